Source: an optimization exercise on an open RTL-to-GDS flow (aim: small area). Production flows keep margins and buffers that such runs may drop.
Where RTL was checked, it was by simulation tests only, not by an equivalence proof against the original.
Order is by start time. A run may have started before the one above it ended, and the first run may already hold edits.
Some runs may be left out. An edit can pass the tests and still lose a function that they never use.
Function not checked in runs 1 to 3: the RTL went through the layout flow alone.

`flow/design.v`:
```
package motion_pkg;
    localparam int AXES = 5;
    typedef logic signed [31:0] steps_t;
    typedef struct packed {
        logic [AXES-1:0][31:0] speed;    
        steps_t [AXES-1:0]     num;      
    } move_cmd_t;
    typedef enum logic [2:0] {
        ST_IDLE,
        ST_LOAD,
        ST_RUN,
        ST_RELEASE,
        ST_HALT
    } seq_state_t;
    function automatic steps_t partial_steps(input steps_t planned, input logic [31:0] done);
        partial_steps = planned[31] ? -$signed(done) : $signed(done);
    endfunction
endpackage
module move_fifo #(
    parameter int  DEPTH = 8,
    localparam int AW    = $clog2(DEPTH)
) (
    input  logic      clk,
    input  logic      reset,
    input  logic      push_i,
    input  motion_pkg::move_cmd_t data_i,
    input  logic      pop_i,
    input  logic      flush_i,
    output motion_pkg::move_cmd_t data_o,
    output logic [AW:0] count_o,
    output logic      full_o,
    output logic      empty_o
);
    logic [motion_pkg::AXES*64-1:0] mem_q [0:DEPTH-1];
    logic [AW-1:0] wr_ptr_q;
    logic [AW-1:0] rd_ptr_q;
    logic [AW:0]   count_q;
    logic          do_push;
    logic          do_pop;
    assign full_o  = (count_q == (AW+1)'(DEPTH));
    assign empty_o = (count_q == '0);
    assign count_o = count_q;
    assign data_o  = mem_q[rd_ptr_q];
    assign do_push = push_i && !full_o && !flush_i;
    assign do_pop  = pop_i && !empty_o && !flush_i;
    always_ff @(posedge clk) begin
        if (do_push) begin
            mem_q[wr_ptr_q] <= data_i;
        end
    end
    always_ff @(posedge clk) begin
        if (reset || flush_i) begin
            wr_ptr_q <= '0;
            rd_ptr_q <= '0;
            count_q  <= '0;
        end else begin
            if (do_push) begin
                wr_ptr_q <= wr_ptr_q + 1'b1;
            end
            if (do_pop) begin
                rd_ptr_q <= rd_ptr_q + 1'b1;
            end
            case ({do_push, do_pop})
                2'b10:   count_q <= count_q + 1'b1;
                2'b01:   count_q <= count_q - 1'b1;
                default: count_q <= count_q;
            endcase
        end
    end
endmodule
module motion_queue_sequencer #(
    parameter int  DEPTH = 8,
    localparam int AW    = $clog2(DEPTH)
) (
    input  logic               clk,
    input  logic               reset,
    input  logic               cmd_valid,
    output logic               cmd_ready,
    input  logic [31:0]        cmd_speed_x,
    input  logic [31:0]        cmd_speed_y,
    input  logic [31:0]        cmd_speed_z,
    input  logic [31:0]        cmd_speed_e0,
    input  logic [31:0]        cmd_speed_e1,
    input  logic signed [31:0] cmd_num_x,
    input  logic signed [31:0] cmd_num_y,
    input  logic signed [31:0] cmd_num_z,
    input  logic signed [31:0] cmd_num_e0,
    input  logic signed [31:0] cmd_num_e1,
    input  logic               abort,
    input  logic               clear_error,
    output logic [31:0]        speed_x_main,
    output logic [31:0]        speed_y_main,
    output logic [31:0]        speed_z_main,
    output logic [31:0]        speed_e0_main,
    output logic [31:0]        speed_e1_main,
    output logic signed [31:0] num_x_m,
    output logic signed [31:0] num_y_m,
    output logic signed [31:0] num_z_m,
    output logic signed [31:0] num_e0_m,
    output logic signed [31:0] num_e1_m,
    output logic               start_driving_main,
    input  logic               finish,
    input  logic               error,
    input  logic [31:0]        num_x_now,
    input  logic [31:0]        num_y_now,
    input  logic [31:0]        num_z_now,
    input  logic [31:0]        num_e0_now,
    input  logic [31:0]        num_e1_now,
    output logic signed [31:0] pos_x,
    output logic signed [31:0] pos_y,
    output logic signed [31:0] pos_z,
    output logic signed [31:0] pos_e0,
    output logic signed [31:0] pos_e1,
    input  logic               pos_load,
    input  logic signed [31:0] pos_load_x,
    input  logic signed [31:0] pos_load_y,
    input  logic signed [31:0] pos_load_z,
    input  logic signed [31:0] pos_load_e0,
    input  logic signed [31:0] pos_load_e1,
    output logic               busy,
    output logic               halted,
    output logic [AW:0]        count,
    output logic [31:0]        moves_done
);
    motion_pkg::seq_state_t            state_q;
    motion_pkg::seq_state_t            state_d;
    motion_pkg::move_cmd_t             cmd_in;
    motion_pkg::move_cmd_t             head;
    motion_pkg::move_cmd_t             move_q;
    logic [31:0]           moves_done_q;
    logic                  fifo_full;
    logic                  fifo_empty;
    logic                  fifo_push;
    logic                  fifo_flush;
    logic                  abort_act;
    logic [motion_pkg::AXES-1:0][31:0] now_vec;
    assign cmd_in.speed = {cmd_speed_e1, cmd_speed_e0, cmd_speed_z, cmd_speed_y, cmd_speed_x};
    assign cmd_in.num   = {cmd_num_e1, cmd_num_e0, cmd_num_z, cmd_num_y, cmd_num_x};
    assign now_vec      = {num_e1_now, num_e0_now, num_z_now, num_y_now, num_x_now};
    assign abort_act  = abort && (state_q != motion_pkg::ST_HALT);
    assign cmd_ready  = !fifo_full && (state_q != motion_pkg::ST_HALT);
    assign fifo_push  = cmd_valid && cmd_ready && !abort_act;
    assign fifo_flush = abort_act || (state_d == motion_pkg::ST_HALT);
    move_fifo #(.DEPTH(DEPTH)) u_fifo (
        .clk     (clk),
        .reset   (reset),
        .push_i  (fifo_push),
        .data_i  (cmd_in),
        .pop_i   (state_q == motion_pkg::ST_LOAD),
        .flush_i (fifo_flush),
        .data_o  (head),
        .count_o (count),
        .full_o  (fifo_full),
        .empty_o (fifo_empty)
    );
    always_ff @(posedge clk) begin
        if (reset) begin
            state_q <= motion_pkg::ST_IDLE;
        end else begin
            state_q <= state_d;
        end
    end
    always_comb begin
        state_d = state_q;
        case (state_q)
            motion_pkg::ST_IDLE:    if (!fifo_empty) state_d = motion_pkg::ST_LOAD;
            motion_pkg::ST_LOAD:    state_d = motion_pkg::ST_RUN;
            motion_pkg::ST_RUN:     if (finish) state_d = error ? motion_pkg::ST_HALT : motion_pkg::ST_RELEASE;
            motion_pkg::ST_RELEASE: state_d = motion_pkg::ST_IDLE;
            motion_pkg::ST_HALT:    if (clear_error) state_d = motion_pkg::ST_IDLE;
            default:    state_d = motion_pkg::ST_IDLE;
        endcase
        if (abort_act) begin
            state_d = motion_pkg::ST_IDLE;
        end
    end
    always_comb begin
        start_driving_main = (state_q == motion_pkg::ST_RUN);
        halted             = (state_q == motion_pkg::ST_HALT);
        busy               = (state_q != motion_pkg::ST_IDLE) || !fifo_empty;
    end
    always_ff @(posedge clk) begin
        if (reset) begin
            move_q <= '0;
        end else if ((state_q == motion_pkg::ST_LOAD) && !abort_act) begin
            move_q <= head;
        end
    end
    always_ff @(posedge clk) begin
        if (reset) begin
            moves_done_q <= '0;
        end else if ((state_q == motion_pkg::ST_RUN) && (state_d == motion_pkg::ST_RELEASE)) begin
            moves_done_q <= moves_done_q + 1'b1;
        end
    end
    assign moves_done    = moves_done_q;
    assign speed_x_main  = move_q.speed[0];
    assign speed_y_main  = move_q.speed[1];
    assign speed_z_main  = move_q.speed[2];
    assign speed_e0_main = move_q.speed[3];
    assign speed_e1_main = move_q.speed[4];
    assign num_x_m       = move_q.num[0];
    assign num_y_m       = move_q.num[1];
    assign num_z_m       = move_q.num[2];
    assign num_e0_m      = move_q.num[3];
    assign num_e1_m      = move_q.num[4];
    motion_pkg::steps_t [motion_pkg::AXES-1:0] pos_q;
    motion_pkg::steps_t [motion_pkg::AXES-1:0] pos_load_vec;
    assign pos_load_vec = {pos_load_e1, pos_load_e0, pos_load_z, pos_load_y, pos_load_x};
    always_ff @(posedge clk) begin
        if (reset) begin
            pos_q <= '0;
        end else if (pos_load && ((state_q == motion_pkg::ST_IDLE) || (state_q == motion_pkg::ST_HALT))) begin
            pos_q <= pos_load_vec;
        end else if (state_q == motion_pkg::ST_RELEASE) begin
            for (int a = 0; a < motion_pkg::AXES; a++) begin
                pos_q[a] <= pos_q[a] + move_q.num[a];
            end
        end else if ((state_q == motion_pkg::ST_RUN) && ((state_d == motion_pkg::ST_HALT) || abort_act)) begin
            for (int a = 0; a < motion_pkg::AXES; a++) begin
                pos_q[a] <= pos_q[a] + motion_pkg::partial_steps(move_q.num[a], now_vec[a]);
            end
        end
    end
    assign pos_x  = pos_q[0];
    assign pos_y  = pos_q[1];
    assign pos_z  = pos_q[2];
    assign pos_e0 = pos_q[3];
    assign pos_e1 = pos_q[4];
endmodule
```
`flow/run.sh`:
```
#!/bin/bash
# synth_recipe.tcl (not shown) runs the flow's synth.tcl, then flattens the netlist and writes it again
# the make line also repeats each setting of config.mk as NAME=value (left out here)
make -C /OpenROAD-flow-scripts/flow DESIGN_CONFIG=/design/flow/config.mk WORK_HOME=/design/flow/orfs CLKGATE_MAP_FILE= SYNTH_SCRIPT=/design/flow/synth_recipe.tcl finish
```
`flow/config.mk`:
```
export PLATFORM = sky130hd
export DESIGN_NAME = motion_queue_sequencer
export DESIGN_NICKNAME = motion_queue_sequencer
export VERILOG_FILES = /design/flow/design.v
export SDC_FILE = /design/flow/constraint.sdc
export NUM_CORES = 4
export LEC_CHECK = 0
export CAP_MARGIN = 20
export CORE_MARGIN = 2
export CORE_UTILIZATION = 40
export SLEW_MARGIN = 20
```
`flow/constraint.sdc`:
```
create_clock -name core_clock -period 8.0 [get_ports {clk}]
set_input_delay 1.6000 -clock core_clock [delete_from_list [all_inputs] [get_ports {clk}]]
set_output_delay 1.6000 -clock core_clock [all_outputs]
set_load 0.01 [all_outputs]
```
==> results.tsv, run 1 <==
stage	metric	value	unit
run_status	run_status	no timing/DRC/antenna violations	
synth	synth_enable_flop_cells	2560	
synth	yosys_register_bits	3085	
layout	layout.nets	9821	
synth	synth_cell_types	76	
synth	synth_sequential_area_ratio	68.8	%
min_path	worst_hold_startpoint	move_q[189]	
synth	synth-async-reset-ratio	0	%
clocking	clk_latency	0.93	ns
floorplan	pin_count	1168	
layout	layout_commonest_cell	edfxtp_1	
route	detail_route.drc_violations	0	
global_routing	pin_count_of_the_biggest_net_entering_global_routing	169	
global_routing	grt_pass1_vias	75100	
route	drt_first_iter_violations	7706	
synth	synth_area_per_cell	16.3	µm²
floorplan	die-height	568	µm
timing	final_max_slew_viol_count	0	
timing	rsz0062_at_grt	false	
global_routing	antenna_found_initial	156	
timing	finalCritPeriodShare	78.5	%
synth	synth_fp_nets	8634	
route	first_pass_iters	8	
route	num_vias	76400	
worst_setup_path	end_kind	register	
global_routing	grt_pass1_wl	570000	µm
global_routing	globalRouteTotalUtil	24.5	%
route	routed_wire_length_per_instance	30.1	µm
timing	slew_headroom	12.6	%
worst_setup_path	critPathLaunch	num_e0_now[2]	
timing	max_slew.worst_pin.slew	1.31	ns
timing	fmax	159	MHz
place	place_congestion	0.927	
clocking	cts_setup_buffers	0	
clocking	cts_num_sinks	3085	
route	wl	406000	µm
floorplan	rows	206	
global_routing	grt_overflow_total	0	
worst_setup_path	critPathLaunchType	input pin	
route	final_antenna_net_count	0	
synth	netlist_area	0.127	mm²
place	io_buffer_count	1167	
clocking	clock_path_buffers	4	
floorplan	dieWidth	568	µm
synth	netlist_instances	7789	
clocking	ctsRootBufferMaster	clkbuf_16	
worst_setup_path	critical_path.max_fanout	9	
min_path	hp-class	reg2reg	
job	drv.max_cap_violation_count	0	
route	vias_per_cell	5.66	
layout	area_delta_synth_final	22.5	%
timing	clock-skew-final	0.0832	ns
worst_setup_path	cp_class	in2reg	
place	hpwl	271000	µm
timing	fin_crit	6.28	ns
synth	synth.yosys.warnings	2	
layout	utilization	49.4	%
clocking	clkTransAtPathRegs	0.06	ns
clocking	clock_tree.htree_level_count	5	
floorplan	starting_density_of_the_core	40.3	%
clocking	cts_tree	done	
worst_setup_path	worst-endpoint-required	8.72	ns
clocking	cts.hold.buffers_added	0	
worst_setup_path	launch_point_of_the_worst_reg_to_reg_path	state_q[1]	
floorplan	fp.coreArea	0.315	mm²
floorplan	fp.dieArea	0.322	mm²
layout	top_library_cells_by_usage_in_the_layout_fill_and_taps_aside	edfxtp_1, clkdlybuf4s50_1, mux4_2	
layout	post_route_cells_drive_above_1_share	14.6	%
timing	finalHoldViolations	0	
clocking	post_cts.resized_instances	0	
clocking	cts_made_buffers	339	
timing	timing.final.setup_violations	0	
worst_setup_path	worstPathArrival	7.00	ns
layout	layout.filler_cells	26500	
synth	ys.flop_type	edfxtp_1	
[synthesized netlist by cell type, drive strengths merged, types with 29 or more instances]
master	number	area share, %
xnor2	109	0.75
or3	46	0.23
nand3	48	0.19
a21oi	216	0.85
edfxtp	2560	60
o22ai	29	0.14
nor3	45	0.18
o21ai	312	1.2
clkbuf	356	1.1
dfxtp	525	8.3
inv	54	0.16
a211oi	356	2.1
nor2	596	1.8
nand2b	29	0.15
mux2i	335	2.6
mux4	640	11
o41ai	29	0.20
o31ai	42	0.25
xor2	201	1.4
a311oi	73	0.50
nand4	29	0.14
ha	191	1.9
buf	98	0.29
a21o	97	0.57
nand2	481	1.4
[stage by stage]
stage                     hold slack, ns  setup TNS (ns)  instances  instance area, µm²  setup WS, ns
after floorplan                    0.500        -6006.80       7789              127000         -3.47
after global placement             0.483               0      12800              144000         0.775
after detailed placement           0.492               0      12800              144000         0.937
after CTS                          0.500               0      13400              156000          1.86
after global routing               0.517               0      13500              156000          1.46
final                              0.499               0      13500              156000          1.72
[cells by family (layout without fill, tap and decap cells)]
group                    count (synthesis)  after routing  synth area share (%)
AO/OA/AOI/OAI                         1311           1311                  6.83
multiplexers                           975            975                  14.0
flip-flops                            3085           3085                  68.8
adder cells (fa/ha/maj)                197            197                  1.97
XOR/XNOR                               310            310                  2.14
AND/OR/NAND/NOR                       1403           1403                  4.82
buffers and inverters                  508           1987                  1.50
other                                    0             65                     0
[final timing paths]
kind	end	slack (ns)	cells past startpoint
setup / recovery	pos_q[127]	1.72	20
hold / removal	move_q[189]	0.50	2
setup reg to reg	pos_q[88]	2.11	17
hold reg to reg	move_q[189]	0.50	2
[critical path: stages]
cell and delay, ns:
clkdlybuf4s50_1 0.49, or3_1 0.40, or3b_2 0.48, or2_2 0.32
or3_4 0.40, or3_1 0.43, o41ai_1 0.43, xor2_1 0.18
o21ai_0 0.12, ha_1 0.43, a21oi_1 0.16, nor2b_1 0.06
o21ai_0 0.15, nand2b_1 0.09, a21o_1 0.17, a31oi_1 0.32
nor4b_1 0.10, or3_1 0.40, mux2i_1 0.17, a31oi_1 0.09
[per-layer routing]
metal  GRT usage [%]  wire, µm  vias up  part of all wire, %
met2            38.7    189000     2897                   47
met5               0       742        -                 0.18
li1                -         -    33400                    -
met1            33.1    169000    39300                   42
met3            5.92     32300      666                  8.0
met4            8.92     14700      116                  3.6
[flip-flops by register name, indices dropped and copies added, names as in the netlist]
signal	cells
u_fifo.count_q	4
u_fifo.mem_q	2560
u_fifo.wr_ptr_q	3
pos_q	160
state_q	3
u_fifo.rd_ptr_q	3
moves_done_q	32
move_q	320
[layout make-up]
cell class	instances	area, µm²	area share, %
sequential	3085	87400	56.1
multi-input combinational	4196	37900	24.4
timing repair buffer	1300	13300	8.56
clock buffer	458	9380	6.02
tap	4160	5200	3.34
clock inverter	175	2130	1.37
inverter	54	203	0.130
antenna	65	163	0.104
Power of run 1 is not shown: the default activity estimate is doubtful for this run.
==> inputs of run 2 (changes only) <==
==> flow/design.v (replaced) <==
package motion_pkg;
    localparam int AXES = 5;
    localparam int MOVE_W = AXES * 64;
    typedef logic signed [31:0] steps_t;
endpackage
module move_fifo #(
    parameter int  DEPTH = 8,
    parameter int  W     = 320,
    localparam int AW    = $clog2(DEPTH)
) (
    input  logic          clk,
    input  logic          reset,
    input  logic          push_i,    
    input  logic [W-1:0]  data_i,
    input  logic          pop_i,     
    input  logic          ld_i,      
    input  logic          flush_i,
    output logic [W-1:0]  data_o,
    output logic [AW:0]   count_o
);
    logic [W-1:0]  mem_q [0:DEPTH-1];
    logic [AW-1:0] wr_ptr_q;
    logic [AW-1:0] rd_ptr_q;
    logic [AW:0]   count_q;
    logic          do_push;
    logic          do_pop;
    assign count_o = count_q;
    assign do_push = push_i && !flush_i;
    assign do_pop  = pop_i && !flush_i;
    always_ff @(posedge clk) begin
        for (int i = 0; i < DEPTH; i++) begin
            if (do_push && (wr_ptr_q == AW'(i))) begin
                mem_q[i] <= data_i;
            end
        end
    end
    always_comb begin
        data_o = '0;
        for (int i = 0; i < DEPTH; i++) begin
            data_o = data_o | (mem_q[i] & {W{ld_i && (rd_ptr_q == AW'(i))}});
        end
    end
    always_ff @(posedge clk) begin
        if (reset || flush_i) begin
            wr_ptr_q <= '0;
            rd_ptr_q <= '0;
            count_q  <= '0;
        end else begin
            if (do_push) begin
                wr_ptr_q <= wr_ptr_q + 1'b1;
            end
            if (do_pop) begin
                rd_ptr_q <= rd_ptr_q + 1'b1;
            end
            if (do_push && !do_pop) begin
                count_q <= count_q + 1'b1;
            end else if (!do_push && do_pop) begin
                count_q <= count_q - 1'b1;
            end
        end
    end
endmodule
module motion_queue_sequencer #(
    parameter int  DEPTH = 8,
    localparam int AW    = $clog2(DEPTH)
) (
    input  logic               clk,
    input  logic               reset,
    input  logic               cmd_valid,
    output logic               cmd_ready,
    input  logic [31:0]        cmd_speed_x,
    input  logic [31:0]        cmd_speed_y,
    input  logic [31:0]        cmd_speed_z,
    input  logic [31:0]        cmd_speed_e0,
    input  logic [31:0]        cmd_speed_e1,
    input  logic signed [31:0] cmd_num_x,
    input  logic signed [31:0] cmd_num_y,
    input  logic signed [31:0] cmd_num_z,
    input  logic signed [31:0] cmd_num_e0,
    input  logic signed [31:0] cmd_num_e1,
    input  logic               abort,
    input  logic               clear_error,
    output logic [31:0]        speed_x_main,
    output logic [31:0]        speed_y_main,
    output logic [31:0]        speed_z_main,
    output logic [31:0]        speed_e0_main,
    output logic [31:0]        speed_e1_main,
    output logic signed [31:0] num_x_m,
    output logic signed [31:0] num_y_m,
    output logic signed [31:0] num_z_m,
    output logic signed [31:0] num_e0_m,
    output logic signed [31:0] num_e1_m,
    output logic               start_driving_main,
    input  logic               finish,
    input  logic               error,
    input  logic [31:0]        num_x_now,
    input  logic [31:0]        num_y_now,
    input  logic [31:0]        num_z_now,
    input  logic [31:0]        num_e0_now,
    input  logic [31:0]        num_e1_now,
    output logic signed [31:0] pos_x,
    output logic signed [31:0] pos_y,
    output logic signed [31:0] pos_z,
    output logic signed [31:0] pos_e0,
    output logic signed [31:0] pos_e1,
    input  logic               pos_load,
    input  logic signed [31:0] pos_load_x,
    input  logic signed [31:0] pos_load_y,
    input  logic signed [31:0] pos_load_z,
    input  logic signed [31:0] pos_load_e0,
    input  logic signed [31:0] pos_load_e1,
    output logic               busy,
    output logic               halted,
    output logic [AW:0]        count,
    output logic [31:0]        moves_done
);
    localparam int W = motion_pkg::MOVE_W;
    localparam logic [2:0] ST_IDLE    = 3'd0;
    localparam logic [2:0] ST_LOAD    = 3'd1;
    localparam logic [2:0] ST_RUN     = 3'd2;
    localparam logic [2:0] ST_RELEASE = 3'd3;
    localparam logic [2:0] ST_HALT    = 3'd4;
    logic [2:0]   state_q;
    logic [2:0]   state_d;
    logic         s_idle, s_load, s_run, s_rel, s_halt;
    logic [W-1:0] cmd_in;
    logic [W-1:0] head_ld;
    logic [W-1:0] move_q;
    logic [31:0]  moves_done_q;
    logic         abort_act;
    logic         go_halt;
    logic         fifo_flush;
    logic         fifo_push;
    logic         ld;
    logic         interrupt;
    assign s_idle = (state_q == ST_IDLE);
    assign s_load = (state_q == ST_LOAD);
    assign s_run  = (state_q == ST_RUN);
    assign s_rel  = (state_q == ST_RELEASE);
    assign s_halt = (state_q == ST_HALT);
    assign cmd_in = {cmd_num_e1, cmd_num_e0, cmd_num_z, cmd_num_y, cmd_num_x,
                     cmd_speed_e1, cmd_speed_e0, cmd_speed_z, cmd_speed_y, cmd_speed_x};
    assign abort_act  = abort && !s_halt;
    assign go_halt    = (s_run && finish && error && !abort) || (s_halt && !clear_error);
    assign fifo_flush = abort_act || go_halt;
    assign cmd_ready  = !count[3] && !s_halt;
    assign fifo_push  = cmd_valid && cmd_ready && !abort_act;
    assign ld         = s_load && !abort_act;
    assign interrupt  = s_run && (abort || (finish && error));
    move_fifo #(.DEPTH(DEPTH), .W(W)) u_fifo (
        .clk     (clk),
        .reset   (reset),
        .push_i  (fifo_push),
        .data_i  (cmd_in),
        .pop_i   (s_load),
        .ld_i    (ld),
        .flush_i (fifo_flush),
        .data_o  (head_ld),
        .count_o (count)
    );
    always_comb begin
        state_d = state_q;
        case (state_q)
            ST_IDLE:    if (count != '0) state_d = ST_LOAD;
            ST_LOAD:    state_d = ST_RUN;
            ST_RUN:     if (finish) state_d = error ? ST_HALT : ST_RELEASE;
            ST_RELEASE: state_d = ST_IDLE;
            ST_HALT:    if (clear_error) state_d = ST_IDLE;
            default:    state_d = ST_IDLE;
        endcase
        if (abort_act) begin
            state_d = ST_IDLE;
        end
    end
    always_ff @(posedge clk) begin
        if (reset) begin
            state_q <= ST_IDLE;
        end else begin
            state_q <= state_d;
        end
    end
    assign start_driving_main = s_run;
    assign halted             = s_halt;
    assign busy               = !s_idle || (count != '0);
    always_ff @(posedge clk) begin
        move_q <= head_ld | (move_q & {W{!ld}});
    end
    always_ff @(posedge clk) begin
        if (reset) begin
            moves_done_q <= '0;
        end else if (s_run && finish && !error && !abort) begin
            moves_done_q <= moves_done_q + 1'b1;
        end
    end
    assign moves_done    = moves_done_q;
    assign speed_x_main  = move_q[0*32 +: 32];
    assign speed_y_main  = move_q[1*32 +: 32];
    assign speed_z_main  = move_q[2*32 +: 32];
    assign speed_e0_main = move_q[3*32 +: 32];
    assign speed_e1_main = move_q[4*32 +: 32];
    assign num_x_m       = move_q[5*32 +: 32];
    assign num_y_m       = move_q[6*32 +: 32];
    assign num_z_m       = move_q[7*32 +: 32];
    assign num_e0_m      = move_q[8*32 +: 32];
    assign num_e1_m      = move_q[9*32 +: 32];
    logic [4:0][31:0] pos_q;
    logic [4:0][31:0] pos_load_vec;
    logic [4:0][31:0] now_vec;
    logic [4:0][31:0] num_vec;
    assign pos_load_vec = {pos_load_e1, pos_load_e0, pos_load_z, pos_load_y, pos_load_x};
    assign now_vec      = {num_e1_now, num_e0_now, num_z_now, num_y_now, num_x_now};
    assign num_vec      = move_q[W-1:W/2];
    for (genvar a = 0; a < 5; a++) begin : g_pos
        logic        neg;
        logic [31:0] opnd;
        logic [31:0] sum;
        assign neg  = num_vec[a][31] && !s_rel;
        assign opnd = s_rel ? num_vec[a] : (now_vec[a] ^ {32{neg}});
        assign sum  = pos_q[a] + opnd + {31'd0, neg};
        always_ff @(posedge clk) begin
            if (reset) begin
                pos_q[a] <= '0;
            end else if (pos_load && (s_idle || s_halt)) begin
                pos_q[a] <= pos_load_vec[a];
            end else if (s_rel || interrupt) begin
                pos_q[a] <= sum;
            end
        end
    end
    assign pos_x  = pos_q[0];
    assign pos_y  = pos_q[1];
    assign pos_z  = pos_q[2];
    assign pos_e0 = pos_q[3];
    assign pos_e1 = pos_q[4];
endmodule
==> run 2 against run 1 <==
Still clean on timing, DRC and antenna. Die area down 7.2%. Hold slack worse by 0.067 ns. Final area down 6.6%. Utilization up 0.16 points. Count of clock-buffer cells in the layout down 21.
==> results.tsv, run 2 <==
stage	metric	value	unit	change
run_status	run_status	no timing/DRC/antenna violations		
clocking	cts_setup_buffers	0		unchanged
synth	netlist.top_cell.by_area	edfxtp_1		
floorplan	pin_count	1168		unchanged
synth	post-synth-top-area-fraction	65.2	%	+4.7 points
global_routing	grt_pass1_vias	74600		-0.62%
route	vias_per_cell	5.95		+5.1%
timing	rsz0062_at_grt	false		
clocking	clk_latency	0.92	ns	about the same
layout	layout.nets	9762		-0.60%
worst_setup_path	r2r.worst_path.cells	16		-1
route	first_pass_iters	9		+1
synth	netlist_area	0.118	mm²	-7.2%
worst_setup_path	worstPathArrival	6.19	ns	-0.81 ns
synth	synth_sequential_area_ratio	74.1	%	+5.4 points
synth	ys.flop_type	edfxtp_1		
global_routing	grt_overflow_total	0		unchanged
synth	synth_area_per_cell	15.1	µm²	-7.6%
global_routing	antenna_found_initial	142		-9.0%
timing	finalHoldViolations	0		unchanged
min_path	hp-class	reg2reg		
worst_setup_path	ff2ff_setup_slack	2.58	ns	+0.47 ns
route	detail_route.drc_violations	0		unchanged
clocking	cts_num_sinks	3085		unchanged
place	io_buffer_count	1167		unchanged
layout	layout_commonest_cell	edfxtp_1		
timing	final_max_slew_viol_count	0		unchanged
worst_setup_path	regToRegEndpoint	pos_q[28]		
worst_setup_path	end_kind	register		
timing	fmax	185	MHz	+16%
synth	synth.yosys.warnings	3		+1
worst_setup_path	crit_path_frequent_cell	o21ai_0		
layout	layout.filler_cells	24600		-7.0%
clocking	clock_path_buffers	4		unchanged
global_routing	globalRouteTotalUtil	26.6	%	+2.1 points
global_routing	grt_pass1_wl	576000	µm	+0.93%
timing	timing.final.setup_violations	0		unchanged
synth	post-synth-top-count-cell	edfxtp_1		
layout	largest_register_ffs	2560		unchanged
worst_setup_path	critPathLaunch	state_q[0]		
clocking	clock_tree.htree_level_count	5		unchanged
worst_setup_path	slowest_stage	fa_1		
worst_setup_path	timing.critical_path.to	pos_q[28]		
layout	registers.top_by_ff_count	u_fifo.mem_q		
route	wl	415000	µm	+2.2%
layout	reg.largest.list	u_fifo.mem_q x2560, move_q x320, pos_q x160		
worst_setup_path	cp_class	reg2reg		
global_routing	pin_count_of_the_biggest_net_entering_global_routing	169		unchanged
clocking	clkTransAtPathRegs	0.07	ns	about the same
timing	finalCritPeriodShare	67.7	%	-11 points
synth	synth_enable_flop_cells	2560		unchanged
layout	multiInputGateArea	0.0284	mm²	-25%
worst_setup_path	critical_path.max_fanout	127		+118
layout	top_library_cells_by_usage_in_the_layout_fill_and_taps_aside	edfxtp_1, clkdlybuf4s50_1, nor2_1		
timing	slew_headroom	22.9	%	+10 points
synth	synth.top_cells.by_area	edfxtp_1, dfxtp_1, a22oi_1		
route	drt_first_iter_violations	9741		+26%
worst_setup_path	crit_path_cell_chain	nand3b_1, buf_12, nand2_1, o21ai_0, fa_1, fa_1, nand2b_1, a21oi_1, o211ai_1, a311oi_1, o21ai_0, a21oi_1, nand2_1, o21ai_0, xnor2_1, a2111oi_0		
synth	synth_fp_nets	8648		+0.16%
place	hpwl	264000	µm	-2.5%
worst_setup_path	worst-endpoint-required	8.78	ns	+0.06 ns
synth	netlist_instances	7823		+0.44%
route	routed_wire_length_per_instance	31.5	µm	+4.6%
layout	area_delta_synth_final	23.3	%	
floorplan	rows	199		-3.4%
worst_setup_path	longest_individual_stage_delay_on_the_worst_path	0.57	ns	+0.08 ns
timing	fin_crit	5.42	ns	-0.862 ns
place	place_congestion	0.918		-1.0%
worst_setup_path	launch_point_of_the_worst_reg_to_reg_path	state_q[0]		
synth	synth-async-reset-ratio	0	%	unchanged
timing	timing.hold.ws	0.432	ns	-0.0672 ns
worst_setup_path	critPathLaunchType	register		
synth	synth_cell_types	84		+11%
clocking	ctsRootBufferMaster	clkbuf_16		
job	drv.max_cap_violation_count	0		unchanged
floorplan	fp.coreArea	0.294	mm²	-6.9%
clocking	post_cts.resized_instances	0		unchanged
clocking	cts_tree	done		
worst_setup_path	critical_path_buf_inv_count	1		unchanged
floorplan	fp.dieArea	0.299	mm²	-7.2%
timing	max_slew.worst_pin.slew	1.16	ns	-0.156 ns
clocking	cts.hold.buffers_added	0		unchanged
floorplan	die-height	547	µm	-3.7%
worst_setup_path	crit_cells	16		-20%
timing	clock-skew-final	0.0526	ns	-0.0306 ns
synth	yosys_register_bits	3085		unchanged
worst_setup_path	critical-path-top-delay-family	compound AO/OA/AOI/OAI gates		
route	num_vias	78400		+2.7%
route	final_antenna_net_count	0		unchanged
floorplan	starting_density_of_the_core	40.2	%	-0.13 points
layout	layout.area.seq	0.0874	mm²	about the same
synth	netlist_top_cells_count	edfxtp_1, nor2_1, a22oi_1		
clocking	cts_made_buffers	326		-3.8%
floorplan	dieWidth	547	µm	-3.7%
layout	post_route_cells_drive_above_1_share	7.48	%	-7.1 points
[run 2: cell type report]
| cell class | count | area share, % |
|---|---|---|
| flip-flops and latches | 3085 | 60.1 |
| clock buffers | 437 | 6.16 |
| repair buffers | 1309 | 9.18 |
| clock inverters | 162 | 1.43 |
| well taps | 3919 | 3.37 |
| diodes | 51 | 0.0878 |
| inverters | 54 | 0.145 |
| multi-input cells | 4161 | 19.5 |
[run 2: worst min path at each step]
stage	from	to	slack, ns	cells after the start
3_5_place_dp	u_fifo.mem_q[6][83]	move_q[83]	0.45	2
2_1_floorplan	u_fifo.mem_q[6][0]	move_q[0]	0.44	2
3_3_place_gp	u_fifo.mem_q[6][23]	move_q[23]	0.44	2
6_report	u_fifo.mem_q[1][229]	move_q[229]	0.43	2
5_1_grt	u_fifo.mem_q[6][139]	move_q[139]	0.46	2
4_1_cts	u_fifo.mem_q[1][229]	move_q[229]	0.43	2
[run 2: routing by layer]
metal / GRT usage, % / vias to the layer above / share of wire [%]
met1: 35.3 / 39800 / 40
li1: - / 33800 / -
met5: 0 / - / 0.17
met3: 7.77 / 746 / 11
met2: 41.2 / 4041 / 46
met4: 10.4 / 110 / 4.0
[run 2: worst reg2reg max path, delay by kind of cell, from the launching register on]
kind	cells	cell delay, ns
buffers and inverters	1	0.38
XOR/XNOR	1	0.09
AND/OR/NAND/NOR	4	1.25
AO/OA/AOI/OAI	8	2.04
adder cells (fa/ha/maj)	2	1.04
flip-flops	1	0.49
[run 2: logic make-up (layout without fill, tap and decap cells)]
family                     after synthesis  after routing  share of synthesized area, %
muxes                                   12             12                         0.102
other                                    0             51                             0
buffers and inverters                  577           1962                          1.91
xor gates and xnor gates               319            319                          2.37
AOI/OAI and AO/OA                     2139           2139                          13.9
and+or+nand+nor                       1514           1514                          5.66
DFF                                   3085           3085                          74.1
adders and majority gates              177            177                          1.95
[run 2: metrics by stage]
| stage | util [%] | setup slack (ns) | cell area, µm² | instances | TNS (ns) |
|---|---|---|---|---|---|
| floorplan | - | -2.46 | 118000 | 7823 | -3036.63 |
| global placement | 45.7 | 1.98 | 134000 | 12500 | 0 |
| detailed placement | 45.7 | 1.95 | 134000 | 12500 | 0 |
| CTS | 49.5 | 2.69 | 145000 | 13100 | 0 |
| global route | 49.5 | 2.24 | 145000 | 13200 | 0 |
| finish | 49.5 | 2.58 | 145000 | 13200 | 0 |
Power of run 2 is not shown: the default activity estimate is doubtful for this run.
==> inputs of run 3 (changes only) <==
==> flow/flow/run.sh (new file) <==
#!/bin/bash
# Own layout flow: the standard ORFS flow, with
#  - the port buffers made with the smallest buffer (buf_1) instead of
#    buffer_ports' default choice,
#  - clock tree synthesis without dummy loads.
# Every tool's output stays in orfs/logs; make's own output goes to make_finish.log.
set -euo pipefail
export BUFFER_PORTS_ARGS="-buffer_cell sky130_fd_sc_hd__buf_1"
export CTS_ARGS="-sink_clustering_enable -repair_clock_nets -dont_use_dummy_load"
bash standard.sh "BUFFER_PORTS_ARGS=$BUFFER_PORTS_ARGS" "CTS_ARGS=$CTS_ARGS" finish > make_finish.log 2>&1
==> flow/standard.sh (new file) <==
#!/bin/bash
# synth_recipe.tcl (not shown) runs the flow's synth.tcl, then flattens the netlist and writes it again
# the make line also repeats each setting of config.mk as NAME=value (left out here)
make -C /OpenROAD-flow-scripts/flow DESIGN_CONFIG=/design/flow/config.mk WORK_HOME=/design/flow/orfs CLKGATE_MAP_FILE= SYNTH_SCRIPT=/design/flow/synth_recipe.tcl "${@:-finish}"
removed: flow/run.sh
==> run 3 against run 2 <==
Utilization is 3.4 points lower. Area after synthesis stayed put. Die area stayed put. Synthesized cell count stayed put. Via count is 0.21% lower. Routed wire length is 1.0% lower. Register-to-register slack worse by 0.11 ns. Cell count is 1.9% lower. Sequential share of layout area is 4.5 points higher. Count of clock-buffer cells in the layout is 113 lower. First-iteration DRC count is 6.4% higher. Fmax is 2.0% lower. Still clean on timing, DRC and antenna.
==> results.tsv, run 3 <==
stage	metric	value	unit	change
run_status	run_status	no timing/DRC/antenna violations		
worst_setup_path	r2r.worst_path.cells	16		unchanged
synth	netlist.top_cell.by_area	edfxtp_1		
synth	netlist_top_cells_count	edfxtp_1, nor2_1, a22oi_1		
synth	synth_cell_types	84		unchanged
clocking	cts_tree	done		
layout	reg.largest.list	u_fifo.mem_q x2560, move_q x320, pos_q x160		
route	first_pass_iters	10		+1
synth	yosys_register_bits	3085		unchanged
timing	postLayoutSetupSlackWorst	2.47	ns	-0.111 ns
clocking	clkTransAtPathRegs	0.06	ns	about the same
synth	netlist_instances	7823		unchanged
floorplan	pin_count	1168		unchanged
min_path	hp-class	reg2reg		
place	io_buffer_count	1167		unchanged
clocking	cts_num_sinks	3085		unchanged
worst_setup_path	cp_class	reg2reg		
clocking	cts_made_buffers	324		-0.61%
synth	synth_enable_flop_cells	2560		unchanged
clocking	cts_setup_buffers	0		unchanged
floorplan	dieWidth	547	µm	unchanged
layout	layout.filler_cells	25800		+4.8%
clocking	clk_latency	0.89	ns	-0.03 ns
worst_setup_path	regToRegEndpoint	pos_q[122]		
synth	synth.top_cells.by_area	edfxtp_1, dfxtp_1, a22oi_1		
timing	final_max_slew_viol_count	0		unchanged
timing	timing.final.setup_violations	0		unchanged
route	detail_route.drc_violations	0		unchanged
min_path	worst_hold_startpoint	u_fifo.mem_q[6][298]		
synth	ys.flop_type	edfxtp_1		
worst_setup_path	critPathLaunchType	register		
layout	layout_commonest_cell	edfxtp_1		
global_routing	antenna_found_initial	140		-1.4%
clocking	clock_tree.htree_level_count	5		unchanged
clocking	ctsRootBufferMaster	clkbuf_16		
timing	max_slew.worst_pin.slew	1.27	ns	+0.110 ns
floorplan	fp.dieArea	0.299	mm²	unchanged
floorplan	die-height	547	µm	unchanged
layout	top_library_cells_by_usage_in_the_layout_fill_and_taps_aside	edfxtp_1, buf_1, nor2_1		
worst_setup_path	worstPathArrival	6.25	ns	+0.06 ns
global_routing	grt_pass1_wl	569000	µm	-1.2%
route	num_vias	78200		-0.21%
timing	clock-skew-final	0.0861	ns	+0.0335 ns
route	routed_wire_length_per_instance	31.7	µm	+0.87%
clocking	cts.hold.buffers_added	0		unchanged
job	drv.max_cap_violation_count	0		unchanged
global_routing	grt_pass1_vias	74200		-0.60%
clocking	clock_path_buffers	4		unchanged
synth	synth_area_per_cell	15.1	µm²	unchanged
timing	fin_crit	5.53	ns	+0.111 ns
floorplan	fp.coreArea	0.294	mm²	unchanged
synth	synth-async-reset-ratio	0	%	unchanged
synth	synth_fp_nets	8648		unchanged
synth	synth_sequential_area_ratio	74.1	%	unchanged
min_path	min_path_cells	2		unchanged
global_routing	grt_overflow_total	0		unchanged
floorplan	rows	199		unchanged
worst_setup_path	ff2ff_setup_slack	2.47	ns	-0.11 ns
global_routing	globalRouteTotalUtil	26.3	%	-0.27 points
place	dp_slack	2.31	ns	+0.362 ns
worst_setup_path	critPathLaunch	state_q[2]		
route	drt_first_iter_violations	10400		+6.4%
layout	area_delta_synth_final	14.8	%	
clocking	post_cts.resized_instances	0		unchanged
place	place_congestion	0.951		+3.6%
layout	layout.nets	9775		+0.13%
synth	synth.yosys.warnings	3		unchanged
timing	slew_headroom	15.6	%	-7.3 points
timing	fmax	181	MHz	-2.0%
route	wl	410000	µm	-1.0%
worst_setup_path	worst-endpoint-required	8.72	ns	-0.06 ns
layout	post_route_cells_drive_above_1_share	5.97	%	-1.5 points
timing	timing.hold.ws	0.412	ns	-0.0192 ns
global_routing	pin_count_of_the_biggest_net_entering_global_routing	163		-3.6%
layout	registers.top_by_ff_count	u_fifo.mem_q		
route	final_antenna_net_count	0		unchanged
timing	rsz0062_at_grt	false		
min_path	worst_hold_path.endpoint	move_q[298]		
worst_setup_path	launch_point_of_the_worst_reg_to_reg_path	state_q[2]		
synth	post-synth-top-count-cell	edfxtp_1		
timing	finalHoldViolations	0		unchanged
floorplan	starting_density_of_the_core	40.2	%	unchanged
route	vias_per_cell	6.05		+1.7%
synth	post-synth-top-area-fraction	65.2	%	unchanged
layout	largest_register_ffs	2560		unchanged
timing	finalCritPeriodShare	69.1	%	+1.4 points
place	hpwl	262000	µm	-0.75%
worst_setup_path	critical_path.max_fanout	162		+28%
worst_setup_path	end_kind	register		
synth	netlist_area	0.118	mm²	unchanged
run 3: cell types whose count changed in the layout (fill, tap and decap cells not counted), sizes merged:
cell / delta
buf: +1181
clkbuf: -113
diode: +12
bufinv: -31
clkinvlp: -11
inv: -15
clkdlybuf4s50: -1166
clkinv: -105
run 3: kinds of logic (layout without fill, tap and decap cells):
logic type      count (synthesis)  in the layout  share of synthesized area, %
simple gates                 1514           1514                          5.66
fa+ha+maj                     177            177                          1.95
compound gates               2139           2139                          13.9
flops                        3085           3085                          74.1
xor+xnor                      319            319                          2.37
mux                            12             12                         0.102
buf+inv                       577           1702                          1.91
other cells                     0             63                             0
run 3: worst max-delay path by stage:
stage                              end  slack, ns  depth (start not counted)
floorplan           u_fifo.mem_q[2][0]      -2.46                          4
global placement            pos_q[159]       2.31                         15
detailed placement          pos_q[159]       2.31                         15
CTS                         pos_q[159]       2.61                         15
global route                pos_q[122]       2.17                         16
finish                      pos_q[122]       2.47                         16
run 3: final cells by class:
class	count	area [µm²]	share of cell area, %
sequential	3085	87400	64.6
timing repair buffer	1324	6150	4.55
antenna	63	158	0.117
multi-input combinational	4161	28400	21.0
inverter	54	210	0.155
tap	3919	4900	3.62
clock buffer	324	8110	5.99
run 3: critical path: stages (launching register included):
cell and delay, ns:
dfxtp_1 0.50, nand3b_1 0.25, buf_4 0.34, buf_12 0.52, o21ai_0 0.23, fa_1 0.57
fa_1 0.49, nor2b_4 0.16, o211ai_2 0.09, a21oi_2 0.24, o31a_1 0.26, a221oi_4 0.12
o31ai_2 0.47, a22o_1 0.30, a21oi_1 0.10, xor2_1 0.15, a2111oi_0 0.38
run 3: through the flow:
stage | utilization, % | instance area (µm²) | std cells | TNS [ns]
6_report | 46.1 | 135000 | 12900 | 0
5_1_grt | 46.1 | 135000 | 12900 | 0
4_1_cts | 46.0 | 135000 | 12900 | 0
2_1_floorplan | - | 118000 | 7823 | -3036.63
3_5_place_dp | 43.3 | 127000 | 12500 | 0
3_3_place_gp | 43.3 | 127000 | 12500 | 0
run 3: metal layers:
layer,vias to the layer above,global-route usage (%),wire (µm)
met4,106,11.5,19200
met5,-,0,652
met3,804,8.08,44500
met2,4015,40.3,185000
li1,33600,-,-
met1,39800,34.5,161000
Power of run 3 is not shown: the default activity estimate is doubtful for this run.
==> inputs of run 4 (changes only) <==
--- a/flow/design.v
+++ b/flow/design.v
@@ -208,22 +208,26 @@
     logic [4:0][31:0] now_vec;
     logic [4:0][31:0] num_vec;
+    logic             p_load;
+    logic             p_rel;
+    logic             p_int;
     assign pos_load_vec = {pos_load_e1, pos_load_e0, pos_load_z, pos_load_y, pos_load_x};
     assign now_vec      = {num_e1_now, num_e0_now, num_z_now, num_y_now, num_x_now};
     assign num_vec      = move_q[W-1:W/2];
+    assign p_load = !reset && pos_load && (s_idle || s_halt);
+    assign p_rel  = !reset && s_rel;
+    assign p_int  = !reset && interrupt;
     for (genvar a = 0; a < 5; a++) begin : g_pos
         logic        neg;
-        logic [31:0] opnd;
+        logic [31:0] opa;
+        logic [31:0] opb;
         logic [31:0] sum;
-        assign neg  = num_vec[a][31] && !s_rel;
-        assign opnd = s_rel ? num_vec[a] : (now_vec[a] ^ {32{neg}});
-        assign sum  = pos_q[a] + opnd + {31'd0, neg};
+        assign neg = p_int && num_vec[a][31];
+        assign opa = pos_q[a] & {32{!(reset || p_load)}};
+        assign opb = ({32{p_rel}}  & num_vec[a])
+                   | ({32{p_int}}  & (now_vec[a] ^ {32{neg}}))
+                   | ({32{p_load}} & pos_load_vec[a]);
+        assign sum = opa + opb + {31'd0, neg};
         always_ff @(posedge clk) begin
-            if (reset) begin
-                pos_q[a] <= '0;
-            end else if (pos_load && (s_idle || s_halt)) begin
-                pos_q[a] <= pos_load_vec[a];
-            end else if (s_rel || interrupt) begin
-                pos_q[a] <= sum;
-            end
+            pos_q[a] <= sum;
         end
     end
==> flow/flow/run.sh (replaced) <==
#!/bin/bash
# Own layout flow: the standard ORFS flow (standard.sh), with
#  - the port buffers made with the smallest buffer (buf_1) instead of
#    buffer_ports' default choice,
#  - clock tree synthesis without dummy loads, with smaller leaf buffers.
# Every tool's output stays in orfs/logs/; make's own output goes to make_finish.log.
set -euo pipefail
export BUFFER_PORTS_ARGS="-buffer_cell sky130_fd_sc_hd__buf_1"
export CTS_ARGS="-sink_clustering_enable -repair_clock_nets -dont_use_dummy_load -root_buf sky130_fd_sc_hd__clkbuf_16 -buf_list sky130_fd_sc_hd__clkbuf_8 -sink_clustering_size 16 -sink_clustering_max_diameter 50"
bash standard.sh "BUFFER_PORTS_ARGS=$BUFFER_PORTS_ARGS" "CTS_ARGS=$CTS_ARGS" finish > make_finish.log 2>&1
--- a/flow/config.mk
+++ b/flow/config.mk
@@ -8,4 +8,5 @@
 export CAP_MARGIN = 20
 export CORE_MARGIN = 2
-export CORE_UTILIZATION = 40
+export CORE_UTILIZATION = 70
+export PLACE_DENSITY = 0.78
 export SLEW_MARGIN = 20
==> run 4 against run 3 <==
Routed wire length is 12% lower. Count of clock-buffer cells in the layout is 92 lower. Cell count is 17% lower. Utilization is 31 points higher. Critical path type is now in2reg. Critical endpoint is now pos_q[126]. Non-clock buffer count is 67 lower. Critical path depth is 1 lower. Flip-flop and latch count stayed put.
==> results.tsv, run 4 <==
stage	metric	value	unit	change
synth	netlist_instances	7344		-6.1%
route	vias_per_cell	7.14		+18%
timing	max_slew.worst_pin.slew	1.19	ns	-0.0769 ns
worst_setup_path	regToRegEndpoint	pos_q[126]		
layout	final_area	0.126	mm²	-6.7%
worst_setup_path	crit_path_cell_chain	buf_1, a21oi_1, or3_4, buf_4, o21ai_0, fa_1, a21oi_1, o211ai_1, a41oi_1, o21ai_0, a31oi_1, o21ai_0, a21bo_2, a21oi_1, xnor2_1		
synth	netlist.top_cell.by_area	edfxtp_1		
route	num_vias	76200		-2.6%
worst_setup_path	slowest_stage	or3_4		
floorplan	rows	149		-25%
min_path	worst_hold_startpoint	u_fifo.mem_q[0][296]		
synth	synth-compound-area-share	13.5	%	-0.38 points
worst_setup_path	critical_path_buf_inv_count	2		unchanged
place	hpwl	224000	µm	-15%
worst_setup_path	launch_point_of_the_worst_reg_to_reg_path	state_q[0]		
worst_setup_path	critical-path-top-delay-family	compound AO/OA/AOI/OAI gates		
clocking	ctsRootBufferMaster	clkbuf_16		
route	final_antenna_net_count	0		unchanged
floorplan	dieWidth	411	µm	-25%
clocking	cts_setup_buffers	0		unchanged
job	drv.max_cap_violation_count	0		unchanged
global_routing	grt_pass1_wl	502000	µm	-12%
clocking	clk_latency	0.89	ns	about the same
layout	layout.nets	9194		-5.9%
worst_setup_path	r2r.worst_path.cells	16		unchanged
timing	final_max_slew_viol_count	0		unchanged
layout	post_route_cells_drive_above_1_share	4.37	%	-1.6 points
synth	netlist_top_cells_count	edfxtp_1, a22oi_1, dfxtp_1		
clocking	cts.hold.buffers_added	0		unchanged
synth	synth-async-reset-ratio	0	%	unchanged
route	wl	361000	µm	-12%
floorplan	starting_density_of_the_core	70.4	%	+30 points
floorplan	pin_count	1168		unchanged
run_status	run_status	no timing/DRC/antenna violations		
route	routed_wire_length_per_instance	33.8	µm	+6.4%
min_path	hp-class	reg2reg		
worst_setup_path	worstPathArrival	6.12	ns	-0.13 ns
worst_setup_path	end_kind	register		
timing	fmax	187	MHz	+3.1%
synth	yosys.area_share.xor_xnor	2.45	%	+0.078 points
clocking	cts_num_sinks	3085		unchanged
global_routing	pin_count_of_the_biggest_net_entering_global_routing	143		-12%
synth	synth_cell_types	72		-14%
worst_setup_path	ff2ff_setup_slack	2.89	ns	+0.42 ns
synth	yosys_register_bits	3085		unchanged
layout	reg.largest.list	u_fifo.mem_q x2560, move_q x320, pos_q x160		
worst_setup_path	critPathLaunchType	input pin		
global_routing	antenna_found_initial	177		+26%
clocking	clkTransAtPathRegs	0.10	ns	+0.04 ns
synth	synth_enable_flop_cells	2560		unchanged
worst_setup_path	critPathLaunch	abort		
worst_setup_path	worst-endpoint-required	8.76	ns	+0.04 ns
worst_setup_path	critical_path.max_fanout	55		-66%
worst_setup_path	longest_individual_stage_delay_on_the_worst_path	0.71	ns	+0.14 ns
clocking	cts_made_buffers	232		-28%
timing	fin_crit	5.36	ns	-0.166 ns
layout	area_delta_synth_final	8.87	%	
place	place_congestion	1.00		+5.4%
floorplan	fp.dieArea	0.169	mm²	-44%
layout	registers.top_by_ff_count	u_fifo.mem_q		
clocking	post_cts.resized_instances	0		unchanged
timing	rsz0062_at_grt	false		
min_path	worst_hold_path.endpoint	move_q[296]		
synth	netlist_area	0.116	mm²	-1.7%
synth	synth.yosys.warnings	3		unchanged
synth	synth_area_per_cell	15.8	µm²	+4.7%
global_routing	grt_pass1_vias	70200		-5.4%
synth	muxShareOfSynthArea	0.0345	%	-0.067 points
synth	synth-simple-area-share	4.97	%	-0.70 points
layout	layout_commonest_cell	edfxtp_1		
synth	synth_comb_area_leader	compound AO/OA/AOI/OAI gates		
layout	top_library_cells_by_usage_in_the_layout_fill_and_taps_aside	edfxtp_1, buf_1, a22oi_1		
synth	synth_adder_area_share	1.98	%	+0.033 points
timing	finalHoldViolations	0		unchanged
place	placed_cells_incl_taps	10300		-18%
timing	clock-skew-final	0.0821	ns	-0.00402 ns
timing	slew_headroom	20.7	%	+5.1 points
global_routing	globalRouteTotalUtil	41.8	%	+15 points
layout	largest_register_ffs	2560		unchanged
synth	ys.flop_type	edfxtp_1		
worst_setup_path	crit_cells	15		-1
global_routing	grt_overflow_total	0		unchanged
synth	synth_fp_nets	8169		-5.5%
synth	post-synth-top-area-fraction	66.3	%	+1.1 points
route	detail_route.drc_violations	0		unchanged
clocking	cts_tree	done		
synth	synth_sequential_area_ratio	75.4	%	+1.3 points
place	placedInstanceArea	0.123	mm²	-3.4%
layout	post_layout_nonfiller_instances	10700		-17%
route	drt_first_iter_violations	12800		+24%
timing	timing.final.setup_violations	0		unchanged
worst_setup_path	cp_class	in2reg		
min_path	min_path_cells	2		unchanged
place	io_buffer_count	1167		unchanged
route	first_pass_iters	10		unchanged
timing	finalCritPeriodShare	67.0	%	-2.1 points
floorplan	die-height	411	µm	-25%
floorplan	fp.coreArea	0.165	mm²	-44%
synth	post-synth-top-count-cell	edfxtp_1		
clocking	clock_tree.htree_level_count	4		-1
synth	synth.top_cells.by_area	edfxtp_1, dfxtp_1, a22oi_1		
clocking	clock_path_buffers	3		-1
run 4: worst max-delay path by stage:
stage	slack, ns	to
2_1_floorplan	-2.41	u_fifo.mem_q[2][0]
3_3_place_gp	1.93	pos_q[126]
3_5_place_dp	1.89	pos_q[126]
4_1_cts	2.76	pos_q[126]
5_1_grt	2.37	pos_q[126]
6_report	2.64	pos_q[126]
run 4: tightest hold or removal path, delay by kind of cell (launching register included):
kind,cells,cell delay (ns)
flops,1,0.33
simple gates,1,0.06
compound gates,1,0.06
run 4: per-layer routing:
layer / track usage [%] / vias up / wire (µm)
met5: 0 / - / 586
met4: 29.8 / 94 / 28100
met3: 14.6 / 1032 / 52600
met2: 59.5 / 5720 / 160000
met1: 54.0 / 37700 / 120000
li1: - / 31700 / -
run 4: stage by stage:
stage | hold slack, ns | worst slack [ns] | util, % | setup TNS, ns
3_3_place_gp | 0.451 | 1.93 | 74.5 | 0
5_1_grt | 0.436 | 2.37 | 76.6 | 0
4_1_cts | 0.434 | 2.76 | 76.5 | 0
6_report | 0.438 | 2.64 | 76.7 | 0
2_1_floorplan | 0.445 | -2.41 | - | -2975.14
3_5_place_dp | 0.455 | 1.89 | 74.5 | 0
run 4: layout make-up:
| class | count | area, µm² |
|---|---|---|
| flip-flops and latches | 3085 | 87400 |
| fillers | 9815 | 38400 |
| multi-input cells | 3744 | 26700 |
| repair buffers | 1257 | 5610 |
| clock buffers | 232 | 3200 |
| well taps | 2189 | 2740 |
| diodes | 128 | 320 |
| inverters | 49 | 191 |
run 4: cell families (layout without fill, tap and decap cells):
family | after synthesis | count (layout)
AO/OA/AOI/OAI | 2035 | 2035
flip-flops | 3085 | 3085
adder cells (fa/ha/maj) | 177 | 177
multiplexers | 4 | 4
AND/OR/NAND/NOR | 1204 | 1204
other | 0 | 128
buffers and inverters | 515 | 1538
XOR/XNOR | 324 | 324
Power of run 4 is not shown: the default activity estimate is doubtful for this run.
==> inputs of run 5 (changes only) <==
--- a/flow/config.mk
+++ b/flow/config.mk
@@ -8,5 +8,5 @@
 export CAP_MARGIN = 20
 export CORE_MARGIN = 2
-export CORE_UTILIZATION = 70
-export PLACE_DENSITY = 0.78
+export CORE_UTILIZATION = 60
+export PLACE_DENSITY = 0.68
 export SLEW_MARGIN = 20
==> run 5 against run 4 <==
Still clean on timing, DRC and antenna. Sequential share of layout area down 0.73 points. Clock skew down 0.0055 ns. Final area up 1.1%. Critical path depth down 2. Fmax down 7.5%. Cell count up 3.3%. Routed wire length down 2.2%. Global-route usage down 6.9 points. First-iteration DRC count down 22%. Critical path type unchanged.
==> results.tsv, run 5 <==
stage	metric	value	unit	change
run_status	run_status	no timing/DRC/antenna violations		
route	routed_wire_length_per_instance	32.0	µm	-5.3%
synth	synth.top_cells.by_area	edfxtp_1, dfxtp_1, a22oi_1		
clocking	clock_tree.htree_level_count	5		+1
timing	fmax	172	MHz	-7.5%
min_path	worst_hold_startpoint	u_fifo.mem_q[0][97]		
worst_setup_path	launch_point_of_the_worst_reg_to_reg_path	state_q[2]		
synth	synth-async-reset-ratio	0	%	unchanged
place	place_congestion	0.950		-5.2%
place	io_buffer_count	1167		unchanged
clocking	cts.hold.buffers_added	0		unchanged
place	hpwl	218000	µm	-2.7%
route	first_pass_iters	9		-1
clocking	cts_setup_buffers	0		unchanged
worst_setup_path	slowest_stage	or3_4		
min_path	hp-class	reg2reg		
timing	rsz0062_at_grt	false		
timing	timing.final.setup_violations	0		unchanged
floorplan	pin_count	1168		unchanged
synth	netlist_instances	7344		unchanged
worst_setup_path	critPathLaunchType	input pin		
clocking	cts_made_buffers	276		+19%
global_routing	grt_pass1_vias	69600		-0.79%
synth	synth_area_per_cell	15.8	µm²	unchanged
floorplan	fp.dieArea	0.197	mm²	+16%
global_routing	grt_pass1_wl	496000	µm	-1.1%
timing	tns	0	ns	unchanged
clocking	ctsRootBufferMaster	clkbuf_16		
layout	layout_commonest_cell	edfxtp_1		
route	wl	353000	µm	-2.2%
synth	synth_cell_types	72		unchanged
worst_setup_path	worstPathArrival	6.56	ns	+0.44 ns
floorplan	starting_density_of_the_core	60.3	%	-10 points
synth	synth.yosys.warnings	3		unchanged
clocking	clk_latency	0.89	ns	about the same
global_routing	globalRouteTotalUtil	34.8	%	-6.9 points
layout	reg.largest.list	u_fifo.mem_q x2560, move_q x320, pos_q x160		
worst_setup_path	cp_class	in2reg		
layout	layout.filler_cells	13800		+40%
worst_setup_path	crit_path_cell_chain	clkbuf_2, or3_4, buf_12, o21ai_0, fa_1, a211oi_1, o21ai_0, a31oi_1, o21bai_1, a21oi_1, nor3_1, a2111oi_0, xnor2_1		
floorplan	rows	161		+8.1%
route	drt_first_iter_violations	9971		-22%
floorplan	fp.coreArea	0.192	mm²	+17%
layout	area_delta_synth_final	10.0	%	
global_routing	antenna_found_initial	155		-12%
worst_setup_path	r2r.worst_path.cells	14		-2
route	vias_per_cell	6.70		-6.2%
worst_setup_path	crit_path_frequent_cell	o21ai_0		
timing	finalHoldViolations	0		unchanged
synth	netlist_area	0.116	mm²	unchanged
route	final_antenna_net_count	0		unchanged
place	dp_slack	1.46	ns	-0.427 ns
layout	post_route_cells_drive_above_1_share	5.00	%	+0.62 points
timing	slew_headroom	19.7	%	-0.98 points
timing	postLayoutSetupSlackWorst	2.20	ns	-0.436 ns
synth	post-synth-top-area-fraction	66.3	%	unchanged
timing	max_slew.worst_pin.slew	1.20	ns	+0.0147 ns
layout	utilization	66.4	%	-10 points
global_routing	pin_count_of_the_biggest_net_entering_global_routing	155		+8.4%
worst_setup_path	worst-endpoint-required	8.76	ns	about the same
layout	top_library_cells_by_usage_in_the_layout_fill_and_taps_aside	edfxtp_1, buf_1, a22oi_1		
route	detail_route.drc_violations	0		unchanged
clocking	cts_num_sinks	3085		unchanged
layout	layout.nets	9250		+0.61%
clocking	clock_path_buffers	4		+1
timing	final_max_slew_viol_count	0		unchanged
route	num_vias	73900		-3.1%
worst_setup_path	end_kind	register		
floorplan	dieWidth	444	µm	+7.9%
layout	registers.top_by_ff_count	u_fifo.mem_q		
min_path	min_path_cells	2		unchanged
global_routing	grt_overflow_total	0		unchanged
worst_setup_path	regToRegEndpoint	pos_q[48]		
clocking	post_cts.resized_instances	0		unchanged
clocking	clkTransAtPathRegs	0.09	ns	about the same
worst_setup_path	ff2ff_setup_slack	3.11	ns	+0.22 ns
job	drv.max_cap_violation_count	0		unchanged
floorplan	die-height	444	µm	+7.9%
synth	ys.flop_type	edfxtp_1		
timing	finalCritPeriodShare	72.5	%	+5.5 points
synth	synth_sequential_area_ratio	75.4	%	unchanged
synth	synth_enable_flop_cells	2560		unchanged
worst_setup_path	critical_path.max_fanout	69		+25%
synth	yosys_register_bits	3085		unchanged
layout	largest_register_ffs	2560		unchanged
synth	netlist.top_cell.by_area	edfxtp_1		
timing	clock-skew-final	0.0766	ns	-0.00546 ns
timing	fin_crit	5.80	ns	+0.436 ns
min_path	worst_hold_path.endpoint	move_q[97]		
synth	netlist_top_cells_count	edfxtp_1, a22oi_1, dfxtp_1		
synth	synth_fp_nets	8169		unchanged
synth	post-synth-top-count-cell	edfxtp_1		
worst_setup_path	longest_individual_stage_delay_on_the_worst_path	0.86	ns	+0.15 ns
clocking	cts_tree	done		
-- run 5: cell counts after synthesis --
No cell type changed its count.
-- run 5: logic make-up after synthesis --
group,Yosys count,synth area share [%]
flip-flops,3085,75.4
AO/OA/AOI/OAI,2035,13.5
AND/OR/NAND/NOR,1204,4.97
buffers and inverters,515,1.67
XOR/XNOR,324,2.45
adder cells (fa/ha/maj),177,1.98
multiplexers,4,0.0345
-- run 5: metal layers --
| layer | track usage, % | up-vias | wire, µm |
|---|---|---|---|
| li1 | - | 31700 | - |
| met4 | 22.8 | 64 | 23800 |
| met5 | 0 | - | 398 |
| met1 | 44.6 | 37100 | 128000 |
| met2 | 54.2 | 4112 | 168000 |
| met3 | 7.51 | 843 | 33000 |
-- run 5: worst max path at each step --
stage	start	endpoint	slack, ns	cells past startpoint
floorplan	abort	u_fifo.mem_q[2][0]	-2.41	4
global placement	reset	pos_q[48]	1.55	13
detailed placement	reset	pos_q[48]	1.46	13
CTS	reset	pos_q[48]	2.34	13
global route	reset	pos_q[48]	1.90	13
finish	reset	pos_q[48]	2.20	13
-- run 5: worst max-delay path: cells and delay by family --
kind,cells,cell delay [ns]
compound gates,7,2.08
xor+xnor,1,0.17
buf+inv,2,1.02
simple gates,2,0.95
fa+ha+maj,1,0.51
-- run 5: through the flow --
stage                     cell area [µm²]  hold slack [ns]  cells
after global placement             123000            0.450  10700
after global routing               127000            0.453  11000
final                              128000            0.441  11000
after detailed placement           123000            0.459  10700
after floorplan                    116000            0.445   7344
after CTS                          127000            0.442  10900
-- run 5: layout make-up --
type                    instances  area [µm²]  area share [%]
repair buffers               1269        5670            4.45
inverters                      49         191           0.150
well taps                    2526        3160            2.48
multi-input cells            3744       26700            21.0
clock buffers                 276        4170            3.27
diodes                         87         218           0.171
flip-flops and latches       3085       87400            68.5
Power of run 5 is not shown: the default activity estimate is doubtful for this run.
==> inputs of run 6 (changes only) <==
--- a/flow/design.v
+++ b/flow/design.v
@@ -227,5 +227,14 @@
                    | ({32{p_int}}  & (now_vec[a] ^ {32{neg}}))
                    | ({32{p_load}} & pos_load_vec[a]);
-        assign sum = opa + opb + {31'd0, neg};
+        logic [31:0] p, g;
+        logic [32:0] cy;
+        assign p     = opa ^ opb;
+        assign g     = opa & opb;
+        assign cy[0] = neg;
+        for (genvar i = 0; i < 32; i += 2) begin : g_pair
+            assign cy[i+1] = g[i] | (p[i] & cy[i]);
+            assign cy[i+2] = g[i+1] | (p[i+1] & g[i]) | (p[i+1] & p[i] & cy[i]);
+        end
+        assign sum = p ^ cy[31:0];
         always_ff @(posedge clk) begin
             pos_q[a] <= sum;
--- a/flow/flow/run.sh
+++ b/flow/flow/run.sh
@@ -7,4 +7,4 @@
 set -euo pipefail
 export BUFFER_PORTS_ARGS="-buffer_cell sky130_fd_sc_hd__buf_1"
-export CTS_ARGS="-sink_clustering_enable -repair_clock_nets -dont_use_dummy_load -root_buf sky130_fd_sc_hd__clkbuf_16 -buf_list sky130_fd_sc_hd__clkbuf_8 -sink_clustering_size 16 -sink_clustering_max_diameter 50"
+export CTS_ARGS="-sink_clustering_enable -repair_clock_nets -dont_use_dummy_load -root_buf sky130_fd_sc_hd__clkbuf_16 -buf_list sky130_fd_sc_hd__clkbuf_8 -sink_clustering_size 18 -sink_clustering_max_diameter 50"
 bash standard.sh "BUFFER_PORTS_ARGS=$BUFFER_PORTS_ARGS" "CTS_ARGS=$CTS_ARGS" finish > make_finish.log 2>&1
--- a/flow/config.mk
+++ b/flow/config.mk
@@ -6,7 +6,8 @@
 export NUM_CORES = 4
 export LEC_CHECK = 0
-export CAP_MARGIN = 20
+export CAP_MARGIN = 10
 export CORE_MARGIN = 2
 export CORE_UTILIZATION = 60
+export GPL_TIMING_DRIVEN = 0
 export PLACE_DENSITY = 0.68
-export SLEW_MARGIN = 20
+export SLEW_MARGIN = 10
==> run 6 against run 5 <==
Worst setup slack got worse by 2.4 ns. Routed wire length increased by 13%. Fmax decreased by 29%. Global-route usage increased by 4.9 points. Now fails the layout checks on max-capacitance violations, max-slew violations, negative setup slack. Final area increased by 0.54%. Count of clock-buffer cells in the layout decreased by 42. Largest cell class unchanged. Non-clock buffer count increased by 426. Highest routed layer unchanged. Utilization increased by 0.92 points. Clock skew increased by 0.020 ns. Critical endpoint is now pos_q[31].
==> results.tsv, run 6 <==
stage	metric	value	unit	change
route	wl	399000	µm	+13%
layout	top_library_cells_by_usage_in_the_layout_fill_and_taps_aside	edfxtp_1, buf_1, a22oi_1		
layout	registers.top_by_ff_count	u_fifo.mem_q		
synth	synth-simple-area-share	4.30	%	-0.67 points
floorplan	dieWidth	443	µm	-0.23%
worst_setup_path	worst-endpoint-required	8.73	ns	-0.03 ns
worst_setup_path	end_kind	register		
synth	synth.yosys.warnings	3		unchanged
synth	post-synth-top-count-cell	edfxtp_1		
synth	synth_sequential_area_ratio	75.7	%	+0.35 points
synth	netlist_top_cells_count	edfxtp_1, a22oi_1, dfxtp_1		
layout	layout.nets	9557		+3.3%
layout	post_route_cells_drive_above_1_share	4.19	%	-0.81 points
synth	synth_cell_types	64		-11%
synth	ys.flop_type	edfxtp_1		
floorplan	rows	160		-0.62%
synth	netlist.top_cell.by_area	edfxtp_1		
timing	fmax	122	MHz	-29%
worst_setup_path	worstPathArrival	8.93	ns	+2.37 ns
synth	synth_area_per_cell	16.0	µm²	+1.7%
floorplan	fp.dieArea	0.196	mm²	-0.46%
floorplan	starting_density_of_the_core	60.5	%	+0.22 points
worst_setup_path	critical_path.max_fanout	11		-84%
synth	yosys.area_share.xor_xnor	2.03	%	-0.41 points
worst_setup_path	cp_class	in2reg		
place	hpwl	284000	µm	+31%
place	placedInstanceArea	0.125	mm²	+1.2%
timing	timing.hold.ws	0.443	ns	+0.00155 ns
run_status	violations	max-capacitance violations, max-slew violations, negative setup slack		
layout	layout.area.seq	0.0874	mm²	about the same
timing	slew_headroom	-0.927	%	-21 points
floorplan	fp.coreArea	0.191	mm²	-0.83%
timing	postLayoutSetupSlackWorst	-0.207	ns	-2.41 ns
timing	finalHoldViolations	0		unchanged
timing	finalCritPeriodShare	103	%	+30 points
clocking	clock_path_buffers	3		-1
timing	fin_crit	8.21	ns	+2.41 ns
global_routing	grt_overflow_total	0		unchanged
layout	final_area	0.128	mm²	+0.54%
floorplan	die-height	443	µm	-0.23%
synth	synth_enable_flop_cells	2560		unchanged
route	drt_first_iter_violations	12000		+20%
clocking	ctsRootBufferMaster	clkbuf_16		
clocking	clk_latency	0.90	ns	about the same
run_status	run_status	failed layout checks		
timing	final_max_slew_viol_count	1		+1
timing	clock-skew-final	0.0969	ns	+0.0203 ns
clocking	cts_tree	done		
floorplan	pin_count	1168		unchanged
layout	area_delta_synth_final	11.1	%	
route	detail_route.drc_violations	0		unchanged
clocking	clkTransAtPathRegs	0.10	ns	about the same
global_routing	grt_pass1_vias	70500		+1.3%
clocking	cts_setup_buffers	0		unchanged
layout	reg.largest.list	u_fifo.mem_q x2560, move_q x320, pos_q x160		
route	routed_wire_length_per_instance	35.4	µm	+11%
min_path	hp-class	reg2reg		
synth	synth_fp_nets	8084		-1.0%
timing	max_slew.worst_pin.slew	1.50	ns	+0.294 ns
synth	post-synth-top-area-fraction	66.6	%	+0.31 points
job	drv.max_cap_violation_count	2		+2
place	io_buffer_count	1167		unchanged
place	place_congestion	1.04		+9.3%
route	num_vias	75700		+2.5%
route	final_antenna_net_count	0		unchanged
global_routing	grt_pass1_wl	543000	µm	+9.4%
timing	timing.final.setup_violations	5		+5
timing	tns	-0.388	ns	-0.388 ns
synth	synth-async-reset-ratio	0	%	unchanged
place	dp_slack	-1.70	ns	-3.16 ns
global_routing	pin_count_of_the_biggest_net_entering_global_routing	51		-67%
synth	netlist_instances	7189		-2.1%
layout	layout.filler_cells	13600		-1.1%
clocking	cts_num_sinks	3085		unchanged
layout	largest_register_ffs	2560		unchanged
clocking	clock_tree.htree_level_count	4		-1
clocking	cts_made_buffers	234		-15%
synth	synth_adder_area_share	3.21	%	+1.2 points
route	vias_per_cell	6.71		+0.24%
synth	synth-compound-area-share	12.5	%	-1.0 points
synth	netlist_area	0.115	mm²	-0.46%
route	first_pass_iters	10		+1
timing	rsz0062_at_grt	false		
synth	yosys_register_bits	3085		unchanged
global_routing	globalRouteTotalUtil	39.7	%	+4.9 points
synth	muxShareOfSynthArea	0.0174	%	-0.017 points
worst_setup_path	critPathLaunchType	input pin		
layout	layout_commonest_cell	edfxtp_1		
synth	synth_comb_area_leader	compound AO/OA/AOI/OAI gates		
global_routing	antenna_found_initial	146		-5.8%
synth	synth.top_cells.by_area	edfxtp_1, dfxtp_1, a22oi_1		
layout	multiInputGateArea	0.0255	mm²	-4.6%
==> run 6: cell types whose count changed after synthesis, sizes merged, moves of 17 or more <==
cell    change
clkbuf     -19
xor2       -37
inv       +173
nor2       -42
nand2b     -17
a21o       -44
and2       -57
fa         +70
nand2      +33
a21oi      -62
xnor2      -19
o21ai      -30
==> run 6: cell type report <==
type	instances	share of cell area (%)
Sequential cell	3085	68.2
Multi-Input combinational cell	3424	19.9
Timing Repair Buffer	1237	4.74
Clock buffer	234	2.52
Tap cell	2511	2.45
Buffer	458	1.39
Inverter	222	0.650
Antenna cell	109	0.213
==> run 6: timing repair <==
action	CTS	global route
cloned	0	0
hold endpoints to repair	0	0
resized for setup	12	7
setup endpoints to repair	18	6
pin swaps	0	0
hold buffers	0	0
==> run 6: critical path, stage by stage <==
cell and delay (ns):
buf_1 0.17, clkbuf_2 0.28, a21oi_2 0.74, clkdlybuf4s15_1 1.04, clkbuf_1 0.91, and2_1 0.25
ha_1 0.27, a211o_1 0.31, a211oi_1 0.53, o41a_1 0.26, o21ai_1 0.27, a31oi_1 0.55
nor3_2 0.15, o41ai_4 0.73, o21a_1 0.27, fa_1 0.24, xor2_1 0.19, xnor2_1 0.14
==> run 6: routing by layer <==
metal | wire [µm] | track usage (%)
met1 | 138000 | 49.8
met2 | 184000 | 60.7
met3 | 44900 | 10.1
met4 | 31600 | 28.7
met5 | 426 | 0
==> run 6: path summary, 6_finish.rpt <==
check / end / startpoint / slack [ns] / depth (start not counted)
setup reg to reg: pos_q[31] / state_q[0] / 0.35 / 17
setup / recovery: pos_q[31] / reset / -0.21 / 18
hold / removal: move_q[174] / u_fifo.mem_q[5][174] / 0.44 / 2
hold reg to reg: move_q[174] / u_fifo.mem_q[5][174] / 0.44 / 2
==> run 6: kinds of logic after synthesis <==
group,Yosys count
buf+inv,680
fa+ha+maj,247
compound gates,1841
mux,2
flops,3085
xor+xnor,268
simple gates,1066
==> run 6: metrics by stage <==
step,instances,util [%]
finish,11300,67.3
detailed placement,10900,65.4
CTS,11200,67.1
global placement,10900,64.5
floorplan,7189,-
global route,11200,67.2
Power of run 6 is not shown: the default activity estimate is doubtful for this run.
==> inputs of run 7 (changes only) <==
--- a/flow/config.mk
+++ b/flow/config.mk
@@ -6,8 +6,7 @@
 export NUM_CORES = 4
 export LEC_CHECK = 0
-export CAP_MARGIN = 10
+export CAP_MARGIN = 20
 export CORE_MARGIN = 2
 export CORE_UTILIZATION = 60
-export GPL_TIMING_DRIVEN = 0
 export PLACE_DENSITY = 0.68
-export SLEW_MARGIN = 10
+export SLEW_MARGIN = 20
==> run 7 against run 6 <==
Now clean on timing, DRC and antenna. Cell count is 3.7% lower. Count of clock-buffer cells in the layout is 2 lower. Critical path depth did not move. Global-route usage down 3.4 points. Critical path type unchanged.
==> results.tsv, run 7 <==
stage	metric	value	unit	change
run_status	run_status	no timing/DRC/antenna violations		
layout	post_layout_nonfiller_instances	10900		-3.7%
timing	final_max_slew_viol_count	0		-1
floorplan	die-height	443	µm	unchanged
worst_setup_path	cp_class	in2reg		
synth	yosys_register_bits	3085		unchanged
min_path	hp-class	reg2reg		
timing	rsz0062_at_grt	false		
floorplan	rows	160		unchanged
synth	synth_sequential_area_ratio	75.7	%	unchanged
clocking	clock_tree.htree_level_count	4		unchanged
layout	post_route_cells_drive_above_1_share	4.67	%	+0.48 points
synth	synth.yosys.warnings	3		unchanged
global_routing	pin_count_of_the_biggest_net_entering_global_routing	143		+180%
timing	timing.final.setup_violations	0		-5
min_path	min_path_cells	2		unchanged
route	final_antenna_net_count	0		unchanged
timing	fin_crit	6.12	ns	-2.09 ns
place	placed_cells_incl_taps	10500		-3.8%
layout	layout_commonest_cell	edfxtp_1		
clocking	clk_latency	0.89	ns	about the same
floorplan	fp.coreArea	0.191	mm²	unchanged
synth	netlist.top_cell.by_area	edfxtp_1		
place	place_congestion	1.02		-1.6%
clocking	cts_setup_buffers	0		unchanged
timing	max_slew.worst_pin.slew	1.18	ns	-0.319 ns
route	num_vias	73200		-3.4%
clocking	ctsRootBufferMaster	clkbuf_16		
route	drt_first_iter_violations	10600		-12%
layout	top_library_cells_by_usage_in_the_layout_fill_and_taps_aside	edfxtp_1, buf_1, a22oi_1		
layout	registers.top_by_ff_count	u_fifo.mem_q		
global_routing	globalRouteTotalUtil	36.4	%	-3.4 points
clocking	cts_made_buffers	232		-0.85%
synth	synth-async-reset-ratio	0	%	unchanged
synth	netlist_top_cells_count	edfxtp_1, a22oi_1, dfxtp_1		
timing	fmax	163	MHz	+34%
layout	utilization	66.2	%	-1.1 points
worst_setup_path	critical_path.max_fanout	43		+32
timing	finalCritPeriodShare	76.5	%	-26 points
global_routing	grt_overflow_total	0		unchanged
timing	clock-skew-final	0.0913	ns	-0.00563 ns
clocking	cts_tree	done		
clocking	cts_num_sinks	3085		unchanged
clocking	cts.hold.buffers_added	0		unchanged
clocking	clock_path_buffers	3		unchanged
clocking	clkTransAtPathRegs	0.11	ns	about the same
clocking	post_cts.resized_instances	0		-12
synth	synth_cell_types	64		unchanged
synth	synth.top_cells.by_area	edfxtp_1, dfxtp_1, a22oi_1		
worst_setup_path	worstPathArrival	6.82	ns	-2.11 ns
floorplan	starting_density_of_the_core	60.5	%	unchanged
synth	post-synth-top-area-fraction	66.6	%	unchanged
min_path	worst_hold_startpoint	u_fifo.mem_q[5][26]		
timing	tns	0	ns	+0.388 ns
global_routing	grt_pass1_wl	509000	µm	-6.3%
place	io_buffer_count	1167		unchanged
layout	layout.nets	9141		-4.4%
layout	reg.largest.list	u_fifo.mem_q x2560, move_q x320, pos_q x160		
timing	finalHoldViolations	0		unchanged
worst_setup_path	launch_point_of_the_worst_reg_to_reg_path	state_q[0]		
route	wl	367000	µm	-8.0%
synth	netlist_instances	7189		unchanged
worst_setup_path	critPathLaunchType	input pin		
route	detail_route.drc_violations	0		unchanged
route	first_pass_iters	9		-1
synth	synth_fp_nets	8084		unchanged
floorplan	fp.dieArea	0.196	mm²	unchanged
synth	netlist_area	0.115	mm²	unchanged
global_routing	grt_pass1_vias	67300		-4.5%
timing	slew_headroom	21.4	%	+22 points
worst_setup_path	ff2ff_setup_slack	2.15	ns	+1.80 ns
layout	largest_register_ffs	2560		unchanged
floorplan	dieWidth	443	µm	unchanged
synth	ys.flop_type	edfxtp_1		
worst_setup_path	worst-endpoint-required	8.70	ns	-0.03 ns
worst_setup_path	r2r.worst_path.cells	18		+1
job	drv.max_cap_violation_count	0		-2
worst_setup_path	end_kind	register		
route	routed_wire_length_per_instance	33.8	µm	-4.5%
global_routing	antenna_found_initial	154		+5.5%
floorplan	pin_count	1168		unchanged
min_path	worst_hold_path.endpoint	move_q[26]		
synth	synth_enable_flop_cells	2560		unchanged
synth	post-synth-top-count-cell	edfxtp_1		
synth	synth_area_per_cell	16.0	µm²	unchanged
layout	area_delta_synth_final	9.32	%	
worst_setup_path	regToRegEndpoint	pos_q[31]		
place	hpwl	232000	µm	-18%
route	vias_per_cell	6.74		+0.39%
==> run 7: cell types whose count changed in the layout (fill, tap and decap cells not counted), moves of 4 or more <==
cell / delta
and3_1: -7
and3_4: +7
buf_1: -17
buf_12: +19
buf_16: -46
buf_4: +72
clkbuf_1: -406
clkbuf_2: -30
dfxtp_1: -5
dfxtp_2: +4
diode_2: -4
==> run 7: metal layers <==
metal	global-route usage, %	routed length, µm	vias up
met5	0	356	-
met4	22.1	23600	56
met3	8.93	38300	833
met2	54.7	169000	4309
met1	48.4	136000	37200
li1	-	-	30700
==> run 7: final cells by class <==
cell class	count	area, µm²
multi-input cells	3424	25600
fillers	13500	64500
well taps	2511	3140
repair buffers	1281	5730
flip-flops and latches	3085	87400
inverters	222	841
clock buffers	232	3200
diodes	105	263
==> run 7: critical path: stages <==
cell and delay, ns:
buf_1 0.18, a21oi_2 0.14, buf_4 0.30, or3_4 0.60, buf_4 0.47, o21ai_0 0.26
ha_1 0.36, nand4_1 0.12, o221ai_1 0.28, a211oi_1 0.14, o41ai_2 0.53, o311ai_1 0.19
o211ai_1 0.30, a41oi_1 0.19, a211o_1 0.31, fa_1 0.43, xor2_1 0.18, xnor2_1 0.12
==> run 7: cell families after synthesis <==
| family | after synthesis | share of synthesized area, % |
|---|---|---|
| flops | 3085 | 75.7 |
| fa+ha+maj | 247 | 3.21 |
| simple gates | 1066 | 4.30 |
| buf+inv | 680 | 2.22 |
| mux | 2 | 0.0174 |
| xor+xnor | 268 | 2.03 |
| compound gates | 1841 | 12.5 |
==> run 7: metrics by stage <==
step / cell area (µm²) / worst slack [ns] / hold WS, ns
global placement: 123000 / 1.22 / 0.454
finish: 126000 / 1.88 / 0.418
CTS: 126000 / 1.94 / 0.434
floorplan: 115000 / -2.45 / 0.445
detailed placement: 123000 / 1.07 / 0.458
global route: 126000 / 1.59 / 0.466
==> run 7: how the worst max path moves through the flow <==
stage	start	end	slack, ns	cells past startpoint
2_1_floorplan	finish	u_fifo.mem_q[2][0]	-2.45	6
3_3_place_gp	reset	pos_q[31]	1.22	19
3_5_place_dp	reset	pos_q[31]	1.07	19
4_1_cts	reset	pos_q[31]	1.94	19
5_1_grt	reset	pos_q[31]	1.59	19
6_report	abort	pos_q[63]	1.88	18
Power of run 7 is not shown: the default activity estimate is doubtful for this run.
==> inputs of run 8 (changes only) <==
--- a/flow/flow/run.sh
+++ b/flow/flow/run.sh
@@ -7,4 +7,4 @@
 set -euo pipefail
 export BUFFER_PORTS_ARGS="-buffer_cell sky130_fd_sc_hd__buf_1"
-export CTS_ARGS="-sink_clustering_enable -repair_clock_nets -dont_use_dummy_load -root_buf sky130_fd_sc_hd__clkbuf_16 -buf_list sky130_fd_sc_hd__clkbuf_8 -sink_clustering_size 18 -sink_clustering_max_diameter 50"
+export CTS_ARGS="-sink_clustering_enable -repair_clock_nets -dont_use_dummy_load -root_buf sky130_fd_sc_hd__clkbuf_16 -buf_list sky130_fd_sc_hd__clkbuf_8 -sink_clustering_size 20 -sink_clustering_max_diameter 50"
 bash standard.sh "BUFFER_PORTS_ARGS=$BUFFER_PORTS_ARGS" "CTS_ARGS=$CTS_ARGS" finish > make_finish.log 2>&1
==> run 8 against run 7 <==
Still clean on timing, DRC and antenna. Count of clock-buffer cells in the layout is 8 lower. Flip-flop and latch count unchanged. Final area is 0.11% lower. Die area unchanged. Clock skew rose by 0.022 ns. Cell count shrank 0.18%. Critical endpoint is now pos_q[31]. Highest routed layer unchanged.
==> results.tsv, run 8 <==
stage	metric	value	unit	change
worst_setup_path	r2r.worst_path.cells	18		unchanged
run_status	run_status	no timing/DRC/antenna violations		
timing	postLayoutSetupSlackWorst	1.84	ns	-0.0449 ns
route	drt_first_iter_violations	10400		-1.9%
clocking	cts_tree	done		
worst_setup_path	crit_cells	19		+1
route	final_antenna_net_count	0		unchanged
synth	netlist.top_cell.by_area	edfxtp_1		
timing	tns	0	ns	unchanged
worst_setup_path	launch_point_of_the_worst_reg_to_reg_path	state_q[0]		
layout	largest_register_ffs	2560		unchanged
synth	synth_sequential_area_ratio	75.7	%	unchanged
worst_setup_path	cp_class	in2reg		
layout	post_route_cells_drive_above_1_share	4.58	%	-0.093 points
place	io_buffer_count	1167		unchanged
clocking	clkTransAtPathRegs	0.12	ns	about the same
floorplan	rows	160		unchanged
layout	layout_commonest_cell	edfxtp_1		
timing	finalCritPeriodShare	77.0	%	+0.56 points
worst_setup_path	timing.critical_path.to	pos_q[31]		
route	detail_route.drc_violations	0		unchanged
floorplan	fp.coreArea	0.191	mm²	unchanged
timing	clock-skew-final	0.113	ns	+0.0219 ns
timing	final_max_slew_viol_count	0		unchanged
synth	netlist_instances	7189		unchanged
place	place_congestion	1.02		unchanged
worst_setup_path	crit_path_cell_chain	clkbuf_2, inv_1, and3_4, buf_4, a22oi_1, o21ai_0, ha_1, a21oi_1, o21bai_1, a221o_1, a221o_1, a31oi_1, buf_4, nor3_2, o41ai_1, o21a_1, fa_1, xor2_1, xnor2_1		
global_routing	grt_pass1_vias	67300		-0.058%
synth	synth_cell_types	64		unchanged
worst_setup_path	slowest_stage	and3_4		
place	hpwl	232000	µm	unchanged
floorplan	fp.dieArea	0.196	mm²	unchanged
clocking	ctsRootBufferMaster	clkbuf_16		
worst_setup_path	critPathLaunchType	input pin		
clocking	post_cts.resized_instances	0		unchanged
timing	finalHoldViolations	0		unchanged
synth	synth-async-reset-ratio	0	%	unchanged
layout	final_area	0.126	mm²	-0.11%
synth	netlist_top_cells_count	edfxtp_1, a22oi_1, dfxtp_1		
timing	slew_headroom	19.2	%	-2.1 points
global_routing	pin_count_of_the_biggest_net_entering_global_routing	143		unchanged
clocking	cts.hold.buffers_added	0		unchanged
clocking	cts_made_buffers	224		-3.4%
floorplan	die-height	443	µm	unchanged
floorplan	starting_density_of_the_core	60.5	%	unchanged
global_routing	grt_overflow_total	0		unchanged
layout	reg.largest.list	u_fifo.mem_q x2560, move_q x320, pos_q x160		
synth	synth_area_per_cell	16.0	µm²	unchanged
floorplan	dieWidth	443	µm	unchanged
place	placedInstanceArea	0.123	mm²	unchanged
synth	synth.yosys.warnings	3		unchanged
synth	synth_fp_nets	8084		unchanged
place	dp_slack	1.07	ns	unchanged
global_routing	grt_pass1_wl	508000	µm	about the same
synth	ys.flop_type	edfxtp_1		
place	placed_cells_incl_taps	10500		unchanged
min_path	hp-class	reg2reg		
synth	yosys_register_bits	3085		unchanged
worst_setup_path	critical-path-top-delay-family	compound AO/OA/AOI/OAI gates		
route	num_vias	72800		-0.54%
worst_setup_path	longest_individual_stage_delay_on_the_worst_path	0.76	ns	+0.16 ns
synth	synth.top_cells.by_area	edfxtp_1, dfxtp_1, a22oi_1		
clocking	clock_tree.htree_level_count	4		unchanged
layout	registers.top_by_ff_count	u_fifo.mem_q		
worst_setup_path	regToRegEndpoint	pos_q[31]		
layout	top_library_cells_by_usage_in_the_layout_fill_and_taps_aside	edfxtp_1, buf_1, a22oi_1		
route	vias_per_cell	6.71		-0.36%
worst_setup_path	critPathLaunch	reset		
timing	max_slew.worst_pin.slew	1.21	ns	+0.0322 ns
synth	netlist_area	0.115	mm²	unchanged
worst_setup_path	worst-endpoint-required	8.69	ns	about the same
global_routing	antenna_found_initial	153		-0.65%
worst_setup_path	critical_path.max_fanout	55		+28%
timing	fin_crit	6.16	ns	+0.0449 ns
layout	layout.nets	9133		-0.088%
route	first_pass_iters	9		unchanged
floorplan	pin_count	1168		unchanged
min_path	min_path_cells	2		unchanged
worst_setup_path	worstPathArrival	6.86	ns	+0.04 ns
synth	post-synth-top-area-fraction	66.6	%	unchanged
worst_setup_path	ff2ff_setup_slack	2.12	ns	-0.03 ns
worst_setup_path	end_kind	register		
synth	post-synth-top-count-cell	edfxtp_1		
job	drv.max_cap_violation_count	0		unchanged
layout	area_delta_synth_final	9.20	%	
clocking	cts_num_sinks	3085		unchanged
timing	fmax	162	MHz	-0.73%
clocking	clock_path_buffers	3		unchanged
global_routing	globalRouteTotalUtil	36.4	%	about the same
worst_setup_path	critical_path_buf_inv_count	4		+1
clocking	clk_latency	0.87	ns	-0.02 ns
route	routed_wire_length_per_instance	33.8	µm	about the same
layout	layout.filler_cells	13600		+0.13%
layout	post_layout_nonfiller_instances	10800		-0.18%
route	wl	366000	µm	-0.14%
synth	synth_enable_flop_cells	2560		unchanged
timing	rsz0062_at_grt	false		
timing	timing.final.setup_violations	0		unchanged
clocking	cts_setup_buffers	0		unchanged
run 8: stage by stage:
stage               util, %  hold WS, ns
floorplan                 -        0.445
global placement       64.4        0.454
detailed placement     64.4        0.458
CTS                    66.0        0.425
global route           66.1        0.455
finish                 66.1        0.415
run 8: how the worst min path moves through the flow:
stage / slack [ns] / to / startpoint
4_1_cts: 0.43 / move_q[26] / u_fifo.mem_q[5][26]
3_5_place_dp: 0.46 / move_q[140] / u_fifo.mem_q[5][140]
3_3_place_gp: 0.45 / move_q[228] / u_fifo.mem_q[5][228]
5_1_grt: 0.46 / move_q[26] / u_fifo.mem_q[5][26]
6_report: 0.41 / move_q[26] / u_fifo.mem_q[5][26]
2_1_floorplan: 0.44 / move_q[0] / u_fifo.mem_q[1][0]
run 8: layout make-up:
| class | instances | area (µm²) | share of cell area [%] |
|---|---|---|---|
| Antenna cell | 93 | 233 | 0.185 |
| Clock buffer | 224 | 3090 | 2.46 |
| Inverter | 222 | 841 | 0.667 |
| Multi-Input combinational cell | 3424 | 25600 | 20.3 |
| Sequential cell | 3085 | 87400 | 69.4 |
| Tap cell | 2511 | 3140 | 2.49 |
| Timing Repair Buffer | 1281 | 5730 | 4.54 |
run 8: kinds of logic after synthesis:
kind of cell	synth area share, %
AND/OR/NAND/NOR	4.30
AO/OA/AOI/OAI	12.5
multiplexers	0.0174
flip-flops	75.7
adder cells (fa/ha/maj)	3.21
XOR/XNOR	2.03
buffers and inverters	2.22
run 8: tightest hold or removal path: cells and delay by family (launching register included):
family / cells / cell delay (ns)
AO/OA/AOI/OAI: 1 / 0.06
AND/OR/NAND/NOR: 1 / 0.06
flip-flops: 1 / 0.32
run 8: per-layer routing:
layer / share of wire (%) / up-vias / track usage (%)
met1: 37 / 37100 / 48.5
met5: 0.12 / - / 0
met4: 6.4 / 62 / 21.7
li1: - / 30700 / -
met3: 10 / 808 / 9.07
met2: 46 / 4087 / 54.5
Power of run 8 is not shown: the default activity estimate is doubtful for this run.

## what the ideal ports hide
How much do the figures lean on ideal ports? The routed layouts below were timed once more, with nothing changed but the port constraints. Step 1 sets driving cells, clkbuf_16 on the clock port and buf_2 on the other inputs (assumed; they add their load-dependent delay and slew). Step 2 moves the port delays by t, midway between the first and last clock arrival at a register: inputs arrive t later, outputs are due t later. That takes back most of the time a late clock gives input paths. Three values: ideal, step 1, step 2; two values: the first two.
| run | t (ns) | setup slack, ns | worst register clock-pin slew, ns | worst slew at a driven data input, ns |
|---|---|---|---|---|
| run 1 | 0.986 | 1.722 / 1.733 / 0.747 | 0.07 / 0.07 | 0.27 |
| run 2 | 1.020 | 2.584 / 2.584 / 1.869 | 0.07 / 0.07 | 0.29 |
| run 3 | 0.972 | 2.473 / 2.473 / 2.201 | 0.07 / 0.07 | 0.28 |
| run 4 | 0.938 | 2.639 / 2.682 / 1.744 | 0.10 / 0.10 | 0.31 |
| run 5 | 0.948 | 2.203 / 2.269 / 1.322 | 0.10 / 0.10 | 0.27 |
| run 6 | 0.938 | -0.207 / -0.167 / -1.105 | 0.12 / 0.12 | 0.27 |
| run 7 | 0.930 | 1.883 / 1.955 / 1.025 | 0.11 / 0.11 | 0.36 |
| run 8 | 0.905 | 1.838 / 1.908 / 1.003 | 0.12 / 0.12 | 0.36 |
For run 1, which loses most, drivers alone change the setup slack by +0.011 ns; drivers and shift together by -0.975 ns.
